This is an optimization exercise on Yosys and OpenROAD, whose aim is small area and a short achievable clock period, not a production implementation.
RTL that was checked went through simulation tests only; none was proved equivalent to the original.
The runs stand in the order in which they began. Some may have run side by side, so a run need not build on the results above it, and the first need not be the original design.
Some runs may be left out. An edit can pass the tests and still lose a function that they never use.
No functional check of the RTL was part of runs 2 to 6 and 9.
Power and IR drop assume default switching activity.

===== flow/config.mk =====
export PLATFORM = sky130hd
export DESIGN_NAME = icache
export DESIGN_NICKNAME = icache
export VERILOG_FILES = /design/flow/design.v
export SDC_FILE = /design/flow/constraint.sdc
export NUM_CORES = 4
export LEC_CHECK = 0
export CAP_MARGIN = 20
export CORE_MARGIN = 2
export CORE_UTILIZATION = 40
export SLEW_MARGIN = 20

===== flow/design.v =====
module icache #(
  parameter int LINE_NUM   = 16,
  parameter int BLOCK_BITS = 128
) (
  input  logic                  clk,
  input  logic                  rst,
  input  logic                  rdy,
  input  logic [31:0]           pc_from_fch,
  input  logic                  req_from_fch,
  input  logic                  rollback_from_fch,
  output logic                  inst_valid_to_fch,
  output logic [31:0]           inst_to_fch,
  output logic                  busy_to_fch,
  output logic                  enable_sign_to_mem,
  output logic [31:0]           pc_to_mem,
  output logic                  rollback_sign_to_mem,
  input  logic                  finish_sign_from_mem,
  input  logic [BLOCK_BITS-1:0] inst_block_from_mem
);
  localparam int IDX_W = (LINE_NUM > 1) ? $clog2(LINE_NUM) : 1;
  localparam int TAG_W = 28 - IDX_W;
  localparam logic [0:0] S_IDLE     = 1'b0;
  localparam logic [0:0] S_WAIT_MEM = 1'b1;
  logic [0:0]            state_q, state_d;
  logic [31:2]           pc_lat_q, pc_lat_d;
  logic                  inst_valid_q, inst_valid_d;
  logic [31:0]           inst_q, inst_d;
  logic                  busy_q, busy_d;
  logic                  enable_q, enable_d;
  logic [LINE_NUM-1:0]   valid_q, valid_d;
  logic [TAG_W-1:0]      tag_q  [LINE_NUM];
  logic [BLOCK_BITS-1:0] data_q [LINE_NUM];
  logic                  fill_en;
  logic [IDX_W-1:0] req_idx, lat_idx;
  logic [TAG_W-1:0] req_tag, lat_tag;
  logic             hit;
  logic [31:0]      hit_word, fill_word;
  logic             unused_pc_bits;
  assign req_idx   = pc_from_fch[4 +: IDX_W];
  assign req_tag   = pc_from_fch[31 -: TAG_W];
  assign lat_idx   = pc_lat_q[4 +: IDX_W];
  assign lat_tag   = pc_lat_q[31 -: TAG_W];
  assign hit       = valid_q[req_idx] && (tag_q[req_idx] == req_tag);
  assign hit_word  = data_q[req_idx][{pc_from_fch[3:2], 5'b0} +: 32];
  assign fill_word = inst_block_from_mem[{pc_lat_q[3:2], 5'b0} +: 32];
  assign unused_pc_bits = ^pc_from_fch[1:0];
  always_comb begin
    state_d      = state_q;
    pc_lat_d     = pc_lat_q;
    inst_valid_d = 1'b0;
    inst_d       = inst_q;
    busy_d       = busy_q;
    enable_d     = 1'b0;
    valid_d      = valid_q;
    fill_en      = 1'b0;
    if (!rdy) begin
      inst_valid_d = inst_valid_q;
      enable_d     = enable_q;
    end else if (state_q == S_IDLE) begin
      if (req_from_fch && !rollback_from_fch) begin
        if (hit) begin
          inst_valid_d = 1'b1;
          inst_d       = hit_word;
        end else begin
          pc_lat_d = pc_from_fch[31:2];
          enable_d = 1'b1;
          busy_d   = 1'b1;
          state_d  = S_WAIT_MEM;
        end
      end
    end else begin
      if (finish_sign_from_mem) begin
        fill_en          = 1'b1;
        valid_d[lat_idx] = 1'b1;
        state_d          = S_IDLE;
        busy_d           = 1'b0;
        if (!rollback_from_fch) begin
          inst_valid_d = 1'b1;
          inst_d       = fill_word;
        end
      end else if (rollback_from_fch) begin
        state_d = S_IDLE;
        busy_d  = 1'b0;
      end
    end
  end
  always_ff @(posedge clk) begin
    if (rst) begin
      state_q      <= S_IDLE;
      pc_lat_q     <= '0;
      inst_valid_q <= 1'b0;
      inst_q       <= '0;
      busy_q       <= 1'b0;
      enable_q     <= 1'b0;
      valid_q      <= '0;
    end else begin
      state_q      <= state_d;
      pc_lat_q     <= pc_lat_d;
      inst_valid_q <= inst_valid_d;
      inst_q       <= inst_d;
      busy_q       <= busy_d;
      enable_q     <= enable_d;
      valid_q      <= valid_d;
    end
  end
  always_ff @(posedge clk) begin
    if (!rst && fill_en) begin
      tag_q[lat_idx]  <= lat_tag;
      data_q[lat_idx] <= inst_block_from_mem;
    end
  end
  assign inst_valid_to_fch    = inst_valid_q & rdy;
  assign enable_sign_to_mem   = enable_q & rdy;
  assign inst_to_fch          = inst_q;
  assign busy_to_fch          = busy_q;
  assign pc_to_mem            = {pc_lat_q[31:4], 4'b0};
  assign rollback_sign_to_mem = rollback_from_fch;
endmodule

===== flow/constraint.sdc =====
create_clock -name core_clock -period 4.0 [get_ports {clk}]
set_input_delay 0.8000 -clock core_clock [delete_from_list [all_inputs] [get_ports {clk}]]
set_output_delay 0.8000 -clock core_clock [all_outputs]
set_load 0.01 [all_outputs]

===== flow/run.sh =====
#!/bin/bash
# synth_recipe.tcl (not shown) runs the flow's synth.tcl, then flattens the netlist and writes it again
# the make line also repeats each setting of config.mk as NAME=value (left out here)
make -C /OpenROAD-flow-scripts/flow DESIGN_CONFIG=/design/flow/config.mk WORK_HOME=/design/flow/orfs CLKGATE_MAP_FILE= SYNTH_SCRIPT=/design/flow/synth_recipe.tcl finish

==> impl_results.md, run 1 <==
- Initial core utilization: 40.3%
- TritonCTS sink count: 2514
- Number of setup buffers added after CTS: 0
- Via/cell ratio: 5.78
- FMAX: 297 MHz
- Syn avg cell area: 23.6 um^2
- Num CTS Buffers: 241
- Placed instance count: 7685
- Min setup slack post-route: 0.638 ns
- Worst hold-check path type: in -> reg
- Fin crit period: 3.36 ns
- Cells after Synth: 4159
- CTS root buffer: clkbuf_16
- DRC violations left: 0
- Iter 0 DRT Violations: 5031
- Worst Skew: 0.0275 ns
- Antenna violations before repair: 58
- Die area: 249000 um^2
- Synth area leader: edfxtp_1
- DRT Wirelength: 248000 um
- Maximum root-to-sink buffer count: 3
- Measured slew at the worst slew-check pin: 0.941 ns
- Die H: 499 um
- Largest net degree at the start of global routing: 68
- Nets: 4898
- Global-route wire length before repair: 357000 um
- Fin area: 115000 um^2
- Tcrit/Tclk final: 84.0%
- Ys async rst share: 0%
- Cell Area, Synth: 98100 um^2
- Final Non-Filler Cells: 8144
- Post-synth EDFFs: 2432
- Placement Cell Area: 108000 um^2
- Crit Path Max Fanout: 32
- DR vias: 47100
- Gpl congestion: 0.773
- Clock latency (worst-skew pair): 0.87 ns
- Max_cap viols: 0
- Clock slew at reported path FFs: 0.06 ns
- Pre-CTS WS: -0.194 ns
- WP data required: 4.75 ns
- Sequential-to-total area share from yosys stat: 76.1%
- Worst path arrival time: 4.11 ns
- Share of post-route cells with drive strength above 1: 31.2%
- RSZ-0062 raised after global routing: false
- Critical path endpoint category: flop
- Row count: 181
- Synth cell types: 58
- DRT Pass-1 Iters: 5
- Worst rel slew slack: 37.2%
- Total GRT Usage: 19.9%
- Hold Worst Slack: 0.378 ns
- CTS tree: built
- Post-DP HPWL: 141000 um
- Post-cts gate resize count: 0
- GRT overflow: 0
- Critical Path Source Type: flop
- Setup TNS: 0 ns
- Flops & latches, synth: 2514
- Main synth FF type: edfxtp_1
- Post-synth top area share: 74.4%
- Yosys warnings: 1
- Area Growth Syn to Fin: 17.5%
- PwrDens: 470 nW/um^2
- # setup viols final: 0
- Top cells by area, synth: edfxtp_1, mux4_2, dfxtp_1, mux2i_1, buf_4
- Hold buffers post-CTS: 0
- WL per Instance: 30.5 um
- Vias in the first global route: 48200
- IO buf count: 227
- Die width: 499 um
- WS Path Type: reg -> reg
- Core area: 244000 um^2
- Post-route ant nets: 0
- Final Hold Vio Count: 0
- Leak: 35.4 nW
- Final Max Slew Viols: 0
- Run status: finished clean
- CTS H-tree lvls: 4
- Worst VDD drop: 0.406 mV
- I/O pins: 234
[path summary, 6_finish.rpt]
kind / from / end / slack [ns] / cells after the start
setup reg to reg: tag_q[3][1]$_DFFE_PP_ / inst_q[23]$_SDFFE_PP0P_ / 0.64 / 10
hold reg to reg: valid_q[15]$_SDFFE_PP0P_ / valid_q[15]$_SDFFE_PP0P_ / 0.46 / 2
setup / recovery: tag_q[3][1]$_DFFE_PP_ / inst_q[23]$_SDFFE_PP0P_ / 0.64 / 10
hold / removal: pc_from_fch[7] / pc_lat_q[7]$_SDFFE_PP0P_ / 0.38 / 3
[registers in the layout (all words and copies together) (netlist names)]
signal and count:
inst_valid_q 1, busy_q 1, data_q 2048, pc_lat_q 30, valid_q 16, enable_q 1, tag_q 384, inst_q 32
state_q 1
[Yosys cell counts, types with 4 or more instances]
library cell and instances:
nand2b_1 5, a21oi_1 21, xnor2_1 17, nand3_1 5, nand2_1 81, nor3_1 10, clkbuf_1 114, o22ai_1 4
o311ai_1 32, mux2i_1 126, o32a_1 33, a221oi_1 4, dfxtp_1 82, o21ai_0 8, xor2_1 11, and2_1 6
ha_1 6, buf_4 84, buf_6 18, buf_1 36, a2111o_1 34, nor2_1 45, mux2_2 8, nor2b_1 13
a31oi_1 8, edfxtp_1 2432, a22o_1 10, buf_2 24, a22oi_1 16, inv_1 41, mux4_2 781
[worst max-delay path: stages, from the launching register on]
cell       delay (ns)
edfxtp_1         0.37
mux4_2           0.48
a22o_1           0.24
a221oi_1         0.51
xnor2_1          0.23
a2111oi_2        0.26
buf_4            0.18
and4_2           0.34
nand2_2          0.10
buf_12           0.19
o311ai_1         0.32
[logic make-up (layout without fill, tap and decap cells)]
family / Yosys count / count (layout) / synth area share, %
and+or+nand+nor: 183 / 183 / 0.840
adders and majority gates: 6 / 6 / 0.0765
DFF: 2514 / 2514 / 76.1
other: 1 / 12 / 0.00382
buffers and inverters: 319 / 1091 / 1.71
AOI/OAI and AO/OA: 193 / 193 / 1.71
xor gates and xnor gates: 28 / 28 / 0.250
muxes: 915 / 915 / 19.3
[cells in the final DEF, fill, tap and decap left out, types with 34 or more instances in the layout]
cell type        count
a2111o_1            34
buf_12             134
buf_4              239
clkbuf_1            61
clkbuf_16          247
clkdlybuf4s50_1    220
clkinv_1            55
clkinv_2            45
dfxtp_1             79
edfxtp_1          2432
inv_1               41
mux2i_1            126
mux4_2             781
nand2_1             75
[report_power, final]
| group | internal [mW] | switching [mW] | total [mW] |
|---|---|---|---|
| clock | 12.7 | 9.75 | 22.5 |
| sequential | 28.9 | 0.0953 | 29.0 |
| combinational | 1.39 | 1.43 | 2.82 |
[metrics by stage]
step | utilization, % | power (mW)
after floorplan | - | 31.0
after global placement | 44.1 | 32.3
after detailed placement | 44.1 | 32.4
after CTS | 47.3 | 54.7
after global routing | 47.3 | 55.8
final | 47.3 | 54.2
[area by class of cell]
type | count | area, um^2
Multi-Input combinational cell | 1329 | 22000
Sequential cell | 2514 | 74700
Antenna cell | 8 | 20.0
Timing Repair Buffer | 597 | 6730
Fill cell | 19700 | 128000
Tap cell | 3202 | 4010
Clock buffer | 312 | 6460
Clock inverter | 139 | 1290
Inverter | 43 | 169
[per-layer routing]
metal	global-route usage, %	wire length [um]	vias up
met5	0	293	-
met4	4.68	4800	46
met3	3.79	17700	346
met2	31.7	120000	1778
met1	28.4	106000	25800
li1	-	-	19100
==> run 2, diff against run 1 <==
==> flow/design.v (replaced) <==
module icache #(
  parameter int LINE_NUM   = 16,
  parameter int BLOCK_BITS = 128
) (
  input  logic                  clk,
  input  logic                  rst,
  input  logic                  rdy,
  input  logic [31:0]           pc_from_fch,
  input  logic                  req_from_fch,
  input  logic                  rollback_from_fch,
  output logic                  inst_valid_to_fch,
  output logic [31:0]           inst_to_fch,
  output logic                  busy_to_fch,
  output logic                  enable_sign_to_mem,
  output logic [31:0]           pc_to_mem,
  output logic                  rollback_sign_to_mem,
  input  logic                  finish_sign_from_mem,
  input  logic [BLOCK_BITS-1:0] inst_block_from_mem
);
  localparam int IDX_W = (LINE_NUM > 1) ? $clog2(LINE_NUM) : 1;
  localparam int TAG_W = 28 - IDX_W;
  logic                  wait_q;         
  logic                  valid_q;        
  logic                  enable_q;       
  logic [31:2]           pc_q;           
  logic [LINE_NUM-1:0]   vld_q;
  logic [TAG_W-1:0]      tag_q  [LINE_NUM];
  logic [BLOCK_BITS-1:0] data_q [LINE_NUM];
  logic [IDX_W-1:0] req_idx, lat_idx;
  logic [TAG_W-1:0] req_tag;
  logic             hit, accept, fill;
  assign req_idx = pc_from_fch[4 +: IDX_W];
  assign req_tag = pc_from_fch[31 -: TAG_W];
  assign lat_idx = pc_q[4 +: IDX_W];
  assign hit     = vld_q[req_idx] && (tag_q[req_idx] == req_tag);
  assign accept  = rdy && !wait_q && req_from_fch && !rollback_from_fch;
  assign fill    = rdy && wait_q && finish_sign_from_mem;
  always_ff @(posedge clk) begin
    if (rst) begin
      wait_q   <= 1'b0;
      valid_q  <= 1'b0;
      enable_q <= 1'b0;
      vld_q    <= '0;
    end else if (rdy) begin
      if (!wait_q) begin
        valid_q  <= accept && hit;
        enable_q <= accept && !hit;
        wait_q   <= accept && !hit;
      end else begin
        valid_q  <= finish_sign_from_mem && !rollback_from_fch;
        enable_q <= 1'b0;
        wait_q   <= !finish_sign_from_mem && !rollback_from_fch;
        if (finish_sign_from_mem) vld_q[lat_idx] <= 1'b1;
      end
    end
  end
  always_ff @(posedge clk) begin
    if (rdy && !wait_q) pc_q <= pc_from_fch[31:2];
  end
  always_ff @(posedge clk) begin
    if (fill) begin
      tag_q[lat_idx]  <= pc_q[31 -: TAG_W];
      data_q[lat_idx] <= inst_block_from_mem;
    end
  end
  assign inst_valid_to_fch    = valid_q & rdy;
  assign enable_sign_to_mem   = enable_q & rdy;
  assign inst_to_fch          = data_q[lat_idx][{pc_q[3:2], 5'b0} +: 32];
  assign busy_to_fch          = wait_q;
  assign pc_to_mem            = {pc_q[31:4], 4'b0};
  assign rollback_sign_to_mem = rollback_from_fch;
endmodule
==> impl_results.md, run 2 <==
- Max reg flops: 2048 (unchanged)
- DRT Wirelength: 231000 um (was 248000 um)
- Fin crit period: 4.46 ns (was 3.36 ns)
- WP data required: 3.20 ns (was 4.75 ns)
- Flops & latches, synth: 2485 (was 2514)
- Routed met1 length: 96500 um (was 106000 um)
- Measured slew at the worst slew-check pin: 0.804 ns (was 0.941 ns)
- Clock slew at reported path FFs: 0.06 ns (about the same)
- Critical hold path startpoint: pc_from_fch[2] (was pc_from_fch[7])
- DR vias: 43800 (was 47100)
- Fail Reasons: setup timing
- Row count: 178 (was 181)
- DRT Pass-1 Iters: 7 (was 5)
- Overall power: 56.9 mW (was 54.2 mW)
- Area Growth Syn to Fin: 19.9% (was 17.5%)
- I/O pins: 234 (unchanged)
- Core area: 236000 um^2 (was 244000 um^2)
- Final Max Slew Viols: 0 (unchanged)
- Detailed route wirelength on metal2: 114000 um (was 120000 um)
- Run status: finished with violations (was finished clean)
- CTS root buffer: clkbuf_16 (unchanged)
- Top flop regs: data_q x2048, tag_q x384, pc_q x30 (was data_q x2048, tag_q x384, inst_q x32)
- Most common cell after layout, fill and taps aside: edfxtp_1 (unchanged)
- Worst path arrival time: 3.66 ns (was 4.11 ns)
- Die H: 491 um (was 499 um)
- WS Path Type: reg -> out (was reg -> reg)
- Sequential power share: 50.6% (was 53.4%)
- Share of post-route cells with drive strength above 1: 32.6% (was 31.2%)
- Worst R2R End: data_q[0][38]$_DFFE_PP_ (was inst_q[23]$_SDFFE_PP0P_)
- Die width: 491 um (was 499 um)
- Delay-heaviest family, CP: multiplexers (was compound AO/OA/AOI/OAI gates)
- Sequential-to-total area share from yosys stat: 78.3% (was 76.1%)
- Max_cap viols: 0 (unchanged)
- Largest net degree at the start of global routing: 59 (was 68)
- Clock latency (worst-skew pair): 0.91 ns (was 0.87 ns)
- RSZ-0062 raised after global routing: true (was false)
- Crit Path Max Fanout: 6 (was 32)
- Most frequent CP cell: mux4_2
- Post-synth EDFFs: 2462 (was 2432)
- Sw frac: 21.0% (was 20.8%)
- Gpl congestion: 0.731 (was 0.773)
- Tcrit/Tclk final: 112% (was 84.0%)
- Vias in the first global route: 45300 (was 48200)
- Initial core utilization: 40.3% (about the same)
- Synth area leader: edfxtp_1 (unchanged)
- Num CTS Buffers: 280 (was 241)
- Maximum root-to-sink buffer count: 4 (was 3)
- Most common cell in the netlist: edfxtp_1 (unchanged)
- PwrDens: 499 nW/um^2 (was 470 nW/um^2)
- Die area: 241000 um^2 (was 249000 um^2)
- Placement Cell Area: 103000 um^2 (was 108000 um^2)
- Sequential standard cell area: 74400 um^2 (was 74700 um^2)
- R2R depth: 6 (was 10)
- Ys async rst share: 0% (unchanged)
- Worst hold-check path type: in -> reg (unchanged)
- Leak: 35.9 nW (was 35.4 nW)
- RR Startpoint: pc_q[4]$_DFFE_PP_ (was tag_q[3][1]$_DFFE_PP_)
- Via/cell ratio: 5.63 (was 5.78)
- Total GRT Usage: 19.0% (was 19.9%)
- Critical path endpoint category: output port (was flop)
- Fillers: 18900 (was 19700)
- Syn avg cell area: 24.8 um^2 (was 23.6 um^2)
- R2R setup slack: 1.30 ns (was 0.64 ns)
- Max Used Layer: met5 (unchanged)
- Top cells by count, synth: edfxtp_1, mux4_2, mux2i_1 (unchanged)
- WP buf/inv: 6 (was 2)
- Switching power: 11.9 mW (was 11.3 mW)
- Cell Area, Synth: 95000 um^2 (was 98100 um^2)
- Hold EP: pc_q[2]$_DFFE_PP_ (was pc_lat_q[7]$_SDFFE_PP0P_)
- CTS H-tree lvls: 5 (was 4)
- # setup viols final: 32 (was 0)
- Global-route wire length before repair: 331000 um (was 357000 um)
- Iter 0 DRT Violations: 4381 (was 5031)
- Hold path depth: 1 (was 3)
- Antenna violations before repair: 50 (was 58)
- Top cells by area, synth: edfxtp_1, mux4_2, mux2i_1, dfxtp_1, clkbuf_1 (was edfxtp_1, mux4_2, dfxtp_1, mux2i_1, buf_4)
- IO buf count: 227 (unchanged)
- Final Hold Vio Count: 0 (unchanged)
- Nets: 4618 (was 4898)
- Hold buffers post-CTS: 0 (unchanged)
- GRT overflow: 0 (unchanged)
- Min setup slack post-route: -0.464 ns (was 0.638 ns)
- Clock network fraction of total power: 41.7% (was 41.4%)
- Multi-input logic area: 19700 um^2 (was 22000 um^2)
- Main synth FF type: edfxtp_1 (unchanged)
- Worst path max stage delay: 0.60 ns (was 0.51 ns)
- WL per Instance: 29.7 um (was 30.5 um)
- Worst Skew: 0.0864 ns (was 0.0275 ns)
- Met3 Wirelength: 15600 um (was 17700 um)
- Design internal power: 45.0 mW (was 43.0 mW)
- Synth cell types: 56 (was 58)
- Crit path cell chain: buf_4, buf_12, buf_4, buf_8, buf_12, mux4_2, mux4_2, mux4_2, buf_6 (was mux4_2, a22o_1, a221oi_1, xnor2_1, a2111oi_2, buf_4, and4_2, nand2_2, buf_12, o311ai_1)
- DRC violations left: 0 (unchanged)
- Yosys warnings: 1 (unchanged)
- Slowest-stage cell, CP: mux4_2 (was a221oi_1)
- CTS tree: built (unchanged)
- Top reg by flops: data_q (unchanged)
- FMAX: 224 MHz (was 297 MHz)
- Post-synth top area share: 77.8% (was 74.4%)
- Post-route ant nets: 0 (unchanged)
- Commonest non-fill, non-tap cells in the layout: edfxtp_1, mux4_2, clkbuf_16 (unchanged)
- Critical Path Source Type: flop (unchanged)
- Final Util: 48.3% (was 47.3%)
- Worst rel slew slack: 46.2% (was 37.2%)
- Fin area: 114000 um^2 (was 115000 um^2)
- TritonCTS sink count: 2485 (was 2514)
- Worst VDD drop: 0.346 mV (was 0.406 mV)
- Gate power share: 7.6% (was 5.2%)
- Cells after Synth: 3832 (was 4159)
- Post-DP HPWL: 124000 um (was 141000 um)
run 2: changes by cell type in the layout (fill, tap and decap cells not counted), moves of 29 or more:
cell	before	now
buf_4	239	114
mux4_2	781	715
dfxtp_1	79	19
nand2_1	75	25
buf_6	0	48
buf_16	0	42
clkbuf_16	247	287
a2111o_1	34	0
inv_1	41	8
o32a_1	33	0
o311ai_1	32	0
edfxtp_1	2432	2462
clkdlybuf4s50_1	220	191
run 2: cell families (layout without fill, tap and decap cells):
| family | after synthesis | in the layout | synth area share (%) |
|---|---|---|---|
| flops | 2485 | 2485 | 78.3 |
| mux | 850 | 850 | 18.6 |
| buf+inv | 233 | 1025 | 1.32 |
| simple gates | 123 | 123 | 0.609 |
| compound gates | 94 | 94 | 0.700 |
| xor+xnor | 40 | 40 | 0.369 |
| fa+ha+maj | 6 | 6 | 0.0790 |
| other cells | 1 | 18 | 0.00395 |
run 2: area by class of cell:
class | count | area share, %
clock buffer | 348 | 6.43
multi-input combinational | 1117 | 17.3
timing repair buffer | 554 | 6.55
sequential | 2485 | 65.3
antenna | 14 | 0.0308
tap | 3150 | 3.46
inverter | 8 | 0.0264
clock inverter | 115 | 0.874
run 2: layer usage:
layer | vias to the layer above | GRT usage (%)
met3 | 383 | 3.84
met2 | 1483 | 30.7
li1 | 17800 | -
met4 | 34 | 5.10
met5 | - | 0
met1 | 24100 | 26.5
run 2: timing repair:
item	CTS	global route
resized for setup	315	53
gates cloned	35	4
endpoints found under the setup margin	32	32
pin swaps	1	1
setup buffers	70	27
run 2: power groups by stage:
stage	combinational, mW	clock (mW)	sequential [mW]
final	4.34	23.8	28.8
after global placement	3.75	0	29.3
after global routing	4.60	25.3	28.8
after floorplan	2.23	0	29.3
after CTS	4.36	24.3	28.8
after detailed placement	3.79	0	29.3
run 2: worst register-to-register path: stages (launching register included):
cell	delay (ns)
edfxtp_1	0.61
inv_1	0.22
ha_1	0.25
nand2_2	0.19
nor3_4	0.28
buf_4	0.24
buf_4	0.50
run 2: how the worst max path moves through the flow:
stage,startpoint,to,slack [ns],cells past startpoint
after detailed placement,flop,inst_to_fch[0],0.04,6
after global routing,flop,inst_to_fch[7],-0.55,9
after global placement,flop,inst_to_fch[29],0.03,8
after CTS,flop,inst_to_fch[6],-0.55,9
after floorplan,finish_sign_from_mem,data_q[10][0]$_DFFE_PP_,-1.60,3
final,flop,inst_to_fch[16],-0.46,9
run 2: stage by stage:
step | cells | TNS, ns | hold WS (ns) | setup slack (ns)
2_1_floorplan | 3835 | -3631.83 | 0.422 | -1.60
3_3_place_gp | 7201 | 0 | 0.444 | 0.0250
3_5_place_dp | 7201 | 0 | 0.452 | 0.0400
4_1_cts | 7763 | -13.87 | 0.379 | -0.551
5_1_grt | 7783 | -14.09 | 0.399 | -0.550
6_report | 7791 | -10.87 | 0.444 | -0.464
==> run 3, diff against run 2 <==
--- a/flow/design.v
+++ b/flow/design.v
@@ -25,2 +25,3 @@
   logic [31:2]           pc_q;           
+  logic [31:0]           inst_q;
   logic [LINE_NUM-1:0]   vld_q;
@@ -28,5 +29,10 @@
   logic [BLOCK_BITS-1:0] data_q [LINE_NUM];
-  logic [IDX_W-1:0] req_idx, lat_idx;
-  logic [TAG_W-1:0] req_tag;
-  logic             hit, accept, fill;
+  logic [IDX_W-1:0]    req_idx, lat_idx;
+  logic [TAG_W-1:0]    req_tag;
+  logic                hit, accept, fill;
+  logic [LINE_NUM-1:0] req_sel;
+  logic [3:0]          req_wsel, lat_wsel;
+  logic [TAG_W-1:0]    tag_rd;
+  logic                vld_rd;
+  logic [31:0]         inst_rd;
   assign req_idx = pc_from_fch[4 +: IDX_W];
@@ -34,5 +40,23 @@
   assign lat_idx = pc_q[4 +: IDX_W];
-  assign hit     = vld_q[req_idx] && (tag_q[req_idx] == req_tag);
-  assign accept  = rdy && !wait_q && req_from_fch && !rollback_from_fch;
-  assign fill    = rdy && wait_q && finish_sign_from_mem;
+  always_comb begin
+    tag_rd  = '0;
+    vld_rd  = 1'b0;
+    inst_rd = '0;
+    for (int w = 0; w < 4; w++) begin
+      req_wsel[w] = !wait_q && (pc_from_fch[3:2] == 2'(w));
+      lat_wsel[w] = wait_q && (pc_q[3:2] == 2'(w));
+    end
+    for (int i = 0; i < LINE_NUM; i++) begin
+      req_sel[i] = (req_idx == IDX_W'(i));
+      tag_rd = tag_rd | (tag_q[i] & {TAG_W{req_sel[i]}});
+      vld_rd = vld_rd | (vld_q[i] & req_sel[i]);
+      for (int w = 0; w < 4; w++)
+        inst_rd = inst_rd | (data_q[i][32*w +: 32] & {32{req_sel[i] & req_wsel[w]}});
+    end
+    for (int w = 0; w < 4; w++)
+      inst_rd = inst_rd | (inst_block_from_mem[32*w +: 32] & {32{lat_wsel[w]}});
+  end
+  assign hit    = vld_rd && (tag_rd == req_tag);
+  assign accept = req_from_fch && !rollback_from_fch;
+  assign fill   = rdy && wait_q && finish_sign_from_mem;
   always_ff @(posedge clk) begin
@@ -57,2 +81,3 @@
   always_ff @(posedge clk) begin
+    if (rdy) inst_q <= inst_rd;
     if (rdy && !wait_q) pc_q <= pc_from_fch[31:2];
@@ -67,3 +92,3 @@
   assign enable_sign_to_mem   = enable_q & rdy;
-  assign inst_to_fch          = data_q[lat_idx][{pc_q[3:2], 5'b0} +: 32];
+  assign inst_to_fch          = inst_q;
   assign busy_to_fch          = wait_q;
==> impl_results.md, run 3 <==
- Hold Worst Slack: 0.439 ns (was 0.444 ns)
- PwrDens: 483 nW/um^2 (was 499 nW/um^2)
- Cells after Synth: 4965 (was 3832)
- Synth area leader: edfxtp_1 (unchanged)
- IO buf count: 227 (unchanged)
- Die area: 235000 um^2 (was 241000 um^2)
- Final Max Slew Viols: 0 (unchanged)
- Placed instance count: 8618 (was 7201)
- Critical Path Source Type: flop (unchanged)
- GRT overflow: 0 (unchanged)
- Maximum root-to-sink buffer count: 3 (was 4)
- Nets: 6006 (was 4618)
- CTS H-tree lvls: 4 (was 5)
- Core area: 230000 um^2 (was 236000 um^2)
- Post-synth top area share: 81.0% (was 77.8%)
- Top cells by area, synth: edfxtp_1, a22oi_1, a22o_1, a221oi_1, clkbuf_1 (was edfxtp_1, mux4_2, mux2i_1, dfxtp_1, clkbuf_1)
- Clock slew at reported path FFs: 0.06 ns (about the same)
- Gpl congestion: 0.891 (was 0.731)
- RSZ-0062 raised after global routing: false (was true)
- Most common cell in the netlist: edfxtp_1 (unchanged)
- Worst VDD drop: 0.446 mV (was 0.346 mV)
- Share of post-route cells with drive strength above 1: 20.0% (was 32.6%)
- Row count: 176 (was 178)
- CTS root buffer: clkbuf_16 (unchanged)
- Tcrit/Tclk final: 92.3% (was 112%)
- Run status: finished clean (was finished with violations)
- Final Non-Filler Cells: 9079 (was 7791)
- Worst path arrival time: 4.36 ns (was 3.66 ns)
- Leak: 36.1 nW (was 35.9 nW)
- Total GRT Usage: 30.6% (was 19.0%)
- DRT Wirelength: 369000 um (was 231000 um)
- CTS tree: built (unchanged)
- Global-route wire length before repair: 494000 um (was 331000 um)
- Die H: 485 um (was 491 um)
- Worst Skew: 0.102 ns (was 0.0864 ns)
- Initial core utilization: 40.2% (was 40.3%)
- Main synth FF type: edfxtp_1 (unchanged)
- I/O pins: 234 (unchanged)
- Antenna violations before repair: 21 (was 50)
- Number of setup buffers added after CTS: 0 (was 70)
- FMAX: 271 MHz (was 224 MHz)
- Commonest non-fill, non-tap cells in the layout: edfxtp_1, a22oi_1, buf_4 (was edfxtp_1, mux4_2, clkbuf_16)
- Synth cell types: 77 (was 56)
- # setup viols final: 0 (was 32)
- Num CTS Buffers: 239 (was 280)
- Measured slew at the worst slew-check pin: 1.26 ns (was 0.804 ns)
- WL per Instance: 40.7 um (was 29.7 um)
- Clock latency (worst-skew pair): 0.93 ns (was 0.91 ns)
- Sequential-to-total area share from yosys stat: 81.4% (was 78.3%)
- Via/cell ratio: 6.71 (was 5.63)
- Post-DP HPWL: 229000 um (was 124000 um)
- Min setup slack post-route: 0.308 ns (was -0.464 ns)
- Top cells by count, synth: edfxtp_1, a22oi_1, a22o_1 (was edfxtp_1, mux4_2, mux2i_1)
- Most common cell after layout, fill and taps aside: edfxtp_1 (unchanged)
- Hold buffers post-CTS: 0 (unchanged)
- Yosys warnings: 1 (unchanged)
- DR vias: 60900 (was 43800)
- Post-route ant nets: 0 (unchanged)
- Setup TNS: 0 ns (was -10.87 ns)
- Worst rel slew slack: 15.6% (was 46.2%)
- Flops & latches, synth: 2513 (was 2485)
- Top flop regs: data_q x2048, tag_q x384, inst_q x32 (was data_q x2048, tag_q x384, pc_q x30)
- Crit Path Max Fanout: 19 (was 6)
- Syn avg cell area: 18.6 um^2 (was 24.8 um^2)
- Ys async rst share: 0% (unchanged)
- Area Growth Syn to Fin: 22.8% (was 19.9%)
- Worst hold-check path type: in -> reg (unchanged)
- Max_cap viols: 0 (unchanged)
- TritonCTS sink count: 2513 (was 2485)
- Die width: 485 um (was 491 um)
- Worst path max stage delay: 0.91 ns (was 0.60 ns)
- Fillers: 18800 (was 18900)
- Crit path cell chain: nand3b_1, buf_12, buf_4, nor2_4, buf_12, a221oi_1, nand4_1, nor4_1, nand4_1, buf_4 (was buf_4, buf_12, buf_4, buf_8, buf_12, mux4_2, mux4_2, mux4_2, buf_6)
- WS Path Type: reg -> reg (was reg -> out)
- Pre-CTS WS: -0.285 ns (was 0.0400 ns)
- Final Hold Vio Count: 0 (unchanged)
- Slowest-stage cell, CP: dfxtp_1 (was mux4_2)
- Vias in the first global route: 56800 (was 45300)
- Post-synth EDFFs: 2494 (was 2462)
- WP data required: 4.66 ns (was 3.20 ns)
- Fin crit period: 3.69 ns (was 4.46 ns)
- Top reg by flops: data_q (unchanged)
- Largest net degree at the start of global routing: 70 (was 59)
- DRC violations left: 0 (unchanged)
- Post-cts gate resize count: 0 (was 315)
- DRT Pass-1 Iters: 8 (was 7)
- Cell Area, Synth: 92400 um^2 (was 95000 um^2)
- Max reg flops: 2048 (unchanged)
- Iter 0 DRT Violations: 11400 (was 4381)
- Critical path endpoint category: flop (was output port)
-- run 3: changes by cell type after synthesis, sizes merged, moves of 59 or more --
cell	delta
nand4	+115
a222oi	+61
a22o	+259
mux4	-722
a221oi	+238
nand3	+61
a22oi	+520
clkbuf	+112
nor2	+84
mux2i	-59
-- run 3: power breakdown --
group          switching, mW  total, mW  internal, mW  leakage, nW
clock network           10.1       23.1          13.0         3.83
registers              0.125       29.2          29.1         22.6
logic                   1.67       2.54         0.872         9.66
-- run 3: final timing paths --
kind / depth (start not counted) / slack [ns] / from / end
hold / removal: 2 / 0.44 / rdy / enable_q$_SDFFE_PP0P_
setup reg to reg: 10 / 0.31 / wait_q$_SDFFE_PP0P_ / inst_q[13]$_DFFE_PP_
hold reg to reg: 2 / 0.47 / enable_q$_SDFFE_PP0P_ / enable_q$_SDFFE_PP0P_
setup / recovery: 10 / 0.31 / wait_q$_SDFFE_PP0P_ / inst_q[13]$_DFFE_PP_
-- run 3: cells by family after synthesis --
group | after synthesis | share of synthesized area, %
flops | 2513 | 81.4
compound gates | 1405 | 12.1
simple gates | 615 | 3.67
buf+inv | 327 | 1.56
mux | 91 | 1.10
xor+xnor | 7 | 0.0663
fa+ha+maj | 6 | 0.0812
other cells | 1 | 0.00406
-- run 3: cell type report --
| type | count | area, um^2 | area share [%] |
|---|---|---|---|
| clock buffer | 304 | 6240 | 5.50 |
| sequential | 2513 | 75300 | 66.3 |
| timing repair buffer | 937 | 9960 | 8.77 |
| inverter | 15 | 56.3 | 0.0496 |
| tap | 3026 | 3790 | 3.34 |
| multi-input combinational | 2128 | 16400 | 14.5 |
| antenna | 19 | 47.5 | 0.0419 |
| clock inverter | 137 | 1680 | 1.48 |
-- run 3: per-layer routing --
metal	up-vias	part of all wire, %	track usage (%)
li1	23000	-	-
met1	31300	35	40.5
met2	5512	45	46.5
met3	1039	14	8.31
met4	8	6.0	15.9
met5	-	0.014	0
-- run 3: through the flow --
step | power (mW) | util (%) | area [um^2]
floorplan | 30.4 | - | 92400
global placement | 32.2 | 45.6 | 105000
detailed placement | 32.2 | 45.9 | 105000
CTS | 54.7 | 49.3 | 113000
global route | 55.8 | 49.3 | 113000
finish | 54.8 | 49.4 | 113000
-- run 3: critical path: cells and delay by family (launching register included) --
family                 cells  cell delay [ns]
buffers and inverters      4             0.95
AOI/OAI and AO/OA          1             0.42
DFF                        1             0.91
and+or+nand+nor            5             1.14
==> run 4, diff against run 3 <==
--- a/flow/design.v
+++ b/flow/design.v
@@ -36,3 +36,3 @@
   logic                vld_rd;
-  logic [31:0]         inst_rd;
+  logic [31:0]         hit_word, fill_word, inst_rd;
   assign req_idx = pc_from_fch[4 +: IDX_W];
@@ -41,8 +41,9 @@
   always_comb begin
-    tag_rd  = '0;
-    vld_rd  = 1'b0;
-    inst_rd = '0;
+    tag_rd    = '0;
+    vld_rd    = 1'b0;
+    hit_word  = '0;
+    fill_word = '0;
     for (int w = 0; w < 4; w++) begin
-      req_wsel[w] = !wait_q && (pc_from_fch[3:2] == 2'(w));
-      lat_wsel[w] = wait_q && (pc_q[3:2] == 2'(w));
+      req_wsel[w] = (pc_from_fch[3:2] == 2'(w));
+      lat_wsel[w] = (pc_q[3:2] == 2'(w));
     end
@@ -53,7 +54,8 @@
       for (int w = 0; w < 4; w++)
-        inst_rd = inst_rd | (data_q[i][32*w +: 32] & {32{req_sel[i] & req_wsel[w]}});
+        hit_word = hit_word | (data_q[i][32*w +: 32] & {32{req_sel[i] & req_wsel[w]}});
     end
     for (int w = 0; w < 4; w++)
-      inst_rd = inst_rd | (inst_block_from_mem[32*w +: 32] & {32{lat_wsel[w]}});
+      fill_word = fill_word | (inst_block_from_mem[32*w +: 32] & {32{lat_wsel[w]}});
   end
+  assign inst_rd = wait_q ? fill_word : hit_word;
   assign hit    = vld_rd && (tag_rd == req_tag);
--- a/flow/config.mk
+++ b/flow/config.mk
@@ -9,3 +9,6 @@
 export CORE_MARGIN = 2
-export CORE_UTILIZATION = 40
+export CORE_UTILIZATION = 55
+export CTS_CLUSTER_DIAMETER = 60
+export CTS_CLUSTER_SIZE = 30
+export PLACE_DENSITY = 0.7
 export SLEW_MARGIN = 20
==> impl_results.md, run 4 <==
- Post-cts gate resize count: 0 (unchanged)
- Commonest non-fill, non-tap cells in the layout: edfxtp_1, a22oi_1, buf_4 (unchanged)
- Num CTS Buffers: 143 (was 239)
- # setup viols final: 0 (unchanged)
- Area Growth Syn to Fin: 15.5% (was 22.8%)
- Clock slew at reported path FFs: 0.09 ns (was 0.06 ns)
- Max_cap viols: 0 (unchanged)
- DRT Wirelength: 324000 um (was 369000 um)
- I/O pins: 234 (unchanged)
- Share of post-route cells with drive strength above 1: 15.3% (was 20.0%)
- Vias in the first global route: 55600 (was 56800)
- Die width: 415 um (was 485 um)
- CTS root buffer: clkbuf_16 (unchanged)
- Placement Cell Area: 102000 um^2 (was 105000 um^2)
- Antenna violations before repair: 17 (was 21)
- Critical Path Source Type: input port (was flop)
- Setup TNS: 0 ns (unchanged)
- Multi-input logic area: 16500 um^2 (was 16400 um^2)
- Clock network fraction of total power: 35.1% (was 42.1%)
- WS Path Type: in -> reg (was reg -> reg)
- Initial core utilization: 55.5% (was 40.2%)
- IO buf count: 227 (unchanged)
- DRT Pass-1 Iters: 7 (was 8)
- PwrDens: 451 nW/um^2 (was 483 nW/um^2)
- Total GRT Usage: 37.3% (was 30.6%)
- Post-route ant nets: 0 (unchanged)
- Maximum root-to-sink buffer count: 3 (unchanged)
- Worst Skew: 0.0378 ns (was 0.102 ns)
- Worst path arrival time: 4.01 ns (was 4.36 ns)
- Clock latency (worst-skew pair): 0.82 ns (was 0.93 ns)
- Row count: 150 (was 176)
- Largest net degree at the start of global routing: 77 (was 70)
- Tcrit/Tclk final: 86.8% (was 92.3%)
- Die area: 172000 um^2 (was 235000 um^2)
- Top cells by count, synth: edfxtp_1, a22oi_1, nand2_1 (was edfxtp_1, a22oi_1, a22o_1)
- Gpl congestion: 0.897 (was 0.891)
- DRC violations left: 0 (unchanged)
- Final Max Slew Viols: 0 (unchanged)
- Overall power: 48.3 mW (was 54.8 mW)
- Synth cell types: 79 (was 77)
- Via/cell ratio: 7.32 (was 6.71)
- Fillers: 11300 (was 18800)
- TritonCTS sink count: 2513 (unchanged)
- Measured slew at the worst slew-check pin: 1.25 ns (was 1.26 ns)
- Final Non-Filler Cells: 8033 (was 9079)
- Final Hold Vio Count: 0 (unchanged)
- Run status: finished clean (unchanged)
- Switching power: 10.9 mW (was 11.9 mW)
- Top reg by flops: data_q (unchanged)
- FMAX: 288 MHz (was 271 MHz)
- Die H: 415 um (was 485 um)
- Main synth FF type: edfxtp_1 (unchanged)
- Core area: 167000 um^2 (was 230000 um^2)
- Iter 0 DRT Violations: 11600 (was 11400)
- Yosys warnings: 1 (unchanged)
- Cell Area, Synth: 92700 um^2 (was 92400 um^2)
- Nets: 5873 (was 6006)
- Sequential-to-total area share from yosys stat: 81.2% (was 81.4%)
- Most common cell after layout, fill and taps aside: edfxtp_1 (unchanged)
- Worst VDD drop: 0.455 mV (was 0.446 mV)
- GRT overflow: 0 (unchanged)
- Hold buffers post-CTS: 0 (unchanged)
- Post-synth top area share: 80.8% (was 81.0%)
- Flops & latches, synth: 2513 (unchanged)
- Crit Path Max Fanout: 10 (was 19)
- Number of setup buffers added after CTS: 0 (unchanged)
- Sequential power share: 60.4% (was 53.2%)
- Gate power share: 4.5% (was 4.6%)
- Fin area: 107000 um^2 (was 113000 um^2)
- Cells after Synth: 5170 (was 4965)
- Placed instance count: 7761 (was 8618)
- Post-DP HPWL: 182000 um (was 229000 um)
- Global-route wire length before repair: 444000 um (was 494000 um)
- Design internal power: 37.4 mW (was 42.9 mW)
- Top flop regs: data_q x2048, tag_q x384, inst_q x32 (unchanged)
- Critical path endpoint category: flop (unchanged)
- Max reg flops: 2048 (unchanged)
- Top cells by area, synth: edfxtp_1, a22oi_1, nand2_1, clkbuf_1, mux4_2 (was edfxtp_1, a22oi_1, a22o_1, a221oi_1, clkbuf_1)
- Fin crit period: 3.47 ns (was 3.69 ns)
- Syn avg cell area: 17.9 um^2 (was 18.6 um^2)
- Sequential standard cell area: 75300 um^2 (about the same)
- Leak: 34.3 nW (was 36.1 nW)
- WP data required: 4.54 ns (was 4.66 ns)
- Ys async rst share: 0% (unchanged)
- Worst rel slew slack: 16.6% (was 15.6%)
- RSZ-0062 raised after global routing: false (unchanged)
- CTS tree: built (unchanged)
- Sw frac: 22.6% (was 21.7%)
- Post-synth EDFFs: 2494 (unchanged)
- Synth area leader: edfxtp_1 (unchanged)
- Worst hold-check path type: in -> reg (unchanged)
- CTS H-tree lvls: 4 (unchanged)
- DR vias: 58800 (was 60900)
- WL per Instance: 40.4 um (was 40.7 um)
- Most common cell in the netlist: edfxtp_1 (unchanged)
run 4: cells by family after synthesis:
family,Yosys count,synth area share (%)
compound gates,1302,10.5
xor+xnor,9,0.0850
fa+ha+maj,5,0.0675
buf+inv,359,1.69
flops,2513,81.2
mux,121,1.79
other cells,1,0.00404
simple gates,860,4.74
run 4: path summary, 6_finish.rpt:
| kind | cells after the start | slack, ns | startpoint | endpoint |
|---|---|---|---|---|
| hold reg to reg | 2 | 0.45 | enable_q$_SDFFE_PP0P_ | enable_q$_SDFFE_PP0P_ |
| setup / recovery | 12 | 0.53 | pc_from_fch[2] | inst_q[22]$_DFFE_PP_ |
| hold / removal | 1 | 0.38 | rdy | inst_q[2]$_DFFE_PP_ |
| setup reg to reg | 10 | 1.01 | tag_q[8][9]$_DFFE_PP_ | valid_q$_SDFFE_PP0P_ |
run 4: power groups by stage:
stage	clock [mW]	sequential (mW)	combinational [mW]
after global placement	0	29.7	2.07
after global routing	17.8	29.2	2.22
after floorplan	0	29.7	0.746
final	17.0	29.2	2.17
after detailed placement	0	29.8	2.09
after CTS	16.9	29.2	2.10
run 4: metrics by stage:
stage / setup WS (ns) / hold slack [ns] / utilization, %
6_report: 0.529 / 0.376 / 64.0
5_1_grt: 0.438 / 0.365 / 64.0
4_1_cts: 0.647 / 0.353 / 64.0
3_5_place_dp: -0.144 / 0.436 / 61.0
3_3_place_gp: -0.141 / 0.439 / 61.0
2_1_floorplan: -1.60 / 0.423 / -
run 4: final cells by class:
type / instances / area share (%)
diodes: 9 / 0.0210
clock buffers: 154 / 3.52
clock inverters: 109 / 1.20
inverters: 34 / 0.119
multi-input cells: 2301 / 15.4
flip-flops and latches: 2513 / 70.3
well taps: 2204 / 2.58
repair buffers: 709 / 6.86
run 4: critical path: stages:
cell and delay (ns):
clkdlybuf4s50_1 0.55, nand2b_1 0.33, buf_12 0.21, nor2_4 0.08, a22oi_1 0.22, nand4_1 0.15
a2111oi_0 0.70, buf_4 0.24, nand2_1 0.07, nor4_1 0.36, buf_4 0.19, a31oi_1 0.09
run 4: per-layer routing:
metal	vias up	wire (um)	track usage [%]
met1	29200	106000	49.6
met4	14	20600	19.3
li1	22500	-	-
met3	1163	54300	11.5
met5	-	94	0
met2	5972	143000	55.8
==> run 5, diff against run 4 <==
--- a/flow/config.mk
+++ b/flow/config.mk
@@ -7,2 +7,3 @@
 export LEC_CHECK = 0
+export ABC_CLOCK_PERIOD_IN_PS = 2000
 export CAP_MARGIN = 20
@@ -13,2 +14,3 @@
 export PLACE_DENSITY = 0.7
+export SETUP_SLACK_MARGIN = 1.8
 export SLEW_MARGIN = 20
==> impl_results.md, run 5 <==
- CTS H-tree lvls: 4 (unchanged)
- Worst rel slew slack: 17.3% (was 16.6%)
- Global-route wire length before repair: 476000 um (was 444000 um)
- Initial core utilization: 55.5% (unchanged)
- Hold path depth: 1 (unchanged)
- Post-DP HPWL: 184000 um (was 182000 um)
- Leak: 37.9 nW (was 34.3 nW)
- DRC violations left: 0 (unchanged)
- Most common cell in the netlist: edfxtp_1 (unchanged)
- Measured slew at the worst slew-check pin: 1.24 ns (was 1.25 ns)
- Worst R2R End: enable_q$_SDFFE_PP0P_ (was valid_q$_SDFFE_PP0P_)
- Num CTS Buffers: 140 (was 143)
- Max_cap viols: 0 (unchanged)
- Vias in the first global route: 58100 (was 55600)
- Worst Skew: 0.0510 ns (was 0.0378 ns)
- TritonCTS sink count: 2513 (unchanged)
- DRT Wirelength: 366000 um (was 324000 um)
- Antenna violations before repair: 33 (was 17)
- Top cells by count, synth: edfxtp_1, a22oi_1, nand2_1 (unchanged)
- R2R depth: 10 (unchanged)
- Critical Path End: enable_q$_SDFFE_PP0P_ (was inst_q[22]$_DFFE_PP_)
- # setup viols final: 0 (unchanged)
- Gpl congestion: 0.887 (was 0.897)
- Max reg flops: 2048 (unchanged)
- Clock slew at reported path FFs: 0.08 ns (was 0.09 ns)
- Total GRT Usage: 40.2% (was 37.3%)
- RSZ-0062 raised after global routing: true (was false)
- CP startpoint: pc_from_fch[6] (was pc_from_fch[2])
- Post-synth top area share: 80.8% (unchanged)
- Final Util: 68.6% (was 64.0%)
- Synth cell types: 79 (unchanged)
- Yosys warnings: 1 (unchanged)
- DR vias: 64000 (was 58800)
- Row count: 150 (unchanged)
- Ys async rst share: 0% (unchanged)
- Fin crit period: 2.96 ns (was 3.47 ns)
- Via/cell ratio: 7.55 (was 7.32)
- Commonest non-fill, non-tap cells in the layout: edfxtp_1, a22oi_1, buf_4 (unchanged)
- Synth area leader: edfxtp_1 (unchanged)
- Post-route ant nets: 0 (unchanged)
- CTS tree: built (unchanged)
- Die area: 172000 um^2 (unchanged)
- Clock latency (worst-skew pair): 0.85 ns (was 0.82 ns)
- Post-synth EDFFs: 2494 (unchanged)
- Critical path endpoint category: flop (unchanged)
- Critical Path Source Type: input port (unchanged)
- DRT Pass-1 Iters: 10 (was 7)
- Cell Area, Synth: 92700 um^2 (unchanged)
- Tcrit/Tclk final: 74.1% (was 86.8%)
- Top reg by flops: data_q (unchanged)
- Sequential-to-total area share from yosys stat: 81.2% (unchanged)
- Setup TNS: 0 ns (unchanged)
- WL per Instance: 43.2 um (was 40.4 um)
- Worst hold-check path type: in -> reg (unchanged)
- GRT overflow: 0 (unchanged)
- Largest net degree at the start of global routing: 69 (was 77)
- WP data required: 4.72 ns (was 4.54 ns)
- Flops & latches, synth: 2513 (unchanged)
- Final Max Slew Viols: 0 (unchanged)
- Core area: 167000 um^2 (unchanged)
- CTS root buffer: clkbuf_16 (unchanged)
- Nets: 6291 (was 5873)
- Iter 0 DRT Violations: 14400 (was 11600)
- Share of post-route cells with drive strength above 1: 25.7% (was 15.3%)
- Top cells by area, synth: edfxtp_1, a22oi_1, nand2_1, clkbuf_1, mux4_2 (unchanged)
- IO buf count: 227 (unchanged)
- Worst path arrival time: 3.69 ns (was 4.01 ns)
- PwrDens: 426 nW/um^2 (was 451 nW/um^2)
- Final Hold Vio Count: 0 (unchanged)
- Run status: finished clean (unchanged)
- Top flop regs: data_q x2048, tag_q x384, inst_q x32 (unchanged)
- Maximum root-to-sink buffer count: 3 (unchanged)
- Syn avg cell area: 17.9 um^2 (unchanged)
- Most common cell after layout, fill and taps aside: edfxtp_1 (unchanged)
- Crit Path Max Fanout: 8 (was 10)
- Die H: 415 um (unchanged)
- Die width: 415 um (unchanged)
- Worst VDD drop: 0.518 mV (was 0.455 mV)
- Cells after Synth: 5170 (unchanged)
- R2R setup slack: 1.06 ns (was 1.01 ns)
- RR Startpoint: tag_q[7][21]$_DFFE_PP_ (was tag_q[8][9]$_DFFE_PP_)
- Main synth FF type: edfxtp_1 (unchanged)
- FMAX: 337 MHz (was 288 MHz)
- I/O pins: 234 (unchanged)
- WS Path Type: in -> reg (unchanged)
- Area Growth Syn to Fin: 23.7% (was 15.5%)
[run 5: logic make-up (layout without fill, tap and decap cells)]
logic type	count (synthesis)	in the layout	synth area share, %
flip-flops	2513	2513	81.2
multiplexers	121	121	1.79
XOR/XNOR	9	9	0.0850
AND/OR/NAND/NOR	860	861	4.74
other	1	36	0.00404
buffers and inverters	359	1420	1.69
adder cells (fa/ha/maj)	5	5	0.0675
AO/OA/AOI/OAI	1302	1302	10.5
[run 5: critical path, stage by stage]
cell,delay [ns]
buf_16,0.13
buf_4,0.17
buf_4,0.17
nor2b_1,0.18
a22oi_2,0.19
o22ai_2,0.15
or4_1,0.53
a222oi_1,0.47
buf_4,0.24
o2111ai_2,0.10
nor4_2,0.25
buf_4,0.21
o21ai_1,0.06
[run 5: per-layer routing]
| layer | track usage, % | up-vias | share of wire [%] |
|---|---|---|---|
| li1 | - | 23300 | - |
| met1 | 52.6 | 31200 | 30 |
| met2 | 57.8 | 7642 | 42 |
| met3 | 14.8 | 1756 | 19 |
| met4 | 24.1 | 28 | 7.9 |
| met5 | 0.834 | - | 0.12 |
[run 5: cell type report]
cell class / instances / area (um^2)
sequential: 2513 / 75300
fill: 10100 / 52500
multi-input combinational: 2302 / 17900
timing repair buffer: 1129 / 13500
clock buffer: 147 / 3640
tap: 2204 / 2760
clock inverter: 110 / 1410
inverter: 34 / 135
antenna: 32 / 80.1
[run 5: repair_timing]
action / 4_1_cts / 5_1_grt
cloned: 32 / 18
setup buffers: 296 / 100
pin swaps: 173 / 136
hold buffers: 0 / 0
resized for setup: 629 / 227
setup endpoints to repair: 2399 / 1149
[run 5: worst min-delay path by stage]
stage | start | to | slack, ns
global placement | enable_q$_SDFFE_PP0P_ | enable_q$_SDFFE_PP0P_ | 0.44
detailed placement | enable_q$_SDFFE_PP0P_ | enable_q$_SDFFE_PP0P_ | 0.44
CTS | pc_from_fch[3] | pc_q[3]$_DFFE_PP_ | 0.22
floorplan | enable_q$_SDFFE_PP0P_ | enable_q$_SDFFE_PP0P_ | 0.42
global route | pc_from_fch[3] | pc_q[3]$_DFFE_PP_ | 0.25
finish | pc_from_fch[3] | pc_q[3]$_DFFE_PP_ | 0.26
[run 5: metrics by stage]
step | cell area [um^2] | setup slack, ns | cells | total power, mW | hold WS, ns
after CTS | 112000 | 1.14 | 8321 | 48.4 | 0.221
after floorplan | 92900 | -1.36 | 5173 | 30.5 | 0.423
after global placement | 102000 | -0.163 | 7736 | 31.8 | 0.441
after detailed placement | 102000 | -0.230 | 7736 | 31.8 | 0.445
after global routing | 115000 | 1.05 | 8454 | 49.6 | 0.245
final | 115000 | 1.04 | 8471 | 48.9 | 0.262
[run 5: report_power, final]
part | switching, mW | internal (mW)
Clock | 9.66 | 7.53
Sequential | 0.0577 | 29.0
Combinational | 1.67 | 0.978
Total | 11.4 | 37.5
==> run 6, diff against run 5 <==
--- a/flow/config.mk
+++ b/flow/config.mk
@@ -7,3 +7,2 @@
 export LEC_CHECK = 0
-export ABC_CLOCK_PERIOD_IN_PS = 2000
 export CAP_MARGIN = 20
==> impl_results.md, run 6 <==
- Fin area: 115000 um^2 (unchanged)
- Leak: 37.9 nW (unchanged)
- Tcrit/Tclk final: 74.1% (unchanged)
- PwrDens: 426 nW/um^2 (unchanged)
- Synth area leader: edfxtp_1 (unchanged)
- DRC violations left: 0 (unchanged)
- Worst path max stage delay: 0.53 ns (about the same)
- FMAX: 337 MHz (unchanged)
- Num CTS Buffers: 140 (unchanged)
- Ys async rst share: 0% (unchanged)
- Crit Path Max Fanout: 8 (unchanged)
- Post-route ant nets: 0 (unchanged)
- Top cells by area, synth: edfxtp_1, a22oi_1, nand2_1, clkbuf_1, mux4_2 (unchanged)
- Syn avg cell area: 17.9 um^2 (unchanged)
- Gpl congestion: 0.887 (unchanged)
- Hold Worst Slack: 0.262 ns (unchanged)
- DRT Wirelength: 366000 um (unchanged)
- Clock latency (worst-skew pair): 0.85 ns (about the same)
- Measured slew at the worst slew-check pin: 1.24 ns (unchanged)
- CTS H-tree lvls: 4 (unchanged)
- Pre-CTS WS: -0.230 ns (unchanged)
- Slowest-stage cell, CP: or4_1 (unchanged)
- Placed instance count: 7736 (unchanged)
- Flops & latches, synth: 2513 (unchanged)
- CTS tree: built (unchanged)
- Most frequent CP cell: buf_4 (unchanged)
- TritonCTS sink count: 2513 (unchanged)
- Most common cell after layout, fill and taps aside: edfxtp_1 (unchanged)
- Fillers: 10100 (unchanged)
- Worst hold-check path type: in -> reg (unchanged)
- Core area: 167000 um^2 (unchanged)
- Die H: 415 um (unchanged)
- Final Max Slew Viols: 0 (unchanged)
- CTS root buffer: clkbuf_16 (unchanged)
- Final Util: 68.6% (unchanged)
- Synth cell types: 79 (unchanged)
- WS Path Type: in -> reg (unchanged)
- Placement Cell Area: 102000 um^2 (unchanged)
- Area Growth Syn to Fin: 23.7% (unchanged)
- Sequential-to-total area share from yosys stat: 81.2% (unchanged)
- Hold buffers post-CTS: 0 (unchanged)
- Most common cell in the netlist: edfxtp_1 (unchanged)
- Cell Area, Synth: 92700 um^2 (unchanged)
- Final Hold Vio Count: 0 (unchanged)
- Die width: 415 um (unchanged)
- R2R setup slack: 1.06 ns (about the same)
- Overall power: 48.9 mW (unchanged)
- Yosys warnings: 1 (unchanged)
- Antenna violations before repair: 33 (unchanged)
- Global-route wire length before repair: 476000 um (unchanged)
- Critical path endpoint category: flop (unchanged)
- GRT overflow: 0 (unchanged)
- Cells after Synth: 5170 (unchanged)
- Iter 0 DRT Violations: 14400 (unchanged)
- Total GRT Usage: 40.2% (unchanged)
- WP data required: 4.72 ns (about the same)
- Top cells by count, synth: edfxtp_1, a22oi_1, nand2_1 (unchanged)
- Setup TNS: 0 ns (unchanged)
- Initial core utilization: 55.5% (unchanged)
- Run status: finished clean (unchanged)
- RSZ-0062 raised after global routing: true (unchanged)
- IO buf count: 227 (unchanged)
- Top flop regs: data_q x2048, tag_q x384, inst_q x32 (unchanged)
- Main synth FF type: edfxtp_1 (unchanged)
- Fin crit period: 2.96 ns (unchanged)
- Critical Path Source Type: input port (unchanged)
- Max_cap viols: 0 (unchanged)
- Commonest non-fill, non-tap cells in the layout: edfxtp_1, a22oi_1, buf_4 (unchanged)
- Max reg flops: 2048 (unchanged)
- Worst VDD drop: 0.518 mV (unchanged)
- Largest net degree at the start of global routing: 69 (unchanged)
- Crit path cell chain: buf_16, buf_4, buf_4, nor2b_1, a22oi_2, o22ai_2, or4_1, a222oi_1, buf_4, o2111ai_2, nor4_2, buf_4, o21ai_1 (unchanged)
- Via/cell ratio: 7.55 (unchanged)
- Row count: 150 (unchanged)
- Post-synth EDFFs: 2494 (unchanged)
- DR vias: 64000 (unchanged)
- I/O pins: 234 (unchanged)
- Maximum root-to-sink buffer count: 3 (unchanged)
- Worst path arrival time: 3.69 ns (about the same)
- # setup viols final: 0 (unchanged)
- Post-synth top area share: 80.8% (unchanged)
- Die area: 172000 um^2 (unchanged)
- Worst Skew: 0.0510 ns (unchanged)
- Worst rel slew slack: 17.3% (unchanged)
- Final Non-Filler Cells: 8471 (unchanged)
- Nets: 6291 (unchanged)
- Post-DP HPWL: 184000 um (unchanged)
- WL per Instance: 43.2 um (unchanged)
- Vias in the first global route: 58100 (unchanged)
- DRT Pass-1 Iters: 10 (unchanged)
- Clock slew at reported path FFs: 0.08 ns (about the same)
- Share of post-route cells with drive strength above 1: 25.7% (unchanged)
- Top reg by flops: data_q (unchanged)
- Min setup slack post-route: 1.04 ns (unchanged)
run 6: report_power, final:
group | switching, mW | internal (mW)
registers | 0.0577 | 29.0
clock network | 9.66 | 7.53
logic | 1.67 | 0.978
run 6: area by class of cell:
type	instances	area, um^2	share of cell area [%]
inverters	34	135	0.118
multi-input cells	2302	17900	15.6
clock buffers	147	3640	3.17
clock inverters	110	1410	1.23
flip-flops and latches	2513	75300	65.6
well taps	2204	2760	2.40
diodes	32	80.1	0.0698
repair buffers	1129	13500	11.8
run 6: what timing repair did:
item	CTS	global route
setup buffers	296	100
pin swaps	173	136
endpoints found under the hold margin	0	0
setup endpoints to repair	2399	1149
gates cloned	32	18
resized for setup	629	227
run 6: path summary, 6_finish.rpt:
check | cells after the start | endpoint | start
worst min-delay path | 1 | pc_q[3]$_DFFE_PP_ | pc_from_fch[3]
worst max register to register | 10 | enable_q$_SDFFE_PP0P_ | tag_q[7][21]$_DFFE_PP_
worst min register to register | 2 | enable_q$_SDFFE_PP0P_ | enable_q$_SDFFE_PP0P_
worst max-delay path | 13 | enable_q$_SDFFE_PP0P_ | pc_from_fch[6]
run 6: routing by layer:
layer | part of all wire, % | GRT usage, % | vias to the layer above
met5 | 0.12 | 0.834 | -
met4 | 7.9 | 24.1 | 28
met3 | 19 | 14.8 | 1756
met2 | 42 | 57.8 | 7642
met1 | 30 | 52.6 | 31200
li1 | - | - | 23300
run 6: kinds of logic (layout without fill, tap and decap cells):
group,after synthesis,after routing,synth area share [%]
AOI/OAI and AO/OA,1302,1302,10.5
buffers and inverters,359,1420,1.69
and+or+nand+nor,860,861,4.74
adders and majority gates,5,5,0.0675
DFF,2513,2513,81.2
muxes,121,121,1.79
xor gates and xnor gates,9,9,0.0850
other,1,36,0.00404
run 6: worst max-delay path: cells and delay by family:
family / cells / cell delay [ns]
compound gates: 5 / 0.97
simple gates: 3 / 0.96
buf+inv: 5 / 0.92
==> run 7, diff against run 6 <==
--- a/flow/design.v
+++ b/flow/design.v
@@ -34,4 +34,3 @@
   logic [3:0]          req_wsel, lat_wsel;
-  logic [TAG_W-1:0]    tag_rd;
-  logic                vld_rd;
+  logic [LINE_NUM-1:0] line_hit;
   logic [31:0]         hit_word, fill_word, inst_rd;
@@ -41,4 +40,2 @@
   always_comb begin
-    tag_rd    = '0;
-    vld_rd    = 1'b0;
     hit_word  = '0;
@@ -51,4 +48,3 @@
       req_sel[i] = (req_idx == IDX_W'(i));
-      tag_rd = tag_rd | (tag_q[i] & {TAG_W{req_sel[i]}});
-      vld_rd = vld_rd | (vld_q[i] & req_sel[i]);
+      line_hit[i] = req_sel[i] && vld_q[i] && (tag_q[i] == req_tag);
       for (int w = 0; w < 4; w++)
@@ -60,3 +56,3 @@
   assign inst_rd = wait_q ? fill_word : hit_word;
-  assign hit    = vld_rd && (tag_rd == req_tag);
+  assign hit    = |line_hit;
   assign accept = req_from_fch && !rollback_from_fch;
--- a/flow/config.mk
+++ b/flow/config.mk
@@ -13,3 +13,3 @@
 export PLACE_DENSITY = 0.7
-export SETUP_SLACK_MARGIN = 1.8
+export SETUP_SLACK_MARGIN = 1.6
 export SLEW_MARGIN = 20
==> impl_results.md, run 7 <==
- Run status: finished clean (unchanged)
- Syn avg cell area: 18.2 um^2 (was 17.9 um^2)
- RSZ-0062 raised after global routing: true (unchanged)
- Measured slew at the worst slew-check pin: 1.22 ns (was 1.24 ns)
- Post-synthesis xor/xnor area fraction: 3.63% (was 0.0850%)
- DRC violations left: 0 (unchanged)
- Post-synth top area share: 80.4% (was 80.8%)
- Main synth FF type: edfxtp_1 (unchanged)
- Critical path endpoint category: flop (unchanged)
- Post-synth EDFFs: 2494 (unchanged)
- Top flop regs: data_q x2048, tag_q x384, inst_q x32 (unchanged)
- Antenna violations before repair: 32 (was 33)
- Area Growth Syn to Fin: 21.6% (was 23.7%)
- IO buf count: 227 (unchanged)
- Worst R2R End: inst_q[3]$_DFFE_PP_ (was enable_q$_SDFFE_PP0P_)
- Max reg flops: 2048 (unchanged)
- Hold path depth: 1 (unchanged)
- Initial core utilization: 55.2% (was 55.5%)
- FMAX: 377 MHz (was 337 MHz)
- Die area: 173000 um^2 (was 172000 um^2)
- I/O pins: 234 (unchanged)
- WS Path Type: in -> reg (unchanged)
- CTS tree: built (unchanged)
- Total GRT Usage: 39.1% (was 40.2%)
- Post-synthesis compound-gate area fraction: 8.86% (was 10.5%)
- CTS H-tree lvls: 4 (unchanged)
- Row count: 151 (was 150)
- Gpl congestion: 0.909 (was 0.887)
- Global-route wire length before repair: 462000 um (was 476000 um)
- Core area: 169000 um^2 (was 167000 um^2)
- RR Startpoint: wait_q$_SDFFE_PP0P_ (was tag_q[7][21]$_DFFE_PP_)
- Largest net degree at the start of global routing: 68 (was 69)
- Fillers: 10600 (was 10100)
- Hold buffers post-CTS: 0 (unchanged)
- Post-DP HPWL: 190000 um (was 184000 um)
- Die H: 415 um (about the same)
- Hold Worst Slack: 0.261 ns (was 0.262 ns)
- Largest family of logic cells by synthesized area: compound AO/OA/AOI/OAI gates (unchanged)
- Iter 0 DRT Violations: 12500 (was 14400)
- Synth cell types: 45 (was 79)
- Ys async rst share: 0% (unchanged)
- Simple-gate share of the synthesized area: 4.35% (was 4.74%)
- Yosys warnings: 1 (unchanged)
- Most common cell after layout, fill and taps aside: edfxtp_1 (unchanged)
- Die width: 415 um (about the same)
- Cell Area, Synth: 93100 um^2 (was 92700 um^2)
- Worst VDD drop: 0.471 mV (was 0.518 mV)
- Worst hold-check path type: in -> reg (unchanged)
- Synth area leader: edfxtp_1 (unchanged)
- Leak: 36.2 nW (was 37.9 nW)
- Critical Path Source Type: input port (unchanged)
- CTS root buffer: clkbuf_16 (unchanged)
- Most common cell in the netlist: edfxtp_1 (unchanged)
- Final Max Slew Viols: 0 (unchanged)
- R2R depth: 8 (was 10)
- Top reg by flops: data_q (unchanged)
- Clock latency (worst-skew pair): 0.85 ns (about the same)
- Clock slew at reported path FFs: 0.09 ns (was 0.08 ns)
- Worst rel slew slack: 18.9% (was 17.3%)
- DRT Pass-1 Iters: 8 (was 10)
- Overall power: 48.3 mW (was 48.9 mW)
- PwrDens: 427 nW/um^2 (was 426 nW/um^2)
- Maximum root-to-sink buffer count: 3 (unchanged)
- Setup TNS: 0 ns (unchanged)
- DR vias: 60400 (was 64000)
- Vias in the first global route: 55900 (was 58100)
- Max_cap viols: 0 (unchanged)
- Worst path arrival time: 3.31 ns (was 3.69 ns)
- Worst Skew: 0.0404 ns (was 0.0510 ns)
- Crit Path Max Fanout: 7 (was 8)
- Tcrit/Tclk final: 66.4% (was 74.1%)
- Top cells by area, synth: edfxtp_1, a22oi_1, xnor2_1, nand4_1, nand2_1 (was edfxtp_1, a22oi_1, nand2_1, clkbuf_1, mux4_2)
- # setup viols final: 0 (unchanged)
- Fin crit period: 2.65 ns (was 2.96 ns)
- Commonest non-fill, non-tap cells in the layout: edfxtp_1, a22oi_1, buf_4 (unchanged)
- Post-route ant nets: 0 (unchanged)
- Critical Path End: inst_q[7]$_DFFE_PP_ (was enable_q$_SDFFE_PP0P_)
- Share of post-route cells with drive strength above 1: 22.3% (was 25.7%)
- Mux contribution to synthesized area: 0.785% (was 1.79%)
- R2R setup slack: 1.56 ns (was 1.06 ns)
- Via/cell ratio: 7.27 (was 7.55)
- Cells after Synth: 5105 (was 5170)
- Top cells by count, synth: edfxtp_1, a22oi_1, xnor2_1 (was edfxtp_1, a22oi_1, nand2_1)
- GRT overflow: 0 (unchanged)
- WP data required: 4.66 ns (was 4.72 ns)
- Nets: 6120 (was 6291)
- Flops & latches, synth: 2513 (unchanged)
- CP startpoint: pc_from_fch[7] (was pc_from_fch[6])
- TritonCTS sink count: 2513 (unchanged)
- DRT Wirelength: 348000 um (was 366000 um)
- WL per Instance: 41.8 um (was 43.2 um)
- Num CTS Buffers: 137 (was 140)
- Post-synthesis adder-cell area fraction: 0.0672% (was 0.0675%)
- Final Hold Vio Count: 0 (unchanged)
- Sequential-to-total area share from yosys stat: 80.8% (was 81.2%)
run 7: changes by cell type in the layout (fill, tap and decap cells not counted), moves of 28 or more:
cell and change:
buf_4 -59, nor2_4 +28, nand4_1 +68, xnor2_1 +334, a21oi_1 -30, dlygate4sd2_1 +46
nand2_1 -48, mux2i_1 -66, buf_2 -36, buf_6 -37, xor2_1 +43, a22oi_1 -63
run 7: final cells by class:
cell class	instances	area [um^2]	share of cell area, %
inverter	6	23.8	0.0210
timing repair buffer	1003	11900	10.5
antenna	28	70.1	0.0619
clock buffer	149	3600	3.18
sequential	2513	75300	66.5
clock inverter	103	1280	1.13
multi-input combinational	2288	18300	16.1
tap	2218	2780	2.45
run 7: report_power, final:
part | internal [mW] | switching [mW] | total (mW)
clock | 7.35 | 9.42 | 16.8
sequential | 29.0 | 0.0618 | 29.1
combinational | 0.911 | 1.58 | 2.49
run 7: kinds of logic after synthesis:
| kind of cell | after synthesis |
|---|---|
| multiplexers | 33 |
| adder cells (fa/ha/maj) | 5 |
| flip-flops | 2513 |
| AO/OA/AOI/OAI | 1093 |
| other | 1 |
| XOR/XNOR | 386 |
| buffers and inverters | 309 |
| AND/OR/NAND/NOR | 765 |
run 7: worst max-delay path: stages:
cell	delay, ns
buf_12	0.13
buf_16	0.14
buf_4	0.14
nand4bb_4	0.20
buf_12	0.17
nor2_4	0.80
buf_6	0.26
a22oi_1	0.08
nand2_1	0.10
nor4_2	0.04
buf_4	0.14
nand2_1	0.07
o32a_1	0.23
run 7: worst min-delay path by stage:
stage | from | endpoint | slack (ns)
after CTS | pc_from_fch[3] | pc_q[3]$_DFFE_PP_ | 0.23
after global placement | vld_q[9]$_SDFFE_PP0P_ | vld_q[9]$_SDFFE_PP0P_ | 0.46
after detailed placement | vld_q[1]$_SDFFE_PP0P_ | vld_q[1]$_SDFFE_PP0P_ | 0.46
final | pc_from_fch[3] | pc_q[3]$_DFFE_PP_ | 0.26
after floorplan | vld_q[10]$_SDFFE_PP0P_ | vld_q[10]$_SDFFE_PP0P_ | 0.44
after global routing | rdy | inst_q[19]$_DFFE_PP_ | 0.24
run 7: routing by layer:
metal	vias to the layer above	GRT usage [%]	wire length (um)
met5	-	0.250	136
met4	18	25.8	28400
met3	1438	13.2	60100
met2	6420	56.0	150000
met1	29900	51.2	109000
li1	22600	-	-
run 7: repair_timing:
| item | CTS | global route |
|---|---|---|
| gates cloned | 19 | 10 |
| setup buffers | 163 | 93 |
| gates resized for setup | 359 | 188 |
| pin swaps | 101 | 124 |
| setup endpoints to repair | 1004 | 360 |
run 7: through the flow:
stage,setup slack [ns],cells,util (%),cell area (um^2)
after floorplan,-1.36,5108,-,93300
after global placement,-0.275,7738,61.2,103000
after detailed placement,-0.289,7743,61.2,103000
after CTS,1.50,8177,65.8,111000
after global routing,1.43,8297,67.1,113000
final,1.35,8308,67.1,113000
==> run 8, diff against run 7 <==
--- a/flow/config.mk
+++ b/flow/config.mk
@@ -14,2 +14,2 @@
 export SETUP_SLACK_MARGIN = 1.6
-export SLEW_MARGIN = 20
+export SLEW_MARGIN = 50
==> impl_results.md, run 8 <==
- Run status: finished clean (unchanged)
- RSZ-0062 raised after global routing: true (unchanged)
- Post-synthesis compound-gate area fraction: 8.86% (unchanged)
- Worst R2R End: data_q[15][38]$_DFFE_PP_ (was inst_q[3]$_DFFE_PP_)
- Max reg flops: 2048 (unchanged)
- Post-route ant nets: 0 (unchanged)
- Die area: 173000 um^2 (unchanged)
- WL per Instance: 42.2 um (was 41.8 um)
- Final Max Slew Viols: 0 (unchanged)
- Fillers: 10500 (was 10600)
- Critical path endpoint category: flop (unchanged)
- Sequential-to-total area share from yosys stat: 80.8% (unchanged)
- Antenna violations before repair: 40 (was 32)
- Syn avg cell area: 18.2 um^2 (unchanged)
- WP data required: 4.66 ns (about the same)
- CTS H-tree lvls: 4 (unchanged)
- Hold path depth: 1 (unchanged)
- Mux contribution to synthesized area: 0.785% (unchanged)
- CTS root buffer: clkbuf_16 (unchanged)
- DRT Pass-1 Iters: 7 (was 8)
- Pre-CTS WS: -0.218 ns (was -0.289 ns)
- Tcrit/Tclk final: 66.4% (about the same)
- Row count: 151 (unchanged)
- GRT overflow: 0 (unchanged)
- Main synth FF type: edfxtp_1 (unchanged)
- Worst VDD drop: 0.492 mV (was 0.471 mV)
- Measured slew at the worst slew-check pin: 0.874 ns (was 1.22 ns)
- Simple-gate share of the synthesized area: 4.35% (unchanged)
- Post-synthesis adder-cell area fraction: 0.0672% (unchanged)
- TritonCTS sink count: 2513 (unchanged)
- Hold Worst Slack: 0.262 ns (was 0.261 ns)
- Leak: 36.4 nW (was 36.2 nW)
- Top flop regs: data_q x2048, tag_q x384, inst_q x32 (unchanged)
- Worst rel slew slack: 41.7% (was 18.9%)
- RR Startpoint: wait_q$_SDFFE_PP0P_ (unchanged)
- PwrDens: 429 nW/um^2 (was 427 nW/um^2)
- Worst hold-check path type: in -> reg (unchanged)
- Most common cell in the netlist: edfxtp_1 (unchanged)
- Via/cell ratio: 7.31 (was 7.27)
- Largest net degree at the start of global routing: 68 (unchanged)
- Top reg by flops: data_q (unchanged)
- Global-route wire length before repair: 462000 um (about the same)
- Top cells by area, synth: edfxtp_1, a22oi_1, xnor2_1, nand4_1, nand2_1 (unchanged)
- Worst Skew: 0.0514 ns (was 0.0404 ns)
- Post-synth EDFFs: 2494 (unchanged)
- Fin crit period: 2.66 ns (was 2.65 ns)
- Synth cell types: 45 (unchanged)
- Crit Path Max Fanout: 12 (was 7)
- Sequential standard cell area: 75300 um^2 (about the same)
- Total GRT Usage: 39.2% (was 39.1%)
- Hold EP: pc_q[2]$_DFFE_PP_ (was pc_q[3]$_DFFE_PP_)
- Share of post-route cells with drive strength above 1: 23.9% (was 22.3%)
- DRT Wirelength: 351000 um (was 348000 um)
- Area Growth Syn to Fin: 21.9% (was 21.6%)
- Clock slew at reported path FFs: 0.10 ns (was 0.09 ns)
- Synth area leader: edfxtp_1 (unchanged)
- DR vias: 60800 (was 60400)
- Post-synth top area share: 80.4% (unchanged)
- Worst path arrival time: 3.31 ns (about the same)
- Slowest-stage cell, CP: nor2_4 (unchanged)
- Max_cap viols: 0 (unchanged)
- Critical hold path startpoint: pc_from_fch[2] (was pc_from_fch[3])
- Final Non-Filler Cells: 8321 (was 8308)
- Placed instance count: 7776 (was 7743)
- # setup viols final: 0 (unchanged)
- Yosys warnings: 1 (unchanged)
- I/O pins: 234 (unchanged)
- Post-synthesis xor/xnor area fraction: 3.63% (unchanged)
- Vias in the first global route: 56000 (was 55900)
- Iter 0 DRT Violations: 12200 (was 12500)
- Delay-heaviest family, CP: simple AND/OR/NAND/NOR gates (unchanged)
- R2R setup slack: 1.41 ns (was 1.56 ns)
- Gpl congestion: 0.909 (unchanged)
- Ys async rst share: 0% (unchanged)
- Most common cell after layout, fill and taps aside: edfxtp_1 (unchanged)
- Worst path max stage delay: 0.48 ns (was 0.80 ns)
- Flops & latches, synth: 2513 (unchanged)
- Largest family of logic cells by synthesized area: compound AO/OA/AOI/OAI gates (unchanged)
- Post-DP HPWL: 194000 um (was 190000 um)
- Initial core utilization: 55.2% (unchanged)
- Crit path cell chain: buf_12, buf_12, nand4b_1, buf_6, buf_6, nor2_4, clkbuf_16, a22oi_1, and4_1, nand4_1, o32a_1 (was buf_12, buf_16, buf_4, nand4bb_4, buf_12, nor2_4, buf_6, a22oi_1, nand2_1, nor4_2, buf_4, nand2_1, o32a_1)
- FMAX: 376 MHz (was 377 MHz)
- WP buf/inv: 5 (was 6)
- Cells after Synth: 5105 (unchanged)
- DRC violations left: 0 (unchanged)
- Critical Path Source Type: input port (unchanged)
- R2R depth: 5 (was 8)
- Hold buffers post-CTS: 0 (unchanged)
- WS Path Type: in -> reg (unchanged)
- Num CTS Buffers: 137 (unchanged)
- Commonest non-fill, non-tap cells in the layout: edfxtp_1, a22oi_1, buf_4 (unchanged)
- Multi-input logic area: 18500 um^2 (was 18300 um^2)
- Core area: 169000 um^2 (unchanged)
- Min setup slack post-route: 1.34 ns (was 1.35 ns)
- CTS tree: built (unchanged)
- Top cells by count, synth: edfxtp_1, a22oi_1, xnor2_1 (unchanged)
- Die width: 415 um (unchanged)
- Cell Area, Synth: 93100 um^2 (unchanged)
- Maximum root-to-sink buffer count: 3 (unchanged)
- Final Hold Vio Count: 0 (unchanged)
- Nets: 6130 (was 6120)
- Clock latency (worst-skew pair): 0.87 ns (was 0.85 ns)
- Die H: 415 um (unchanged)
- IO buf count: 227 (unchanged)
[run 8: cell counts after synthesis]
No cell type changed its count.
[run 8: logic make-up after synthesis]
logic type,after synthesis
flip-flops,2513
AO/OA/AOI/OAI,1093
AND/OR/NAND/NOR,765
XOR/XNOR,386
buffers and inverters,309
multiplexers,33
adder cells (fa/ha/maj),5
other,1
[run 8: metal layers]
metal	vias up	GRT usage, %	wire, um
met2	6740	57.2	151000
met1	29900	51.1	109000
met3	1499	12.8	62600
li1	22600	-	-
met4	26	24.8	28900
met5	-	0	192
[run 8: timing repair]
| action | in CTS | in global routing |
|---|---|---|
| setup buffers | 154 | 76 |
| pin swaps | 115 | 134 |
| endpoints found under the setup margin | 925 | 242 |
| resized for setup | 413 | 211 |
| cloned | 19 | 13 |
[run 8: worst max path at each step]
stage	endpoint	from	depth (start not counted)	slack, ns
after floorplan	data_q[3][0]$_DFFE_PP_	finish_sign_from_mem	4	-1.36
after global placement	inst_q[13]$_DFFE_PP_	pc_from_fch[6]	12	-0.28
after detailed placement	inst_q[13]$_DFFE_PP_	pc_from_fch[2]	10	-0.22
after CTS	inst_q[13]$_DFFE_PP_	pc_from_fch[5]	14	1.49
after global routing	inst_q[13]$_DFFE_PP_	pc_from_fch[5]	14	1.42
final	inst_q[18]$_DFFE_PP_	pc_from_fch[4]	11	1.34
[run 8: power by group]
| part | leakage (nW) | switching, mW | internal, mW |
|---|---|---|---|
| Combinational | 11.3 | 1.59 | 0.894 |
| Clock | 2.42 | 9.42 | 7.78 |
| Sequential | 22.6 | 0.0640 | 29.0 |
| Total | 36.4 | 11.1 | 37.7 |
[run 8: final cells by class]
cell class	instances	area share [%]
Sequential cell	2513	66.3
Inverter	6	0.0209
Multi-Input combinational cell	2287	16.3
Tap cell	2218	2.44
Clock inverter	103	1.23
Timing Repair Buffer	1014	10.5
Clock buffer	146	3.16
Antenna cell	34	0.0749
[run 8: stage by stage]
step | setup TNS [ns] | utilization [%] | total power [mW] | area (um^2)
after global routing | 0 | 67.3 | 49.5 | 113000
after global placement | -0.402 | 61.2 | 31.8 | 103000
after CTS | 0 | 66.1 | 48.4 | 112000
final | 0 | 67.3 | 48.8 | 114000
after detailed placement | -0.218 | 61.5 | 31.9 | 104000
after floorplan | -806.90 | - | 30.5 | 93300
[run 8: worst reg2reg max path, delay by kind of cell, from the launching register on]
family        cells  cell delay, ns
buf+inv           2            0.83
flops             1            0.43
simple gates      3            0.96
==> run 9, diff against run 8 <==
--- a/flow/design.v
+++ b/flow/design.v
@@ -35,2 +35,3 @@
   logic [LINE_NUM-1:0] line_hit;
+  logic [31:0]         word_rd [4];
   logic [31:0]         hit_word, fill_word, inst_rd;
@@ -46,2 +47,3 @@
     end
+    for (int w = 0; w < 4; w++) word_rd[w] = '0;
     for (int i = 0; i < LINE_NUM; i++) begin
@@ -50,4 +52,6 @@
       for (int w = 0; w < 4; w++)
-        hit_word = hit_word | (data_q[i][32*w +: 32] & {32{req_sel[i] & req_wsel[w]}});
+        word_rd[w] = word_rd[w] | (data_q[i][32*w +: 32] & {32{req_sel[i]}});
     end
+    for (int w = 0; w < 4; w++)
+      hit_word = hit_word | (word_rd[w] & {32{req_wsel[w]}});
     for (int w = 0; w < 4; w++)
--- a/flow/config.mk
+++ b/flow/config.mk
@@ -14,2 +14,2 @@
 export SETUP_SLACK_MARGIN = 1.6
-export SLEW_MARGIN = 50
+export SLEW_MARGIN = 20
==> impl_results.md, run 9 <==
- IO buf count: 227 (unchanged)
- Worst hold-check path type: in -> reg (unchanged)
- Fin crit period: 2.70 ns (was 2.66 ns)
- Die area: 173000 um^2 (about the same)
- Clock slew at reported path FFs: 0.10 ns (about the same)
- Hold path depth: 2 (was 1)
- Yosys warnings: 2 (was 1)
- Initial core utilization: 55.2% (about the same)
- GRT overflow: 0 (unchanged)
- FMAX: 371 MHz (was 376 MHz)
- Post-DP HPWL: 156000 um (was 194000 um)
- Overall power: 48.8 mW (about the same)
- Final Non-Filler Cells: 7979 (was 8321)
- CTS tree: built (unchanged)
- DRT Pass-1 Iters: 6 (was 7)
- # setup viols final: 0 (unchanged)
- Crit Path Max Fanout: 6 (was 12)
- Die H: 416 um (was 415 um)
- Top cells by count, synth: edfxtp_1, a22o_1, a221oi_1 (was edfxtp_1, a22oi_1, xnor2_1)
- Run status: finished clean (unchanged)
- Area Growth Syn to Fin: 21.8% (was 21.9%)
- Flops & latches, synth: 2513 (unchanged)
- Cells after Synth: 4879 (was 5105)
- Post-synth EDFFs: 2494 (unchanged)
- Final Hold Vio Count: 0 (unchanged)
- Hold Worst Slack: 0.337 ns (was 0.262 ns)
- Die width: 416 um (was 415 um)
- Synth cell types: 48 (was 45)
- CTS H-tree lvls: 4 (unchanged)
- CTS root buffer: clkbuf_16 (unchanged)
- Most common cell in the netlist: edfxtp_1 (unchanged)
- DRT Wirelength: 300000 um (was 351000 um)
- Ys async rst share: 0% (unchanged)
- Setup TNS: 0 ns (unchanged)
- RSZ-0062 raised after global routing: true (unchanged)
- WL per Instance: 37.6 um (was 42.2 um)
- Maximum root-to-sink buffer count: 3 (unchanged)
- Max_cap viols: 0 (unchanged)
- Gpl congestion: 0.839 (was 0.909)
- DRC violations left: 0 (unchanged)
- Syn avg cell area: 19.1 um^2 (was 18.2 um^2)
- Post-synth top area share: 80.2% (was 80.4%)
- Worst path arrival time: 3.34 ns (was 3.31 ns)
- Placed instance count: 7389 (was 7776)
- Vias in the first global route: 52700 (was 56000)
- Antenna violations before repair: 44 (was 40)
- Via/cell ratio: 7.04 (was 7.31)
- Worst rel slew slack: 21.6% (was 41.7%)
- R2R depth: 4 (was 5)
- Post-route ant nets: 0 (unchanged)
- DR vias: 56200 (was 60800)
- I/O pins: 234 (unchanged)
- WP data required: 4.64 ns (was 4.66 ns)
- Critical path endpoint category: flop (unchanged)
- Cell Area, Synth: 93400 um^2 (was 93100 um^2)
- Most common cell after layout, fill and taps aside: edfxtp_1 (unchanged)
- Global-route wire length before repair: 410000 um (was 462000 um)
- Nets: 5796 (was 6130)
- PwrDens: 429 nW/um^2 (about the same)
- Placement Cell Area: 102000 um^2 (was 104000 um^2)
- Worst Skew: 0.0333 ns (was 0.0514 ns)
- TritonCTS sink count: 2513 (unchanged)
- Critical Path Source Type: input port (unchanged)
- Commonest non-fill, non-tap cells in the layout: edfxtp_1, a22o_1, buf_4 (was edfxtp_1, a22oi_1, buf_4)
- Row count: 151 (unchanged)
- Measured slew at the worst slew-check pin: 1.18 ns (was 0.874 ns)
- Fin area: 114000 um^2 (about the same)
- Hold buffers post-CTS: 0 (unchanged)
- Largest net degree at the start of global routing: 72 (was 68)
- Top flop regs: data_q x2048, tag_q x384, inst_q x32 (unchanged)
- Num CTS Buffers: 137 (unchanged)
- Worst VDD drop: 0.516 mV (was 0.492 mV)
- Core area: 169000 um^2 (about the same)
- Main synth FF type: edfxtp_1 (unchanged)
- Synth area leader: edfxtp_1 (unchanged)
- Final Max Slew Viols: 0 (unchanged)
- Clock latency (worst-skew pair): 0.84 ns (was 0.87 ns)
- Iter 0 DRT Violations: 10000 (was 12200)
- Top cells by area, synth: edfxtp_1, a22o_1, a221oi_1, xor2_1, a22oi_1 (was edfxtp_1, a22oi_1, xnor2_1, nand4_1, nand2_1)
- Leak: 36.5 nW (was 36.4 nW)
- Sequential-to-total area share from yosys stat: 80.6% (was 80.8%)
- Total GRT Usage: 33.8% (was 39.2%)
- Tcrit/Tclk final: 67.4% (was 66.4%)
- WS Path Type: in -> reg (unchanged)
- Share of post-route cells with drive strength above 1: 24.3% (was 23.9%)
- Max reg flops: 2048 (unchanged)
- Top reg by flops: data_q (unchanged)
==> run 9: cell families (layout without fill, tap and decap cells) <==
family	count (synthesis)	in the layout	synth area share, %
DFF	2513	2513	80.6
AOI/OAI and AO/OA	1141	1141	10.1
and+or+nand+nor	434	442	2.73
xor gates and xnor gates	381	381	3.57
buffers and inverters	352	1197	1.76
muxes	52	52	1.13
adders and majority gates	5	5	0.0670
other	1	30	0.00402
==> run 9: worst max-delay path, stage by stage <==
cell and delay [ns]:
buf_12 0.12, buf_4 0.15, buf_16 0.15, nor4b_4 0.58, buf_12 0.22, buf_12 0.13, a22o_1 0.15, a221oi_2 0.04
and3_1 0.18, nand4_1 0.16, o311ai_2 0.15, buf_4 0.21, a21oi_4 0.27
==> run 9: where the power goes <==
part,switching (mW),internal (mW),total (mW)
registers,0.0507,29.0,29.1
logic,1.88,1.26,3.14
clock network,9.18,7.47,16.6
total,11.1,37.7,48.8
==> run 9: what timing repair did <==
item,in CTS,in global routing
pin swaps,138,136
cloned,52,12
endpoints found under the setup margin,1818,130
resized for setup,552,229
setup buffers,160,91
==> run 9: metal layers <==
layer,wire (um),vias up,GRT usage (%)
met5,136,-,0
met4,15400,20,16.0
met3,40000,757,7.48
met2,141000,4700,52.7
met1,103000,28700,45.7
li1,-,22000,-
==> run 9: path summary, 6_finish.rpt <==
kind,from,to,slack (ns)
setup / recovery,pc_from_fch[4],inst_q[26]$_DFFE_PP_,1.30
hold / removal,rdy,enable_q$_SDFFE_PP0P_,0.34
setup reg to reg,pc_q[7]$_DFFE_PP_,data_q[4][32]$_DFFE_PP_,1.59
hold reg to reg,enable_q$_SDFFE_PP0P_,enable_q$_SDFFE_PP0P_,0.49
==> run 9: cell type report <==
class	count	area [um^2]
Tap cell	2218	2780
Inverter	10	37.5
Multi-Input combinational cell	2025	19000
Clock buffer	148	3660
Fill cell	10400	55400
Sequential cell	2513	75300
Clock inverter	101	1200
Antenna cell	26	65.1
Timing Repair Buffer	938	11700
==> run 9: stage by stage <==
stage,setup WS [ns],utilization [%]
3_5_place_dp,-0.173,60.2
3_3_place_gp,-0.134,60.2
4_1_cts,1.47,65.9
6_report,1.30,67.3
2_1_floorplan,-1.35,-
5_1_grt,1.32,67.3
==> run 10, diff against run 9 <==
--- a/flow/design.v
+++ b/flow/design.v
@@ -35,3 +35,2 @@
   logic [LINE_NUM-1:0] line_hit;
-  logic [31:0]         word_rd [4];
   logic [31:0]         hit_word, fill_word, inst_rd;
@@ -47,3 +46,2 @@
     end
-    for (int w = 0; w < 4; w++) word_rd[w] = '0;
     for (int i = 0; i < LINE_NUM; i++) begin
@@ -52,6 +50,4 @@
       for (int w = 0; w < 4; w++)
-        word_rd[w] = word_rd[w] | (data_q[i][32*w +: 32] & {32{req_sel[i]}});
+        hit_word = hit_word | (data_q[i][32*w +: 32] & {32{req_sel[i] & req_wsel[w]}});
     end
-    for (int w = 0; w < 4; w++)
-      hit_word = hit_word | (word_rd[w] & {32{req_wsel[w]}});
     for (int w = 0; w < 4; w++)
==> flow/flow/run.sh (new file) <==
#!/bin/bash
# Own layout flow: the standard flow (standard synthesis unchanged), with
# cell resizing not tied to the original footprint, plain buffers on the ports
# and a clock tree without dummy balancing loads.
set -euo pipefail
bash standard.sh MATCH_CELL_FOOTPRINT=0 \
  "BUFFER_PORTS_ARGS=-buffer_cell sky130_fd_sc_hd__buf_4" \
  "CTS_ARGS=-sink_clustering_enable -repair_clock_nets -sink_clustering_size 30 -sink_clustering_max_diameter 60 -dont_use_dummy_load" \
  finish > standard.log 2>&1
==> flow/standard.sh (new file) <==
#!/bin/bash
# synth_recipe.tcl (not shown) runs the flow's synth.tcl, then flattens the netlist and writes it again
# the make line also repeats each setting of config.mk as NAME=value (left out here)
make -C /OpenROAD-flow-scripts/flow DESIGN_CONFIG=/design/flow/config.mk WORK_HOME=/design/flow/orfs CLKGATE_MAP_FILE= SYNTH_SCRIPT=/design/flow/synth_recipe.tcl "${@:-finish}"
removed: flow/run.sh
==> impl_results.md, run 10 <==
- Run status: finished clean (unchanged)
- RSZ-0062 raised after global routing: true (unchanged)
- Switching power: 9.37 mW (was 11.1 mW)
- Worst hold-check path type: in -> reg (unchanged)
- PwrDens: 425 nW/um^2 (was 429 nW/um^2)
- Iter 0 DRT Violations: 11200 (was 10000)
- WP data required: 4.53 ns (was 4.64 ns)
- Die H: 415 um (was 416 um)
- Maximum root-to-sink buffer count: 3 (unchanged)
- Cells after Synth: 5105 (was 4879)
- # setup viols final: 0 (unchanged)
- Die area: 173000 um^2 (about the same)
- Via/cell ratio: 7.32 (was 7.04)
- CTS root buffer: clkbuf_16 (unchanged)
- DR vias: 57700 (was 56200)
- Cell Area, Synth: 93100 um^2 (was 93400 um^2)
- Total GRT Usage: 37.3% (was 33.8%)
- Fillers: 11300 (was 10400)
- Main synth FF type: edfxtp_1 (unchanged)
- Setup TNS: 0 ns (unchanged)
- WS Path Type: in -> reg (unchanged)
- Final Max Slew Viols: 0 (unchanged)
- Yosys warnings: 1 (was 2)
- TritonCTS sink count: 2513 (unchanged)
- FMAX: 403 MHz (was 371 MHz)
- Largest net degree at the start of global routing: 106 (was 72)
- Worst rel slew slack: 20.9% (was 21.6%)
- Most common cell after layout, fill and taps aside: edfxtp_1 (unchanged)
- Critical Path Source Type: input port (unchanged)
- Crit Path Max Fanout: 17 (was 6)
- Sequential-to-total area share from yosys stat: 80.8% (was 80.6%)
- Post-DP HPWL: 175000 um (was 156000 um)
- Leak: 33.4 nW (was 36.5 nW)
- Most common cell in the netlist: edfxtp_1 (unchanged)
- WL per Instance: 42.1 um (was 37.6 um)
- Pre-CTS WS: 0.342 ns (was -0.173 ns)
- Top cells by count, synth: edfxtp_1, a22oi_1, xnor2_1 (was edfxtp_1, a22o_1, a221oi_1)
- Top cells by area, synth: edfxtp_1, a22oi_1, xnor2_1, nand4_1, nand2_1 (was edfxtp_1, a22o_1, a221oi_1, xor2_1, a22oi_1)
- Initial core utilization: 55.2% (about the same)
- Tcrit/Tclk final: 62.1% (was 67.4%)
- Measured slew at the worst slew-check pin: 1.19 ns (was 1.18 ns)
- Sequential power share: 64.2% (was 59.5%)
- Share of post-route cells with drive strength above 1: 17.9% (was 24.3%)
- DRC violations left: 0 (unchanged)
- Worst VDD drop: 0.444 mV (was 0.516 mV)
- Die width: 415 um (was 416 um)
- Post-route ant nets: 0 (unchanged)
- Design internal power: 35.9 mW (was 37.7 mW)
- Final Non-Filler Cells: 7888 (was 7979)
- Placed instance count: 7528 (was 7389)
- Hold buffers post-CTS: 0 (unchanged)
- DRT Pass-1 Iters: 7 (was 6)
- Ys async rst share: 0% (unchanged)
- Area Growth Syn to Fin: 14.6% (was 21.8%)
- CTS tree: built (unchanged)
- Syn avg cell area: 18.2 um^2 (was 19.1 um^2)
- Vias in the first global route: 53200 (was 52700)
- Num CTS Buffers: 139 (was 137)
- I/O pins: 234 (unchanged)
- Flops & latches, synth: 2513 (unchanged)
- Clock latency (worst-skew pair): 0.84 ns (about the same)
- Synth cell types: 45 (was 48)
- Max reg flops: 2048 (unchanged)
- Top reg by flops: data_q (unchanged)
- Max_cap viols: 0 (unchanged)
- Post-synth EDFFs: 2494 (unchanged)
- Global-route wire length before repair: 441000 um (was 410000 um)
- Worst Skew: 0.0800 ns (was 0.0333 ns)
- IO buf count: 227 (unchanged)
- Top flop regs: data_q x2048, tag_q x384, inst_q x32 (unchanged)
- Clock slew at reported path FFs: 0.08 ns (was 0.10 ns)
- CTS H-tree lvls: 4 (unchanged)
- Final Util: 63.3% (was 67.3%)
- Worst path arrival time: 3.01 ns (was 3.34 ns)
- Row count: 151 (unchanged)
- Sw frac: 20.7% (was 22.7%)
- GRT overflow: 0 (unchanged)
- Fin crit period: 2.48 ns (was 2.70 ns)
- Clock network fraction of total power: 31.0% (was 34.1%)
- Antenna violations before repair: 41 (was 44)
- Critical path endpoint category: flop (unchanged)
- Synth area leader: edfxtp_1 (unchanged)
- Gpl congestion: 0.879 (was 0.839)
- Gate power share: 4.8% (was 6.4%)
- Core area: 169000 um^2 (about the same)
- Post-synth top area share: 80.4% (was 80.2%)
- Commonest non-fill, non-tap cells in the layout: edfxtp_1, a22oi_1, buf_4 (was edfxtp_1, a22o_1, buf_4)
- DRT Wirelength: 332000 um (was 300000 um)
- Min setup slack post-route: 1.52 ns (was 1.30 ns)
- Final Hold Vio Count: 0 (unchanged)
- Nets: 5802 (was 5796)
==> run 10: final timing paths <==
check                             start                 endpoint  slack [ns]  cells past startpoint
hold reg to reg   vld_q[2]$_SDFFE_PP0P_    vld_q[2]$_SDFFE_PP0P_        0.49                      2
hold / removal           pc_from_fch[3]        pc_q[3]$_DFFE_PP_        0.25                      1
setup reg to reg      pc_q[4]$_DFFE_PP_  data_q[4][89]$_DFFE_PP_        1.58                      5
setup / recovery         pc_from_fch[7]     inst_q[16]$_DFFE_PP_        1.52                      9
==> run 10: metrics by stage <==
stage | total power [mW] | area [um^2] | hold slack (ns)
CTS | 45.1 | 106000 | 0.243
floorplan | 30.4 | 93300 | 0.437
finish | 45.3 | 107000 | 0.249
global placement | 31.6 | 100000 | 0.451
detailed placement | 31.7 | 100000 | 0.465
global route | 46.1 | 107000 | 0.229
==> run 10: area by class of cell <==
class	count	area (um^2)	area share [%]
sequential	2513	75300	70.5
multi-input combinational	2288	17600	16.5
timing repair buffer	683	7470	7.00
clock buffer	139	3480	3.26
tap	2218	2780	2.60
antenna	41	103	0.0961
inverter	6	23.8	0.0223
==> run 10: per-layer routing <==
metal  track usage (%)  part of all wire, %  vias to the layer above
met2              55.3                   45                     5876
li1                  -                    -                    21800
met3              10.9                   17                     1166
met5                 0                0.073                        -
met1              49.1                   32                    28900
met4              22.3                  7.0                       23
==> run 10: critical path, stage by stage <==
cell       delay [ns]
buf_8            0.15
nand4bb_4        0.19
buf_4            0.18
nor2_4           0.11
a22oi_1          0.25
and4_1           0.28
nand4_1          0.12
or4_4            0.56
o32a_1           0.36
==> run 10: logic make-up (layout without fill, tap and decap cells) <==
logic type | after synthesis | after routing | synth area share (%)
xor+xnor | 386 | 386 | 3.63
other cells | 1 | 45 | 0.00403
flops | 2513 | 2513 | 80.8
buf+inv | 309 | 828 | 1.46
mux | 33 | 33 | 0.785
compound gates | 1093 | 1093 | 8.86
fa+ha+maj | 5 | 5 | 0.0672
simple gates | 765 | 767 | 4.35
==> run 10: power by group through the flow <==
stage | logic, mW | clock network [mW] | registers [mW]
2_1_floorplan | 0.739 | 0 | 29.7
3_3_place_gp | 1.86 | 0 | 29.8
3_5_place_dp | 1.90 | 0 | 29.8
4_1_cts | 2.07 | 13.9 | 29.1
5_1_grt | 2.24 | 14.8 | 29.1
6_report | 2.19 | 14.0 | 29.1
==> run 10: timing repair <==
item | in CTS | in global routing
gates cloned | 10 | 13
setup buffers | 117 | 40
hold endpoints to repair | 0 | 0
pin swaps | 33 | 25
resized for setup | 77 | 77
endpoints found under the setup margin | 920 | 329
==> run 11, diff against run 10 <==
==> flow/flow/run.sh (replaced) <==
#!/bin/bash
# Own layout flow: the standard flow (standard synthesis unchanged), with
# cell resizing not tied to the original footprint and plain buffers on the ports.
set -euo pipefail
bash standard.sh MATCH_CELL_FOOTPRINT=0 \
  "BUFFER_PORTS_ARGS=-buffer_cell sky130_fd_sc_hd__buf_4" \
  finish > standard.log 2>&1
==> impl_results.md, run 11 <==
- Cells after Synth: 5105 (unchanged)
- I/O pins: 234 (unchanged)
- Leak: 33.8 nW (was 33.4 nW)
- Most common cell in the netlist: edfxtp_1 (unchanged)
- Worst rel slew slack: 18.3% (was 20.9%)
- Top cells by area, synth: edfxtp_1, a22oi_1, xnor2_1, nand4_1, nand2_1 (unchanged)
- CTS tree: built (unchanged)
- Slowest-stage cell, CP: or4b_4 (was or4_4)
- Global-route wire length before repair: 441000 um (about the same)
- Area Growth Syn to Fin: 15.6% (was 14.6%)
- Critical Path End: inst_q[25]$_DFFE_PP_ (was inst_q[16]$_DFFE_PP_)
- Critical Path Source Type: input port (unchanged)
- Top flop regs: data_q x2048, tag_q x384, inst_q x32 (unchanged)
- Antenna violations before repair: 36 (was 41)
- Vias in the first global route: 53200 (about the same)
- IO buf count: 227 (unchanged)
- DRT Wirelength: 329000 um (was 332000 um)
- # setup viols final: 0 (unchanged)
- Worst VDD drop: 0.466 mV (was 0.444 mV)
- Final Util: 63.8% (was 63.3%)
- Placed instance count: 7528 (unchanged)
- Placement Cell Area: 100000 um^2 (unchanged)
- Worst hold-check path type: in -> reg (unchanged)
- Syn avg cell area: 18.2 um^2 (unchanged)
- Worst R2R End: wait_q$_SDFFE_PP0P_ (was data_q[4][89]$_DFFE_PP_)
- Detailed route wirelength on metal2: 147000 um (was 148000 um)
- Synth cell types: 45 (unchanged)
- Main synth FF type: edfxtp_1 (unchanged)
- Overall power: 47.7 mW (was 45.3 mW)
- Pre-CTS WS: 0.342 ns (unchanged)
- Hold buffers post-CTS: 0 (unchanged)
- Worst Skew: 0.0493 ns (was 0.0800 ns)
- CTS H-tree lvls: 4 (unchanged)
- Num CTS Buffers: 139 (unchanged)
- PwrDens: 443 nW/um^2 (was 425 nW/um^2)
- Sequential-to-total area share from yosys stat: 80.8% (unchanged)
- Tcrit/Tclk final: 62.0% (was 62.1%)
- Post-DP HPWL: 175000 um (unchanged)
- CP Depth: 9 (unchanged)
- WP buf/inv: 2 (unchanged)
- Hold path depth: 1 (unchanged)
- Final Max Slew Viols: 0 (unchanged)
- Flops & latches, synth: 2513 (unchanged)
- Clock latency (worst-skew pair): 0.83 ns (was 0.84 ns)
- Final Hold Vio Count: 0 (unchanged)
- Max reg flops: 2048 (unchanged)
- Largest net degree at the start of global routing: 106 (unchanged)
- Cell Area, Synth: 93100 um^2 (unchanged)
- Die area: 173000 um^2 (unchanged)
- Post-synth top area share: 80.4% (unchanged)
- Clock slew at reported path FFs: 0.09 ns (was 0.08 ns)
- RSZ-0062 raised after global routing: true (unchanged)
- Initial core utilization: 55.2% (unchanged)
- Yosys warnings: 1 (unchanged)
- Core area: 169000 um^2 (unchanged)
- R2R setup slack: 1.63 ns (was 1.58 ns)
- WP data required: 4.68 ns (was 4.53 ns)
- DRT Pass-1 Iters: 9 (was 7)
- Nets: 5778 (was 5802)
- FMAX: 404 MHz (was 403 MHz)
- Row count: 151 (unchanged)
- Gpl congestion: 0.879 (unchanged)
- R2R depth: 7 (was 5)
- Run status: finished clean (unchanged)
- Crit path cell chain: buf_8, or4b_4, nor2_4, buf_12, a22oi_1, nand4_1, nor2_1, nand3_1, o22a_1 (was buf_8, nand4bb_4, buf_4, nor2_4, a22oi_1, and4_1, nand4_1, or4_4, o32a_1)
- Worst path arrival time: 3.15 ns (was 3.01 ns)
- Worst path max stage delay: 0.67 ns (was 0.56 ns)
- WL per Instance: 41.3 um (was 42.1 um)
- Ys async rst share: 0% (unchanged)
- Crit Path Max Fanout: 17 (unchanged)
- Maximum root-to-sink buffer count: 3 (unchanged)
- Share of post-route cells with drive strength above 1: 19.1% (was 17.9%)
- Die width: 415 um (unchanged)
- Post-route ant nets: 0 (unchanged)
- Synth area leader: edfxtp_1 (unchanged)
- Met3 Wirelength: 52700 um (was 55400 um)
- DRC violations left: 0 (unchanged)
- WS Path Type: in -> reg (unchanged)
- Iter 0 DRT Violations: 11100 (was 11200)
- Top cells by count, synth: edfxtp_1, a22oi_1, xnor2_1 (unchanged)
- Commonest non-fill, non-tap cells in the layout: edfxtp_1, a22oi_1, buf_4 (unchanged)
- Delay-heaviest family, CP: simple AND/OR/NAND/NOR gates (unchanged)
- Top reg by flops: data_q (unchanged)
- Final Non-Filler Cells: 7966 (was 7888)
- TritonCTS sink count: 2513 (unchanged)
- Total GRT Usage: 37.2% (was 37.3%)
- CP startpoint: pc_from_fch[5] (was pc_from_fch[7])
- Measured slew at the worst slew-check pin: 1.23 ns (was 1.19 ns)
- Post-synth EDFFs: 2494 (unchanged)
- Most common cell after layout, fill and taps aside: edfxtp_1 (unchanged)
- DR vias: 57500 (was 57700)
- GRT overflow: 0 (unchanged)
- Via/cell ratio: 7.22 (was 7.32)
- Max Used Layer: met5 (unchanged)
- Critical path endpoint category: flop (unchanged)
- Min setup slack post-route: 1.52 ns (about the same)
- Max_cap viols: 0 (unchanged)
- Fin crit period: 2.48 ns (about the same)
- Die H: 415 um (unchanged)
- CTS root buffer: clkbuf_16 (unchanged)
- Fin area: 108000 um^2 (was 107000 um^2)
- RR Startpoint: tag_q[7][11]$_DFFE_PP_ (was pc_q[4]$_DFFE_PP_)
- Routed met1 length: 106000 um (was 105000 um)
## run 11: cell count changes in the layout (fill, tap and decap cells not counted), moves of 6 or more
cell,before,now
clkinv_8,0,16
clkinv_4,0,11
inv_8,0,13
clkinv_2,1,8
clkinvlp_4,0,18
inv_6,0,18
inv_12,0,14
clkinv_1,0,6
buf_12,143,136
diode_2,41,27
## run 11: worst min-delay path by stage
stage,start,end,slack (ns)
floorplan,vld_q[10]$_SDFFE_PP0P_,vld_q[10]$_SDFFE_PP0P_,0.44
global placement,vld_q[15]$_SDFFE_PP0P_,vld_q[15]$_SDFFE_PP0P_,0.45
detailed placement,vld_q[2]$_SDFFE_PP0P_,vld_q[2]$_SDFFE_PP0P_,0.47
CTS,pc_from_fch[3],pc_q[3]$_DFFE_PP_,0.22
global route,pc_from_fch[3],pc_q[3]$_DFFE_PP_,0.24
finish,pc_from_fch[3],pc_q[3]$_DFFE_PP_,0.26
## run 11: logic make-up after synthesis
| logic type | Yosys count | share of synthesized area, % |
|---|---|---|
| XOR/XNOR | 386 | 3.63 |
| buffers and inverters | 309 | 1.46 |
| AO/OA/AOI/OAI | 1093 | 8.86 |
| multiplexers | 33 | 0.785 |
| other | 1 | 0.00403 |
| flip-flops | 2513 | 80.8 |
| AND/OR/NAND/NOR | 765 | 4.35 |
| adder cells (fa/ha/maj) | 5 | 0.0672 |
## run 11: stage by stage
stage / hold WS, ns / setup TNS (ns)
2_1_floorplan: 0.437 / -802.00
3_3_place_gp: 0.451 / 0
3_5_place_dp: 0.465 / 0
4_1_cts: 0.224 / 0
5_1_grt: 0.242 / 0
6_report: 0.262 / 0
## run 11: per-layer routing
| metal | vias up | global-route usage (%) |
|---|---|---|
| li1 | 21900 | - |
| met1 | 28900 | 49.1 |
| met2 | 5600 | 56.4 |
| met3 | 1152 | 10.4 |
| met4 | 23 | 20.0 |
| met5 | - | 0 |
## run 11: final cells by class
| type | count | area [um^2] |
|---|---|---|
| Timing Repair Buffer | 660 | 7090 |
| Multi-Input combinational cell | 2287 | 17600 |
| Antenna cell | 27 | 67.6 |
| Clock inverter | 108 | 1210 |
| Tap cell | 2218 | 2780 |
| Sequential cell | 2513 | 75300 |
| Inverter | 6 | 23.8 |
| Fill cell | 11300 | 61100 |
| Clock buffer | 147 | 3570 |
## run 11: worst reg2reg max path: cells and delay by family (launching register included)
kind,cells,cell delay (ns)
AND/OR/NAND/NOR,4,1.41
XOR/XNOR,1,0.14
AO/OA/AOI/OAI,2,0.30
flip-flops,1,0.39
## run 11: repair_timing
item                       4_1_cts  5_1_grt
setup endpoints to repair      978      394
gates resized for setup         75       70
cloned                           6        9
pin swaps                       29       15
setup buffers                  111       30
## run 11: power by group
| group | switching, mW | internal [mW] |
|---|---|---|
| clock | 9.30 | 7.11 |
| sequential | 0.0708 | 29.0 |
| combinational | 1.45 | 0.722 |
==> run 12, diff against run 11 <==
==> flow/flow/run.sh (replaced) <==
#!/bin/bash
# Own layout flow: the standard flow (standard synthesis unchanged), with
# cell resizing not tied to the original footprint, plain buffers on the ports
# and a clock tree without dummy balancing loads.
set -euo pipefail
bash standard.sh MATCH_CELL_FOOTPRINT=0 \
  "BUFFER_PORTS_ARGS=-buffer_cell sky130_fd_sc_hd__buf_4" \
  "CTS_ARGS=-sink_clustering_enable -repair_clock_nets -sink_clustering_size 16 -sink_clustering_max_diameter 45 -buf_list sky130_fd_sc_hd__clkbuf_8 -dont_use_dummy_load" \
  finish > standard.log 2>&1
==> impl_results.md, run 12 <==
- WP data required: 3.20 ns (was 4.68 ns)
- Post-synth top area share: 80.4% (unchanged)
- CP startpoint: inst_q[31]$_DFFE_PP_ (was pc_from_fch[5])
- Worst path max stage delay: 0.57 ns (was 0.67 ns)
- Total GRT Usage: 37.0% (was 37.2%)
- Crit path cell chain: buf_6 (was buf_8, or4b_4, nor2_4, buf_12, a22oi_1, nand4_1, nor2_1, nand3_1, o22a_1)
- Syn avg cell area: 18.2 um^2 (unchanged)
- Fillers: 11700 (was 11300)
- DR vias: 57400 (was 57500)
- RSZ-0062 raised after global routing: true (unchanged)
- Nets: 5805 (was 5778)
- Max reg flops: 2048 (unchanged)
- WL per Instance: 41.1 um (was 41.3 um)
- Die area: 173000 um^2 (unchanged)
- Most common cell after layout, fill and taps aside: edfxtp_1 (unchanged)
- Delay-heaviest family, CP: flip-flops (was simple AND/OR/NAND/NOR gates)
- Cells after Synth: 5105 (unchanged)
- Most common cell in the netlist: edfxtp_1 (unchanged)
- Top flop regs: data_q x2048, tag_q x384, inst_q x32 (unchanged)
- Post-synth EDFFs: 2494 (unchanged)
- Core area: 169000 um^2 (unchanged)
- Vias in the first global route: 53500 (was 53200)
- CTS root buffer: clkbuf_8 (was clkbuf_16)
- CTS H-tree lvls: 4 (unchanged)
- R2R setup slack: 1.53 ns (was 1.63 ns)
- Top cells by count, synth: edfxtp_1, a22oi_1, xnor2_1 (unchanged)
- Fin area: 105000 um^2 (was 108000 um^2)
- Hold buffers post-CTS: 0 (unchanged)
- Post-DP HPWL: 175000 um (unchanged)
- GRT overflow: 0 (unchanged)
- Gpl congestion: 0.879 (unchanged)
- Via/cell ratio: 7.28 (was 7.22)
- Die width: 415 um (unchanged)
- Cell Area, Synth: 93100 um^2 (unchanged)
- Setup TNS: 0 ns (unchanged)
- CTS tree: built (unchanged)
- RR Startpoint: pc_q[4]$_DFFE_PP_ (was tag_q[7][11]$_DFFE_PP_)
- Flops & latches, synth: 2513 (unchanged)
- DRT Wirelength: 324000 um (was 329000 um)
- Post-route ant nets: 0 (unchanged)
- Clock slew at reported path FFs: 0.11 ns (was 0.09 ns)
- Crit Path Max Fanout: 1 (was 17)
- Top cells by area, synth: edfxtp_1, a22oi_1, xnor2_1, nand4_1, nand2_1 (unchanged)
- TritonCTS sink count: 2513 (unchanged)
- Max_cap viols: 0 (unchanged)
- Sequential-to-total area share from yosys stat: 80.8% (unchanged)
- WS Path Type: reg -> out (was in -> reg)
- CP Depth: 1 (was 9)
- Synth cell types: 45 (unchanged)
- Commonest non-fill, non-tap cells in the layout: edfxtp_1, a22oi_1, buf_4 (unchanged)
- Worst R2R End: data_q[3][66]$_DFFE_PP_ (was wait_q$_SDFFE_PP0P_)
- Die H: 415 um (unchanged)
- DRC violations left: 0 (unchanged)
- Area Growth Syn to Fin: 12.7% (was 15.6%)
- Leak: 32.6 nW (was 33.8 nW)
- Maximum root-to-sink buffer count: 3 (unchanged)
- DRT Pass-1 Iters: 6 (was 9)
- Iter 0 DRT Violations: 10200 (was 11100)
- Initial core utilization: 55.2% (unchanged)
- Clock latency (worst-skew pair): 1.02 ns (was 0.83 ns)
- Yosys warnings: 1 (unchanged)
- PwrDens: 418 nW/um^2 (was 443 nW/um^2)
- Critical path endpoint category: output port (was flop)
- Main synth FF type: edfxtp_1 (unchanged)
- Worst rel slew slack: 22.0% (was 18.3%)
- R2R depth: 5 (was 7)
- I/O pins: 234 (unchanged)
- Pre-CTS WS: 0.342 ns (unchanged)
- IO buf count: 227 (unchanged)
- # setup viols final: 0 (unchanged)
- Final Util: 62.2% (was 63.8%)
- Final Max Slew Viols: 0 (unchanged)
- Final Hold Vio Count: 0 (unchanged)
- Measured slew at the worst slew-check pin: 1.17 ns (was 1.23 ns)
- WP buf/inv: 1 (was 2)
- Critical hold path startpoint: inst_block_from_mem[64] (was pc_from_fch[3])
- Worst VDD drop: 0.383 mV (was 0.466 mV)
- Share of post-route cells with drive strength above 1: 17.4% (was 19.1%)
- Slowest-stage cell, CP: edfxtp_1 (was or4b_4)
- Critical Path End: inst_to_fch[31] (was inst_q[25]$_DFFE_PP_)
- Num CTS Buffers: 217 (was 139)
- Placement Cell Area: 100000 um^2 (unchanged)
- Antenna violations before repair: 37 (was 36)
- Critical Path Source Type: flop (was input port)
- Top reg by flops: data_q (unchanged)
- Worst Skew: 0.125 ns (was 0.0493 ns)
- FMAX: 385 MHz (was 404 MHz)
- Worst hold-check path type: in -> reg (unchanged)
- Worst path arrival time: 1.79 ns (was 3.15 ns)
- Largest net degree at the start of global routing: 101 (was 106)
- Ys async rst share: 0% (unchanged)
- Run status: finished clean (unchanged)
- Synth area leader: edfxtp_1 (unchanged)
- Tcrit/Tclk final: 64.9% (was 62.0%)
- Global-route wire length before repair: 438000 um (was 441000 um)
- Row count: 151 (unchanged)
- Min setup slack post-route: 1.41 ns (was 1.52 ns)
- Fin crit period: 2.59 ns (was 2.48 ns)
## run 12: cell counts after synthesis
Identical to the previous run, type by type.
## run 12: timing repair
action | CTS | global route
endpoints found under the hold margin | 0 | 0
resized for setup | 69 | 40
setup buffers | 80 | 18
pin swaps | 18 | 6
gates cloned | 3 | 4
setup endpoints to repair | 1116 | 376
## run 12: cell families (layout without fill, tap and decap cells)
| kind of cell | Yosys count | count (layout) | synth area share [%] |
|---|---|---|---|
| AOI/OAI and AO/OA | 1093 | 1093 | 8.86 |
| DFF | 2513 | 2513 | 80.8 |
| buffers and inverters | 309 | 833 | 1.46 |
| and+or+nand+nor | 765 | 765 | 4.35 |
| muxes | 33 | 33 | 0.785 |
| adders and majority gates | 5 | 5 | 0.0672 |
| xor gates and xnor gates | 386 | 386 | 3.63 |
| other | 1 | 40 | 0.00403 |
## run 12: worst min path at each step
stage	end	slack, ns	cells past startpoint
after floorplan	vld_q[10]$_SDFFE_PP0P_	0.44	2
after global placement	vld_q[15]$_SDFFE_PP0P_	0.45	2
after CTS	pc_q[3]$_DFFE_PP_	0.01	1
after global routing	pc_q[3]$_DFFE_PP_	0.05	1
after detailed placement	vld_q[2]$_SDFFE_PP0P_	0.47	2
final	data_q[14][64]$_DFFE_PP_	0.09	1
## run 12: final cells by class
type                            instances  area [um^2]  area share (%)
Antenna cell                           36         90.1          0.0858
Clock buffer                          217         2990            2.85
Inverter                                6         23.8          0.0226
Tap cell                             2218         2780            2.64
Timing Repair Buffer                  610         6460            6.16
Multi-Input combinational cell       2286        17400            16.5
Sequential cell                      2513        75300            71.7
## run 12: where the power goes
group,leakage [nW],switching (mW),internal (mW)
logic,8.47,1.42,0.703
registers,22.6,0.0762,29.0
clock network,1.56,7.88,4.80
## run 12: layer usage
layer	global-route usage [%]	vias to the layer above	share of wire [%]
li1	-	21700	-
met4	20.7	14	6.5
met5	0.0556	-	0.029
met1	48.9	28900	33
met3	10.5	1127	16
met2	55.6	5718	45
## run 12: per-stage QoR
step                      total power, mW  hold WS, ns  std cells
after floorplan                      30.4        0.437       5108
after global placement               31.6        0.451       7526
after detailed placement             31.7        0.465       7528
after CTS                            43.8       0.0140       7828
after global routing                 44.8       0.0466       7878
final                                43.9       0.0877       7886
==> run 13, diff against run 12 <==
--- a/flow/flow/run.sh
+++ b/flow/flow/run.sh
@@ -7,3 +7,3 @@
   "BUFFER_PORTS_ARGS=-buffer_cell sky130_fd_sc_hd__buf_4" \
-  "CTS_ARGS=-sink_clustering_enable -repair_clock_nets -sink_clustering_size 16 -sink_clustering_max_diameter 45 -buf_list sky130_fd_sc_hd__clkbuf_8 -dont_use_dummy_load" \
+  "CTS_ARGS=-sink_clustering_enable -repair_clock_nets -sink_clustering_size 30 -sink_clustering_max_diameter 60 -dont_use_dummy_load" \
   finish > standard.log 2>&1
--- a/flow/config.mk
+++ b/flow/config.mk
@@ -13,3 +13,4 @@
 export PLACE_DENSITY = 0.7
-export SETUP_SLACK_MARGIN = 1.6
+export SETUP_SLACK_MARGIN = 1.8
 export SLEW_MARGIN = 20
+export TNS_END_PERCENT = 10
==> impl_results.md, run 13 <==
- Run status: finished clean (unchanged)
- DR vias: 60200 (was 57400)
- DRC violations left: 0 (unchanged)
- Die area: 173000 um^2 (unchanged)
- Ys async rst share: 0% (unchanged)
- Crit Path Max Fanout: 8 (was 1)
- Clock slew at reported path FFs: 0.08 ns (was 0.11 ns)
- Post-synthesis compound-gate area fraction: 8.86% (unchanged)
- Maximum root-to-sink buffer count: 3 (unchanged)
- Hold Worst Slack: 0.217 ns (was 0.0877 ns)
- Measured slew at the worst slew-check pin: 1.23 ns (was 1.17 ns)
- # setup viols final: 0 (unchanged)
- Sequential-to-total area share from yosys stat: 80.8% (unchanged)
- WS Path Type: in -> reg (was reg -> out)
- Core area: 169000 um^2 (unchanged)
- RR Startpoint: pc_q[7]$_DFFE_PP_ (was pc_q[4]$_DFFE_PP_)
- Placed instance count: 7528 (unchanged)
- Iter 0 DRT Violations: 12500 (was 10200)
- Post-synthesis adder-cell area fraction: 0.0672% (unchanged)
- Worst VDD drop: 0.459 mV (was 0.383 mV)
- Final Max Slew Viols: 0 (unchanged)
- Initial core utilization: 55.2% (unchanged)
- Tcrit/Tclk final: 63.3% (was 64.9%)
- Hold path depth: 1 (unchanged)
- WL per Instance: 43.4 um (was 41.1 um)
- Share of post-route cells with drive strength above 1: 21.9% (was 17.4%)
- Clock latency (worst-skew pair): 0.84 ns (was 1.02 ns)
- Vias in the first global route: 54400 (was 53500)
- Via/cell ratio: 7.44 (was 7.28)
- Top cells by area, synth: edfxtp_1, a22oi_1, xnor2_1, nand4_1, nand2_1 (unchanged)
- Post-synthesis xor/xnor area fraction: 3.63% (unchanged)
- Post-synth top area share: 80.4% (unchanged)
- Cells after Synth: 5105 (unchanged)
- Final Hold Vio Count: 0 (unchanged)
- Fin crit period: 2.53 ns (was 2.59 ns)
- DRT Wirelength: 351000 um (was 324000 um)
- Row count: 151 (unchanged)
- Critical path endpoint category: flop (was output port)
- Cell Area, Synth: 93100 um^2 (unchanged)
- PwrDens: 414 nW/um^2 (was 418 nW/um^2)
- I/O pins: 234 (unchanged)
- FMAX: 395 MHz (was 385 MHz)
- IO buf count: 227 (unchanged)
- Syn avg cell area: 18.2 um^2 (unchanged)
- Post-route ant nets: 0 (unchanged)
- Worst rel slew slack: 18.3% (was 22.0%)
- Global-route wire length before repair: 457000 um (was 438000 um)
- Leak: 34.8 nW (was 32.6 nW)
- Largest net degree at the start of global routing: 106 (was 101)
- Worst hold-check path type: in -> reg (unchanged)
- Area Growth Syn to Fin: 18.1% (was 12.7%)
- Post-synth EDFFs: 2494 (unchanged)
- Synth area leader: edfxtp_1 (unchanged)
- Fin area: 110000 um^2 (was 105000 um^2)
- Antenna violations before repair: 42 (was 37)
- Multi-input logic area: 18100 um^2 (was 17400 um^2)
- Final Non-Filler Cells: 8081 (was 7886)
- RSZ-0062 raised after global routing: true (unchanged)
- DRT Pass-1 Iters: 6 (unchanged)
- Flops & latches, synth: 2513 (unchanged)
- GRT overflow: 0 (unchanged)
- Die H: 415 um (unchanged)
- Fillers: 10900 (was 11700)
- Placement Cell Area: 100000 um^2 (unchanged)
- Worst path arrival time: 3.18 ns (was 1.79 ns)
- Worst R2R End: data_q[4][123]$_DFFE_PP_ (was data_q[3][66]$_DFFE_PP_)
- Post-DP HPWL: 175000 um (unchanged)
- Most common cell in the netlist: edfxtp_1 (unchanged)
- Simple-gate share of the synthesized area: 4.35% (unchanged)
- Mux contribution to synthesized area: 0.785% (unchanged)
- CTS H-tree lvls: 4 (unchanged)
- Top cells by count, synth: edfxtp_1, a22oi_1, xnor2_1 (unchanged)
- Nets: 5991 (was 5805)
- Worst Skew: 0.0813 ns (was 0.125 ns)
- Overall power: 45.5 mW (was 43.9 mW)
- Sequential standard cell area: 75300 um^2 (about the same)
- Gpl congestion: 0.879 (unchanged)
- Most common cell after layout, fill and taps aside: edfxtp_1 (unchanged)
- Max_cap viols: 0 (unchanged)
- CTS root buffer: clkbuf_16 (was clkbuf_8)
- Main synth FF type: edfxtp_1 (unchanged)
- Total GRT Usage: 38.8% (was 37.0%)
- Critical hold path startpoint: pc_from_fch[3] (was inst_block_from_mem[64])
- Hold EP: pc_q[3]$_DFFE_PP_ (was data_q[14][64]$_DFFE_PP_)
- R2R depth: 3 (was 5)
- Top reg by flops: data_q (unchanged)
- Die width: 415 um (unchanged)
- CTS tree: built (unchanged)
- WP data required: 4.65 ns (was 3.20 ns)
- Num CTS Buffers: 139 (was 217)
- Setup TNS: 0 ns (unchanged)
- Top flop regs: data_q x2048, tag_q x384, inst_q x32 (unchanged)
- Commonest non-fill, non-tap cells in the layout: edfxtp_1, a22oi_1, buf_4 (unchanged)
- Largest family of logic cells by synthesized area: compound AO/OA/AOI/OAI gates (unchanged)
- TritonCTS sink count: 2513 (unchanged)
- Critical Path Source Type: input port (was flop)
- R2R setup slack: 1.63 ns (was 1.53 ns)
- Synth cell types: 45 (unchanged)
- Max reg flops: 2048 (unchanged)
- Yosys warnings: 1 (unchanged)
## run 13: changes by cell type in the layout (fill, tap and decap cells not counted), moves of 17 or more
cell       delta
buf_12       +64
a22oi_2      +51
buf_8        +17
nor4_1       -20
clkbuf_8    -217
a22oi_1      -51
clkbuf_16   +173
buf_6        +30
buf_4       +112
## run 13: what timing repair did
item | CTS | global route
setup endpoints to repair | 1911 | 1435
pin swaps | 159 | 50
setup buffers | 263 | 56
hold buffers | 0 | 0
cloned | 29 | 21
resized for setup | 307 | 70
## run 13: cells by family (layout without fill, tap and decap cells)
group / count (synthesis) / after routing
DFF: 2513 / 2513
AOI/OAI and AO/OA: 1093 / 1093
and+or+nand+nor: 765 / 766
xor gates and xnor gates: 386 / 386
buffers and inverters: 309 / 1018
muxes: 33 / 33
adders and majority gates: 5 / 5
other: 1 / 49
## run 13: layout make-up
cell class | count | area share [%]
diodes | 45 | 0.102
clock buffers | 139 | 3.16
inverters | 6 | 0.0216
multi-input cells | 2287 | 16.4
flip-flops and latches | 2513 | 68.5
well taps | 2218 | 2.52
repair buffers | 873 | 9.27
## run 13: worst max path at each step
stage,from,endpoint,slack (ns),cells after the start
global route,pc_from_fch[2],inst_q[17]$_DFFE_PP_,1.50,11
finish,pc_from_fch[6],inst_q[9]$_DFFE_PP_,1.47,12
floorplan,finish_sign_from_mem,data_q[3][0]$_DFFE_PP_,-1.35,4
detailed placement,pc_from_fch[4],wait_q$_SDFFE_PP0P_,0.34,8
global placement,pc_from_fch[4],inst_q[12]$_DFFE_PP_,0.39,10
CTS,pc_q[4]$_DFFE_PP_,data_q[0][42]$_DFFE_PP_,1.50,5
## run 13: through the flow
stage,util [%],setup WS [ns]
after floorplan,-,-1.35
after global placement,59.4,0.394
after detailed placement,59.5,0.342
after CTS,64.3,1.50
after global routing,65.1,1.50
final,65.2,1.47
## run 13: layer usage
metal,share of wire (%),track usage [%],vias up
met4,8.3,24.9,20
met5,0.070,0,-
met3,18,13.2,1524
met1,31,50.0,29900
met2,43,56.8,6546
li1,-,-,22200
## run 13: power by group
group,total [mW],internal [mW],switching (mW)
clock network,14.1,6.19,7.92
registers,29.1,29.0,0.0714
logic,2.33,0.816,1.51
## run 13: worst max-delay path, cell delays in order
cell and delay, ns:
buf_12 0.11, or4b_4 0.56, buf_8 0.15, buf_4 0.13, nor2_4 0.49, buf_6 0.20, buf_12 0.16, a22oi_2 0.06
nand4_1 0.11, nor4_1 0.06, a31oi_1 0.18, buf_4 0.15
==> run 14, diff against run 13 <==
--- a/flow/config.mk
+++ b/flow/config.mk
@@ -9,8 +9,7 @@
 export CORE_MARGIN = 2
-export CORE_UTILIZATION = 55
+export CORE_UTILIZATION = 50
 export CTS_CLUSTER_DIAMETER = 60
 export CTS_CLUSTER_SIZE = 30
-export PLACE_DENSITY = 0.7
-export SETUP_SLACK_MARGIN = 1.8
+export PLACE_DENSITY = 0.62
+export SETUP_SLACK_MARGIN = 1.6
 export SLEW_MARGIN = 20
-export TNS_END_PERCENT = 10
==> impl_results.md, run 14 <==
- FMAX: 402 MHz (was 395 MHz)
- Nets: 5818 (was 5991)
- Commonest non-fill, non-tap cells in the layout: edfxtp_1, a22oi_1, buf_4 (unchanged)
- Top cells by area, synth: edfxtp_1, a22oi_1, xnor2_1, nand4_1, nand2_1 (unchanged)
- Top flop regs: data_q x2048, tag_q x384, inst_q x32 (unchanged)
- Max reg flops: 2048 (unchanged)
- Area Growth Syn to Fin: 15.2% (was 18.1%)
- Critical Path Source Type: input port (unchanged)
- Initial core utilization: 50.3% (was 55.2%)
- Final Non-Filler Cells: 8155 (was 8081)
- Share of post-route cells with drive strength above 1: 18.1% (was 21.9%)
- CTS root buffer: clkbuf_16 (unchanged)
- Worst Skew: 0.0875 ns (was 0.0813 ns)
- Worst VDD drop: 0.389 mV (was 0.459 mV)
- WL per Instance: 42.4 um (was 43.4 um)
- Main synth FF type: edfxtp_1 (unchanged)
- Min setup slack post-route: 1.51 ns (was 1.47 ns)
- Placed instance count: 7811 (was 7528)
- CTS tree: built (unchanged)
- Post-synth top area share: 80.4% (unchanged)
- I/O pins: 234 (unchanged)
- Row count: 158 (was 151)
- CTS H-tree lvls: 4 (unchanged)
- Vias in the first global route: 53300 (was 54400)
- WP data required: 4.65 ns (about the same)
- Iter 0 DRT Violations: 10600 (was 12500)
- Top reg by flops: data_q (unchanged)
- Fin crit period: 2.49 ns (was 2.53 ns)
- Slowest-stage cell, CP: or4b_4 (unchanged)
- Cells after Synth: 5105 (unchanged)
- Worst path arrival time: 3.14 ns (was 3.18 ns)
- Clock slew at reported path FFs: 0.07 ns (was 0.08 ns)
- DRC violations left: 0 (unchanged)
- Post-DP HPWL: 183000 um (was 175000 um)
- Largest net degree at the start of global routing: 77 (was 106)
- Synth cell types: 45 (unchanged)
- GRT overflow: 0 (unchanged)
- Fin area: 107000 um^2 (was 110000 um^2)
- Worst path max stage delay: 0.61 ns (was 0.56 ns)
- Die H: 436 um (was 415 um)
- Placement Cell Area: 101000 um^2 (was 100000 um^2)
- Most common cell in the netlist: edfxtp_1 (unchanged)
- Tcrit/Tclk final: 62.2% (was 63.3%)
- Most common cell after layout, fill and taps aside: edfxtp_1 (unchanged)
- Total GRT Usage: 35.8% (was 38.8%)
- Crit Path Max Fanout: 18 (was 8)
- Post-route ant nets: 0 (unchanged)
- Maximum root-to-sink buffer count: 3 (unchanged)
- IO buf count: 227 (unchanged)
- Post-synth EDFFs: 2494 (unchanged)
- Flops & latches, synth: 2513 (unchanged)
- DRT Wirelength: 345000 um (was 351000 um)
- Critical path endpoint category: flop (unchanged)
- Run status: finished clean (unchanged)
- DRT Pass-1 Iters: 6 (unchanged)
- Clock latency (worst-skew pair): 0.83 ns (was 0.84 ns)
- TritonCTS sink count: 2513 (unchanged)
- Die width: 436 um (was 415 um)
- Worst rel slew slack: 20.5% (was 18.3%)
- # setup viols final: 0 (unchanged)
- Final Hold Vio Count: 0 (unchanged)
- Via/cell ratio: 7.04 (was 7.44)
- Max_cap viols: 0 (unchanged)
- Hold buffers post-CTS: 0 (unchanged)
- Cell Area, Synth: 93100 um^2 (unchanged)
- Pre-CTS WS: 0.343 ns (was 0.342 ns)
- Worst hold-check path type: in -> reg (unchanged)
- Num CTS Buffers: 151 (was 139)
- R2R setup slack: 1.61 ns (was 1.63 ns)
- Synth area leader: edfxtp_1 (unchanged)
- Top cells by count, synth: edfxtp_1, a22oi_1, xnor2_1 (unchanged)
- Leak: 33.5 nW (was 34.8 nW)
- Sequential-to-total area share from yosys stat: 80.8% (unchanged)
- Final Max Slew Viols: 0 (unchanged)
- Antenna violations before repair: 33 (was 42)
- Setup TNS: 0 ns (unchanged)
- Yosys warnings: 1 (unchanged)
- Ys async rst share: 0% (unchanged)
- Core area: 185000 um^2 (was 169000 um^2)
- DR vias: 57400 (was 60200)
- Syn avg cell area: 18.2 um^2 (unchanged)
- Measured slew at the worst slew-check pin: 1.19 ns (was 1.23 ns)
- Global-route wire length before repair: 462000 um (was 457000 um)
- RSZ-0062 raised after global routing: true (unchanged)
- Die area: 190000 um^2 (was 173000 um^2)
- WS Path Type: in -> reg (unchanged)
- Overall power: 46.1 mW (was 45.5 mW)
- Crit path cell chain: buf_12, or4b_4, buf_4, nor2_4, buf_6, a22oi_1, nand4_1, o32a_1 (was buf_12, or4b_4, buf_8, buf_4, nor2_4, buf_6, buf_12, a22oi_2, nand4_1, nor4_1, a31oi_1, buf_4)
- Gpl congestion: 0.893 (was 0.879)
- PwrDens: 430 nW/um^2 (was 414 nW/um^2)
-- run 14: kinds of logic after synthesis --
family / after synthesis / synth area share, %
multiplexers: 33 / 0.785
buffers and inverters: 309 / 1.46
AND/OR/NAND/NOR: 765 / 4.35
other: 1 / 0.00403
XOR/XNOR: 386 / 3.63
flip-flops: 2513 / 80.8
adder cells (fa/ha/maj): 5 / 0.0672
AO/OA/AOI/OAI: 1093 / 8.86
-- run 14: routing by layer --
layer / GRT usage [%] / wire (um) / up-vias
met5: 0 / 79 / -
met4: 18.9 / 20400 / 12
met3: 8.77 / 49100 / 982
met2: 54.0 / 157000 / 5029
met1: 48.4 / 119000 / 29500
li1: - / - / 21800
-- run 14: path summary, 6_finish.rpt --
check	from	endpoint	cells after the start
worst max-delay path	pc_from_fch[6]	inst_q[2]$_DFFE_PP_	8
worst min-delay path	pc_from_fch[6]	pc_q[6]$_DFFE_PP_	1
worst max register to register	wait_q$_SDFFE_PP0P_	inst_q[16]$_DFFE_PP_	5
worst min register to register	vld_q[3]$_SDFFE_PP0P_	vld_q[3]$_SDFFE_PP0P_	2
-- run 14: where the power goes --
| group | total (mW) | internal, mW | switching (mW) |
|---|---|---|---|
| clock | 14.8 | 6.70 | 8.11 |
| sequential | 29.1 | 29.0 | 0.0699 |
| combinational | 2.20 | 0.734 | 1.47 |
| total | 46.1 | 36.4 | 9.65 |
-- run 14: cell type report --
cell class / count / area, um^2
Tap cell: 2480 / 3100
Multi-Input combinational cell: 2286 / 17600
Fill cell: 13700 / 77900
Timing Repair Buffer: 689 / 7500
Clock buffer: 151 / 3780
Antenna cell: 30 / 75.1
Sequential cell: 2513 / 75300
Inverter: 6 / 23.8
-- run 14: critical path, delay by kind of cell --
kind | cells | cell delay, ns
simple gates | 3 | 1.01
buf+inv | 3 | 0.86
compound gates | 2 | 0.44
-- run 14: timing repair --
item	CTS	global route
setup buffers	122	27
cloned	10	4
gates resized for setup	80	73
pin swaps	35	24
endpoints found under the setup margin	1557	150
-- run 14: stage by stage --
| stage | hold WS (ns) | util [%] |
|---|---|---|
| after floorplan | 0.437 | - |
| after global placement | 0.452 | 54.4 |
| after detailed placement | 0.463 | 54.5 |
| after CTS | 0.205 | 57.5 |
| after global routing | 0.267 | 57.9 |
| final | 0.274 | 57.9 |
==> run 15, diff against run 14 <==
--- a/flow/flow/run.sh
+++ b/flow/flow/run.sh
@@ -7,3 +7,3 @@
   "BUFFER_PORTS_ARGS=-buffer_cell sky130_fd_sc_hd__buf_4" \
-  "CTS_ARGS=-sink_clustering_enable -repair_clock_nets -sink_clustering_size 30 -sink_clustering_max_diameter 60 -dont_use_dummy_load" \
+  "CTS_ARGS=-sink_clustering_enable -repair_clock_nets -sink_clustering_size 18 -sink_clustering_max_diameter 45 -buf_list {sky130_fd_sc_hd__clkbuf_8 sky130_fd_sc_hd__clkbuf_16} -root_buf sky130_fd_sc_hd__clkbuf_16 -dont_use_dummy_load" \
   finish > standard.log 2>&1
--- a/flow/config.mk
+++ b/flow/config.mk
@@ -9,6 +9,6 @@
 export CORE_MARGIN = 2
-export CORE_UTILIZATION = 50
+export CORE_UTILIZATION = 55
 export CTS_CLUSTER_DIAMETER = 60
 export CTS_CLUSTER_SIZE = 30
-export PLACE_DENSITY = 0.62
+export PLACE_DENSITY = 0.7
 export SETUP_SLACK_MARGIN = 1.6
==> impl_results.md, run 15 <==
- Nets: 5846 (was 5818)
- Commonest non-fill, non-tap cells in the layout: edfxtp_1, a22oi_1, buf_4 (unchanged)
- DRT Wirelength: 332000 um (was 345000 um)
- Cell Area, Synth: 93100 um^2 (unchanged)
- Share of post-route cells with drive strength above 1: 18.4% (was 18.1%)
- Worst hold-check path type: in -> reg (unchanged)
- Run status: finished clean (unchanged)
- Tcrit/Tclk final: 61.1% (was 62.2%)
- Ys async rst share: 0% (unchanged)
- Max_cap viols: 0 (unchanged)
- RSZ-0062 raised after global routing: true (unchanged)
- Worst path max stage delay: 0.44 ns (was 0.61 ns)
- Global-route wire length before repair: 442000 um (was 462000 um)
- Maximum root-to-sink buffer count: 3 (unchanged)
- Final Hold Vio Count: 0 (unchanged)
- Delay-heaviest family, CP: simple AND/OR/NAND/NOR gates (unchanged)
- FMAX: 409 MHz (was 402 MHz)
- Vias in the first global route: 54100 (was 53300)
- Worst VDD drop: 0.473 mV (was 0.389 mV)
- Worst path arrival time: 3.02 ns (was 3.14 ns)
- Syn avg cell area: 18.2 um^2 (unchanged)
- Max reg flops: 2048 (unchanged)
- Synth cell types: 45 (unchanged)
- Area Growth Syn to Fin: 16.1% (was 15.2%)
- Num CTS Buffers: 214 (was 151)
- DRT Pass-1 Iters: 7 (was 6)
- Most common cell in the netlist: edfxtp_1 (unchanged)
- Top cells by count, synth: edfxtp_1, a22oi_1, xnor2_1 (unchanged)
- WS Path Type: in -> reg (unchanged)
- Crit path cell chain: buf_6, nand4b_1, buf_6, nor2_4, buf_12, a22o_1, a221oi_1, nand3_1, or4_1, o32a_1 (was buf_12, or4b_4, buf_4, nor2_4, buf_6, a22oi_1, nand4_1, o32a_1)
- Top reg by flops: data_q (unchanged)
- Fillers: 11200 (was 13700)
- WL per Instance: 41.8 um (was 42.4 um)
- Measured slew at the worst slew-check pin: 1.16 ns (was 1.19 ns)
- Post-synth top area share: 80.4% (unchanged)
- Gpl congestion: 0.879 (was 0.893)
- CTS root buffer: clkbuf_16 (unchanged)
- Die area: 173000 um^2 (was 190000 um^2)
- Top flop regs: data_q x2048, tag_q x384, inst_q x32 (unchanged)
- Post-synth EDFFs: 2494 (unchanged)
- IO buf count: 227 (unchanged)
- WP data required: 4.58 ns (was 4.65 ns)
- Cells after Synth: 5105 (unchanged)
- Yosys warnings: 1 (unchanged)
- Top cells by area, synth: edfxtp_1, a22oi_1, xnor2_1, nand4_1, nand2_1 (unchanged)
- Leak: 34.1 nW (was 33.5 nW)
- DR vias: 58200 (was 57400)
- Most common cell after layout, fill and taps aside: edfxtp_1 (unchanged)
- Synth area leader: edfxtp_1 (unchanged)
- Row count: 151 (was 158)
- Iter 0 DRT Violations: 11000 (was 10600)
- Die H: 415 um (was 436 um)
- Most frequent CP cell: buf_6
- Main synth FF type: edfxtp_1 (unchanged)
- WP buf/inv: 3 (unchanged)
- Multi-input logic area: 17500 um^2 (was 17600 um^2)
- Worst rel slew slack: 22.4% (was 20.5%)
- DRC violations left: 0 (unchanged)
- Flops & latches, synth: 2513 (unchanged)
- Total GRT Usage: 37.3% (was 35.8%)
- Overall power: 49.2 mW (was 46.1 mW)
- Slowest-stage cell, CP: or4_1 (was or4b_4)
- Critical Path Source Type: input port (unchanged)
- Fin crit period: 2.44 ns (was 2.49 ns)
- Core area: 169000 um^2 (was 185000 um^2)
- Post-DP HPWL: 175000 um (was 183000 um)
- I/O pins: 234 (unchanged)
- Die width: 415 um (was 436 um)
- Clock latency (worst-skew pair): 0.87 ns (was 0.83 ns)
- Largest net degree at the start of global routing: 102 (was 77)
- Clock slew at reported path FFs: 0.07 ns (about the same)
- Worst Skew: 0.0627 ns (was 0.0875 ns)
- CTS H-tree lvls: 4 (unchanged)
- Sequential standard cell area: 75300 um^2 (about the same)
- Crit Path Max Fanout: 26 (was 18)
- TritonCTS sink count: 2513 (unchanged)
- Sequential-to-total area share from yosys stat: 80.8% (unchanged)
- CTS tree: built (unchanged)
- Setup TNS: 0 ns (unchanged)
- Initial core utilization: 55.2% (was 50.3%)
- Critical path endpoint category: flop (unchanged)
- # setup viols final: 0 (unchanged)
- GRT overflow: 0 (unchanged)
- PwrDens: 455 nW/um^2 (was 430 nW/um^2)
- Final Max Slew Viols: 0 (unchanged)
- Antenna violations before repair: 36 (was 33)
- Via/cell ratio: 7.34 (was 7.04)
- Post-route ant nets: 0 (unchanged)
==> run 15: cell counts after synthesis <==
No cell type changed its count.
==> run 15: what timing repair did <==
action	4_1_cts	5_1_grt
cloned	6	11
resized for setup	71	66
pin swaps	28	16
setup endpoints to repair	1234	310
hold buffers	0	0
endpoints found under the hold margin	0	0
setup buffers	111	21
==> run 15: final timing paths <==
| kind | from | slack [ns] | end | depth (start not counted) |
|---|---|---|---|---|
| hold / removal | pc_from_fch[3] | 0.21 | pc_q[3]$_DFFE_PP_ | 1 |
| hold reg to reg | vld_q[11]$_SDFFE_PP0P_ | 0.48 | vld_q[11]$_SDFFE_PP0P_ | 2 |
| setup / recovery | pc_from_fch[4] | 1.56 | inst_q[31]$_DFFE_PP_ | 10 |
| setup reg to reg | pc_q[4]$_DFFE_PP_ | 1.59 | data_q[3][59]$_DFFE_PP_ | 4 |
==> run 15: kinds of logic after synthesis <==
group | share of synthesized area, %
buf+inv | 1.46
mux | 0.785
simple gates | 4.35
other cells | 0.00403
fa+ha+maj | 0.0672
flops | 80.8
xor+xnor | 3.63
compound gates | 8.86
==> run 15: final cells by class <==
type                            instances  share of cell area, %
Sequential cell                      2513                   69.7
Multi-Input combinational cell       2286                   16.2
Timing Repair Buffer                  654                   6.49
Clock buffer                          214                   4.96
Tap cell                             2218                   2.57
Antenna cell                           35                 0.0810
Inverter                                6                 0.0220
==> run 15: through the flow <==
stage	hold slack, ns	setup slack (ns)	util, %	cell area, um^2	std cells
after floorplan	0.437	-1.35	-	93300	5108
after global placement	0.451	0.394	59.4	100000	7526
after detailed placement	0.465	0.342	59.5	100000	7528
after CTS	0.169	1.58	63.6	107000	7859
after global routing	0.197	1.48	64.0	108000	7915
final	0.211	1.56	64.1	108000	7926
==> run 15: layer usage <==
metal  track usage (%)  wire (um)  up-vias
li1                  -          -    21900
met1              48.9     107000    29100
met2              55.3     147000     5924
met3              11.2      54000     1234
met4              22.6      24000       25
met5                 0        279        -
==> run 15: worst register-to-register path, cell delays in order (launching register included) <==
cell	delay, ns
edfxtp_1	0.50
ha_1	0.37
nand2_4	0.16
nor3_4	0.41
buf_12	0.47
==> run 15: report_power, final <==
group	total (mW)	switching (mW)	leakage [nW]	internal [mW]
Clock	17.9	8.58	2.64	9.31
Combinational	2.16	1.44	8.81	0.719
Sequential	29.1	0.0725	22.6	29.1
Total	49.2	10.1	34.1	39.1

[afterwards: timing with drivers on the ports]
The flow's constraints put no driver on any port. The routed layouts listed below were extracted and timed again, unchanged, in two steps.
Step 1 assumes that a clkbuf_16 drives the clock port and a buf_2 every other input.
Step 2 adds t to the input delays and takes it off the output delays; t is the mean of the earliest and latest rising clock arrival at the registers after step 1. Input paths then give back, and output paths get back, about the clock's delay inside the block.
a / b / c = no drivers / after step 1 / after step 2; a / b = the first two.
run | shift t [ns] | setup slack, ns | worst data-port slew with drivers (ns)
run 1 | 0.947 | 0.638 / 0.638 / -0.270 | 0.19
run 2 | 0.979 | -0.464 / -0.565 / 0.373 | 0.29
run 3 | 0.972 | 0.308 / 0.234 / -0.309 | 0.20
run 4 | 0.878 | 0.529 / 0.510 / -0.368 | 0.18
run 5 | 0.903 | 1.036 / 0.938 / 0.036 | 0.26
run 6 | 0.903 | 1.036 / 0.938 / 0.036 | 0.26
run 7 | 0.909 | 1.346 / 1.380 / 0.472 | 0.22
run 8 | 0.925 | 1.344 / 1.376 / 0.450 | 0.24
run 9 | 0.907 | 1.302 / 1.343 / 0.435 | 0.22
run 10 | 0.869 | 1.518 / 1.423 / 0.553 | 0.24
run 11 | 0.888 | 1.522 / 1.448 / 0.560 | 0.26
run 12 | 1.052 | 1.406 / 1.327 / 0.435 | 0.21
run 13 | 0.879 | 1.469 / 1.352 / 0.472 | 0.30
run 14 | 0.890 | 1.510 / 1.475 / 0.584 | 0.22
run 15 | 0.924 | 1.556 / 1.487 / 0.588 | 0.22
With both steps, setup timing fails in run 1, run 3 and run 4, where it was met with ideal ports.
